From an optimization exercise on the open Yosys and OpenROAD flow, aimed at small area; shortcuts taken in it are not production practice. The RTL was checked by simulation tests, not by an equivalence proof against the original design. The runs stand in the order in which they began. Some may have run side by side, so a run need not build on the results above it, and the first need not be the original design. Some runs may be left out. An edit can pass the tests and still lose a function that they never use. Power is estimated from default activity; no workload was simulated.

==> config.mk <==
export PLATFORM = sky130hd
export DESIGN_NAME = gc_controller_param
export DESIGN_NICKNAME = gc_controller_param
export VERILOG_FILES = /design/flow/design.v
export SDC_FILE = /design/flow/constraint.sdc
export NUM_CORES = 4
export LEC_CHECK = 0
export CAP_MARGIN = 20
export CELL_PAD_IN_SITES_DETAIL_PLACEMENT = 1
export CELL_PAD_IN_SITES_GLOBAL_PLACEMENT = 2
export CORE_MARGIN = 2
export CORE_UTILIZATION = 25
export PLACE_DENSITY = 0.45
export SLEW_MARGIN = 20
==> constraint.sdc <==
create_clock -name core_clock -period 10.0 [get_ports {CLK}]
set_input_delay 2.0000 -clock core_clock [delete_from_list [all_inputs] [get_ports {CLK}]]
set_output_delay 2.0000 -clock core_clock [all_outputs]
set_load 0.01 [all_outputs]
==> design.v <==
module gc_controller_param #(
    parameter int BLK_W         = 8,
    parameter int PAGES_PER_BLK = 64,
    parameter int FREE_HIGH     = 8,
    parameter int FREE_LOW      = 2
) (
    input  logic             CLK,
    input  logic             nRST,
    input  logic             gc_ini,
    input  logic             gc_start,
    input  logic             invalid_flag,
    input  logic [BLK_W-1:0] invalid_blk_num,
    input  logic             new_active_request,
    input  logic             move_done_flag,
    output logic             gc_request,
    output logic             gc_interrupt,
    output logic             req_done,
    output logic [BLK_W-1:0] erase_blk_num,
    output logic [BLK_W-1:0] active_blk_num,
    output logic             move_flag,
    output logic [BLK_W:0]   free_cnt,
    output logic             busy
);
    localparam int NUM_BLK = 1 << BLK_W;
    localparam int PC_W    = $clog2(PAGES_PER_BLK + 1);
    localparam logic [PC_W-1:0]  PC_MAX      = PC_W'(PAGES_PER_BLK);
    localparam logic [BLK_W-1:0] LAST_IDX    = BLK_W'(NUM_BLK - 1);
    localparam logic [BLK_W-1:0] ONE_BLK     = BLK_W'(1);
    localparam logic [BLK_W:0]   ONE_FC      = (BLK_W + 1)'(1);
    localparam logic [BLK_W:0]   FREE_HIGH_C = (BLK_W + 1)'(FREE_HIGH);
    localparam logic [BLK_W:0]   FREE_LOW_C  = (BLK_W + 1)'(FREE_LOW);
    typedef enum logic [2:0] {
        ST_UNINIT,
        ST_INIT,
        ST_IDLE,
        ST_REQ,
        ST_SCAN,
        ST_MOVE,
        ST_ERASE,
        ST_DONE
    } state_t;
    state_t           state_q, state_d;
    logic [BLK_W-1:0] idx_q, idx_d;
    logic [BLK_W-1:0] rd_ptr_q, rd_ptr_d;
    logic [BLK_W-1:0] wr_ptr_q, wr_ptr_d;
    logic [BLK_W:0]   free_cnt_q, free_cnt_d;
    logic [BLK_W-1:0] active_q, active_d;
    logic [BLK_W-1:0] erase_blk_q, erase_blk_d;
    logic [BLK_W-1:0] best_blk_q, best_blk_d;
    logic [PC_W-1:0]  best_cnt_q, best_cnt_d;
    logic             best_vld_q, best_vld_d;
    logic             gc_request_q, gc_request_d;
    logic             gc_interrupt_q, gc_interrupt_d;
    logic             req_done_q, req_done_d;
    logic             move_flag_q, move_flag_d;
    logic             busy_q, busy_d;
    logic [PC_W-1:0]  inv_cnt_q [NUM_BLK];
    logic             closed_q  [NUM_BLK];
    logic [BLK_W-1:0] fifo_q    [NUM_BLK];
    logic             inc_en;
    logic [BLK_W-1:0] inc_blk;
    logic             clr_en;
    logic [BLK_W-1:0] clr_blk;
    logic             close_en;
    logic [BLK_W-1:0] close_blk;
    logic             push_en;
    logic [BLK_W-1:0] push_data;
    logic             pop_en;
    logic             live;
    logic             cand;
    logic             take;
    logic             nb_vld;
    logic [PC_W-1:0]  nb_cnt;
    logic [BLK_W-1:0] nb_blk;
    always_comb begin
        state_d     = state_q;
        idx_d       = idx_q;
        rd_ptr_d    = rd_ptr_q;
        wr_ptr_d    = wr_ptr_q;
        free_cnt_d  = free_cnt_q;
        active_d    = active_q;
        erase_blk_d = erase_blk_q;
        best_blk_d  = best_blk_q;
        best_cnt_d  = best_cnt_q;
        best_vld_d  = best_vld_q;
        inc_en    = 1'b0;
        inc_blk   = invalid_blk_num;
        clr_en    = 1'b0;
        clr_blk   = idx_q;
        close_en  = 1'b0;
        close_blk = active_q;
        push_en   = 1'b0;
        push_data = idx_q;
        pop_en    = 1'b0;
        cand   = 1'b0;
        take   = 1'b0;
        nb_vld = best_vld_q;
        nb_cnt = best_cnt_q;
        nb_blk = best_blk_q;
        live = (state_q != ST_UNINIT) && (state_q != ST_INIT);
        if (live && invalid_flag) begin
            inc_en = 1'b1;
        end
        if (gc_ini) begin
            state_d    = ST_INIT;
            idx_d      = '0;
            rd_ptr_d   = '0;
            wr_ptr_d   = '0;
            free_cnt_d = '0;
            best_vld_d = 1'b0;
            best_cnt_d = '0;
            best_blk_d = '0;
        end else begin
            case (state_q)
                ST_UNINIT: begin
                    state_d = ST_UNINIT;
                end
                ST_INIT: begin
                    clr_en  = 1'b1;
                    clr_blk = idx_q;
                    if (idx_q != '0) begin
                        push_en   = 1'b1;
                        push_data = idx_q;
                    end
                    idx_d = idx_q + ONE_BLK;
                    if (idx_q == LAST_IDX) begin
                        state_d  = ST_IDLE;
                        active_d = '0;
                    end
                end
                ST_IDLE: begin
                    if (free_cnt_q < FREE_HIGH_C) begin
                        state_d = ST_REQ;
                    end
                end
                ST_REQ: begin
                    if (gc_start) begin
                        state_d    = ST_SCAN;
                        idx_d      = '0;
                        best_vld_d = 1'b0;
                        best_cnt_d = '0;
                        best_blk_d = '0;
                    end else if (free_cnt_q >= FREE_HIGH_C) begin
                        state_d = ST_IDLE;
                    end
                end
                ST_SCAN: begin
                    cand = closed_q[idx_q] && (idx_q != active_q);
                    take = cand && (!best_vld_q || (inv_cnt_q[idx_q] > best_cnt_q));
                    if (take) begin
                        nb_vld = 1'b1;
                        nb_cnt = inv_cnt_q[idx_q];
                        nb_blk = idx_q;
                    end
                    best_vld_d = nb_vld;
                    best_cnt_d = nb_cnt;
                    best_blk_d = nb_blk;
                    idx_d      = idx_q + ONE_BLK;
                    if (idx_q == LAST_IDX) begin
                        erase_blk_d = nb_blk;
                        if (!nb_vld || (nb_cnt == '0)) begin
                            state_d = ST_DONE;
                        end else if (nb_cnt == PC_MAX) begin
                            state_d = ST_ERASE;
                        end else begin
                            state_d = ST_MOVE;
                        end
                    end
                end
                ST_MOVE: begin
                    if (move_done_flag) begin
                        state_d = ST_ERASE;
                    end
                end
                ST_ERASE: begin
                    clr_en    = 1'b1;
                    clr_blk   = erase_blk_q;
                    push_en   = 1'b1;
                    push_data = erase_blk_q;
                    state_d   = ST_DONE;
                end
                ST_DONE: begin
                    state_d = ST_IDLE;
                end
                default: begin
                    state_d = ST_UNINIT;
                end
            endcase
            if (live && new_active_request && (free_cnt_q != '0)) begin
                pop_en = 1'b1;
            end
        end
        if (pop_en) begin
            close_en  = 1'b1;
            close_blk = active_q;
            active_d  = fifo_q[rd_ptr_q];
            rd_ptr_d  = rd_ptr_q + ONE_BLK;
        end
        if (push_en) begin
            wr_ptr_d = wr_ptr_q + ONE_BLK;
        end
        if (push_en && !pop_en) begin
            free_cnt_d = free_cnt_q + ONE_FC;
        end else if (pop_en && !push_en) begin
            free_cnt_d = free_cnt_q - ONE_FC;
        end
        gc_request_d   = (state_d == ST_REQ);
        gc_interrupt_d = (state_d == ST_REQ) && (free_cnt_d <= FREE_LOW_C);
        req_done_d     = (state_d == ST_DONE);
        move_flag_d    = (state_d == ST_MOVE);
        busy_d         = (state_d == ST_INIT) || (state_d == ST_SCAN) ||
                         (state_d == ST_MOVE) || (state_d == ST_ERASE) ||
                         (state_d == ST_DONE);
    end
    always_ff @(posedge CLK) begin
        if (!nRST) begin
            state_q        <= ST_UNINIT;
            idx_q          <= '0;
            rd_ptr_q       <= '0;
            wr_ptr_q       <= '0;
            free_cnt_q     <= '0;
            active_q       <= '0;
            erase_blk_q    <= '0;
            best_blk_q     <= '0;
            best_cnt_q     <= '0;
            best_vld_q     <= 1'b0;
            gc_request_q   <= 1'b0;
            gc_interrupt_q <= 1'b0;
            req_done_q     <= 1'b0;
            move_flag_q    <= 1'b0;
            busy_q         <= 1'b0;
        end else begin
            state_q        <= state_d;
            idx_q          <= idx_d;
            rd_ptr_q       <= rd_ptr_d;
            wr_ptr_q       <= wr_ptr_d;
            free_cnt_q     <= free_cnt_d;
            active_q       <= active_d;
            erase_blk_q    <= erase_blk_d;
            best_blk_q     <= best_blk_d;
            best_cnt_q     <= best_cnt_d;
            best_vld_q     <= best_vld_d;
            gc_request_q   <= gc_request_d;
            gc_interrupt_q <= gc_interrupt_d;
            req_done_q     <= req_done_d;
            move_flag_q    <= move_flag_d;
            busy_q         <= busy_d;
        end
    end
    always_ff @(posedge CLK) begin
        if (!nRST) begin
            for (int i = 0; i < NUM_BLK; i++) begin
                inv_cnt_q[i] <= '0;
                closed_q[i]  <= 1'b0;
            end
        end else begin
            if (inc_en && (inv_cnt_q[inc_blk] != PC_MAX)) begin
                inv_cnt_q[inc_blk] <= inv_cnt_q[inc_blk] + PC_W'(1);
            end
            if (close_en) begin
                closed_q[close_blk] <= 1'b1;
            end
            if (clr_en) begin
                inv_cnt_q[clr_blk] <= '0;
                closed_q[clr_blk]  <= 1'b0;
            end
        end
    end
    always_ff @(posedge CLK) begin
        if (push_en) begin
            fifo_q[wr_ptr_q] <= push_data;
        end
    end
    assign gc_request     = gc_request_q;
    assign gc_interrupt   = gc_interrupt_q;
    assign req_done       = req_done_q;
    assign erase_blk_num  = erase_blk_q;
    assign active_blk_num = active_q;
    assign move_flag      = move_flag_q;
    assign free_cnt       = free_cnt_q;
    assign busy           = busy_q;
endmodule
==> run.sh <==
#!/bin/bash
# synth_recipe.tcl (not shown) runs the flow's synth.tcl, then flattens the netlist and writes it again
# the make line also repeats each setting of config.mk as NAME=value (left out here)
make -C /OpenROAD-flow-scripts/flow DESIGN_CONFIG=/design/flow/config.mk WORK_HOME=/design/flow/orfs CLKGATE_MAP_FILE= SYNTH_SCRIPT=/design/flow/synth_recipe.tcl finish
==> key figures, run 1 <==
Yosys
  • FFs w/ async S/R, synth: 0%
  • Area contributors post-synth: edfxtp_1 31%, dfxtp_1 22%, mux4_2 19%
  • Synth Area per Inst: roughly 13 um2
  • Post-synth top cells: 2,137 x dfxtp_1, 2,048 x edfxtp_1, 1,822 x nand2_1
  • Top FF cell, synth: dfxtp_1
  • Yosys warning count: 1
  • Post-Syn Nets: 15,100
  • Top cell type's share of synthesized area: 31.4%
  • Post-Syn Instances: 15,000
  • Post-synth cell types: 85
  • Post-synth EDFFs: between 2,000 and 2,500
  • Most frequent cell after synthesis: dfxtp_1
  • Synthesized cell area: between 150,000 and 200,000 um2
  • Sequential area share after synthesis: between 50% and 60%
  • Synth area leader: edfxtp_1
  • FF+latch count, synth: between 4,000 and 5,000

Critical path
  • Critical Path RT: around 11,000 ps
  • CP max stage cell: a2111oi_0
  • Worst setup EP type: flip-flop
  • Arr. time, crit path: 9300 ps
  • Max incr delay on CP: approximately 930 ps
  • R2r setup slk: approximately 1700 ps
  • Crit-path cells: buf_12 > clkinv_2 > buf_4 > mux2i_1 > o22ai_1 > a2111oi_0 > and4b_1 > ha_1 > nor2b_1 > o21ai_0 > nand2b_1 > a21oi_1 > o21ai_0 > a21oi_1 > nor2_2 > a31oi_1 > nor3b_1 > nor3b_1 > nor3b_1
  • Max FO, Critical Path: 38
  • Cell repeated most along the worst path: nor3b_1
  • R2R depth: 19
  • Critical Path Source Type: flip-flop
  • Kind of critical path: reg2reg
  • RR Endpoint: gc_request_q

CTS
  • Postcts setup bufs: 0
  • Clk Tree Root Cell: clkbuf_16
  • Cts bufs inserted: approximately 540
  • CTS tree: done
  • Clock buffer depth: 4
  • Worst-Skew Late Latency: approximately 1100 ps
  • Post-cts sizing count: 0
  • Clock Pin Slew Worst Setup and Hold Paths: about 60 ps
  • Hold buffers post-CTS: 0
  • Htree depth: 6
  • Clock Sinks: roughly 4,200

Global route
  • Initial antenna violation count: 96
  • Vias in the first global route: 140,000
  • Routing usage on met3: 3.12%
  • Largest net degree at the start of global routing: ~170
  • Total global-route track usage: between 20% and 30%
  • GRT met2 Usage: a little under 40%
  • Met1 usage: about a third
  • Top Usage Layer GRT: met2
  • First-pass GRT wire length: between 1000 and 1500 mm
  • Grt ovf: 0

Final layout
  • Final core utilization: 29.0%
  • Layout cell share with drive strength beyond 1: between 20% and 30%
  • Area Growth Syn to Fin: 15.7%
  • Filler cells: 83,200
  • Reg area: roughly 100,000 um2
  • Nets: roughly 15,000
  • Area of the multi-input gates: 86,700 um2

Floorplanning
  • Starting Density: about a quarter
  • Die area: roughly 800,000 um2
  • Die X: 889 um
  • I/O pins: 45
  • Core area: around 780,000 um2
  • Floorplan die height: roughly 900 um
  • Rows: 324

Drt
  • Via Count: roughly 140k
  • Initial DRC Count: between 10,000 and 15,000
  • Drt via density: around 5.4
  • Routed Wire Length: ~980 mm
  • DRC viols: 0
  • Wire length per cell: approximately 38 um
  • Final ANT Viol Nets: 0
  • DRT Pass-1 Iters: 5

Run
  • Max_cap viols: 0

Pwr
  • Pwr dens: roughly 170 nW/um2
  • LEAKAGE: 69.9 nW
  • Worst IR drop on VDD: ~0.18 mV

Min path
  • Worst Hold Class: reg2reg
  • Hold Path Stages: 2
  • Hold Crit Start: best_blk_q[6]
  • Hold endpoint: best_blk_q[6]

STA
  • Highest Clock Rate: approximately 120 MHz
  • Period utilization: a little over four fifths
  • Min Clock Period, post-route: between 8000 and 9000 ps
  • Final worst setup slack: around 1700 ps
  • Slew HR: between 10% and 20%
  • RSZ-0062 raised after global routing: false
  • Setup tns final: 0 ps
  • # setup viols final: 0
  • Measured slew at the worst slew-check pin: 1300 ps
  • Worst Skew: 80.6 ps
  • Hold_ws: ~500 ps
  • Fin. max-slew vios: 0
  • Final hold vios: 0

Placement
  • Port buffer count: between 40 and 50
  • Pre-CTS WS: between 1000 and 1500 ps
  • Final Wtd Congestion: about 0.88
  • HPWL after detailed placement: 663 mm

Outcome
  • Status: timing/DRC/antenna clean
## critical path: cells and delay by family (launching register included)
family | cells | cell delay [ps]
compound gates | 7 | 2830
simple gates | 7 | 1670
buf+inv | 3 | 1570
mux | 1 | 840
flops | 1 | 740
fa+ha+maj | 1 | 350
## kinds of logic after synthesis
logic type                 share of synthesized area, %
muxes                                              24.0
buffers and inverters                              2.83
xor gates and xnor gates                          0.188
DFF                                                53.3
adders and majority gates                         0.122
AOI/OAI and AO/OA                                  6.15
and+or+nand+nor                                    13.4
## where the power goes
| group | internal, mW | switching [mW] |
|---|---|---|
| Sequential | 17.8 | 0.00660 |
| Combinational | 0.273 | 1.13 |
| Clock | 11.2 | 8.21 |
| Total | 29.3 | 9.34 |
## layout by cell type (no fill, tap or decap), types with 165 or more instances in the layout
| cell | Yosys | routed |
|---|---|---|
| a21oi_1 | 613 | 613 |
| mux4_2 | 1679 | 1679 |
| buf_4 | 58 | 378 |
| mux2i_1 | 172 | 165 |
| clkbuf_16 | 0 | 554 |
| mux2_1 | 538 | 538 |
| nor2_1 | 1598 | 1554 |
| edfxtp_1 | 2048 | 2048 |
| a22oi_1 | 374 | 374 |
| nand2_1 | 1822 | 1772 |
| nor3_4 | 240 | 243 |
| nand3_1 | 716 | 707 |
| nand3b_1 | 513 | 513 |
| o22ai_1 | 704 | 703 |
| dfxtp_1 | 2137 | 2124 |
## cell type report
class | count | area share, %
Antenna cell | 48 | 0.0531
Clock buffer | 770 | 6.76
Clock inverter | 189 | 0.755
Inverter | 38 | 0.0990
Multi-Input combinational cell | 9681 | 38.3
Sequential cell | 4185 | 46.1
Tap cell | 10400 | 5.77
Timing Repair Buffer | 499 | 2.13
## how the worst max path moves through the flow
stage                   endpoint  depth (start not counted)
2_1_floorplan   inv_cnt_q[41][6]                         11
3_3_place_gp   inv_cnt_q[246][4]                         18
3_5_place_dp   inv_cnt_q[246][4]                         18
4_1_cts             gc_request_q                         19
5_1_grt             gc_request_q                         19
6_report            gc_request_q                         19
## through the flow
step           power, mW  cells  area, um2
2_1_floorplan       19.0  15000     196000
3_3_place_gp        19.6  24800     209000
3_5_place_dp        19.6  24800     209000
4_1_cts             39.1  25800     226000
5_1_grt             39.8  25800     226000
6_report            38.6  25800     226000
## state kept, by name, indices dropped and copies added (netlist names), 3 cells and up, named ones only
| signal | count |
|---|---|
| wr_ptr_q | 8 |
| state_q | 3 |
| inv_cnt_q | 1792 |
| best_blk_q | 8 |
| fifo_q | 2048 |
| free_cnt_q | 9 |
| active_q | 8 |
| erase_blk_q | 8 |
| best_cnt_q | 7 |
| rd_ptr_q | 8 |
| closed_q | 256 |
| idx_q | 8 |
## per-layer routing
layer | routed length, um | vias to the layer above | part of all wire (%)
met5 | 86 | - | 0.0088
met4 | 44300 | 14 | 4.5
met3 | 46100 | 1148 | 4.7
met1 | 429000 | 75100 | 44
li1 | - | 58100 | -
met2 | 455000 | 4024 | 47
==> run 2, diff against run 1 <==
==> design.v (replaced) <==
module gc_controller_param #(
    parameter int BLK_W         = 8,
    parameter int PAGES_PER_BLK = 64,
    parameter int FREE_HIGH     = 8,
    parameter int FREE_LOW      = 2
) (
    input  logic             CLK,
    input  logic             nRST,
    input  logic             gc_ini,
    input  logic             gc_start,
    input  logic             invalid_flag,
    input  logic [BLK_W-1:0] invalid_blk_num,
    input  logic             new_active_request,
    input  logic             move_done_flag,
    output logic             gc_request,
    output logic             gc_interrupt,
    output logic             req_done,
    output logic [BLK_W-1:0] erase_blk_num,
    output logic [BLK_W-1:0] active_blk_num,
    output logic             move_flag,
    output logic [BLK_W:0]   free_cnt,
    output logic             busy
);
    localparam int NUM_BLK = 1 << BLK_W;
    localparam int PC_W    = $clog2(PAGES_PER_BLK + 1);
    localparam int Q_N     = FREE_HIGH;
    localparam int Q_W     = (Q_N > 1) ? $clog2(Q_N) : 1;
    localparam logic [PC_W-1:0]  PC_MAX      = PC_W'(PAGES_PER_BLK);
    localparam logic [BLK_W-1:0] LAST_IDX    = BLK_W'(NUM_BLK - 1);
    localparam logic [BLK_W-1:0] ONE_BLK     = BLK_W'(1);
    localparam logic [BLK_W:0]   ONE_FC      = (BLK_W + 1)'(1);
    localparam logic [BLK_W:0]   FREE_HIGH_C = (BLK_W + 1)'(FREE_HIGH);
    localparam logic [BLK_W:0]   FREE_LOW_C  = (BLK_W + 1)'(FREE_LOW);
    typedef enum logic [2:0] {
        ST_UNINIT = 3'd0,
        ST_INIT   = 3'd1,
        ST_IDLE   = 3'd2,
        ST_REQ    = 3'd3,
        ST_SCAN   = 3'd4,
        ST_MOVE   = 3'd5,
        ST_ERASE  = 3'd6,
        ST_DONE   = 3'd7
    } state_t;
    state_t           state_q, state_d;
    logic [BLK_W-1:0] idx_q, idx_d;
    logic [BLK_W:0]   free_cnt_q, free_cnt_d;
    logic [BLK_W-1:0] active_q, active_d;
    logic [BLK_W-1:0] erase_blk_q, erase_blk_d;
    logic [BLK_W-1:0] best_blk_q, best_blk_d;
    logic [PC_W-1:0]  best_cnt_q, best_cnt_d;
    logic             best_vld_q, best_vld_d;
    logic             iseg_q, iseg_d;
    logic [BLK_W-1:0] ihead_q, ihead_d;
    logic [BLK_W-1:0] qd_q [Q_N];
    logic [Q_N-1:0]   qv_q, qv_d;
    logic [Q_W-1:0]   qrd_q, qrd_d;
    logic [Q_W-1:0]   qwr_q, qwr_d;
    logic [PC_W-1:0]  inv_cnt_q [NUM_BLK];
    logic             live;
    logic             push_en;
    logic             pop_en;
    logic             inc_en;
    logic             clr_en;
    logic [PC_W-1:0]  scan_rd;
    logic             in_free;
    logic             cand;
    logic             take;
    logic             nb_vld;
    logic [PC_W-1:0]  nb_cnt;
    logic [BLK_W-1:0] nb_blk;
    assign live = (state_q != ST_UNINIT) && (state_q != ST_INIT);
    always_comb begin
        in_free = iseg_q && (idx_q >= ihead_q);
        for (int j = 0; j < Q_N; j++) begin
            if (qv_q[j] && (qd_q[j] == idx_q)) in_free = 1'b1;
        end
    end
    always_comb begin
        state_d     = state_q;
        idx_d       = idx_q;
        free_cnt_d  = free_cnt_q;
        active_d    = active_q;
        erase_blk_d = erase_blk_q;
        best_blk_d  = best_blk_q;
        best_cnt_d  = best_cnt_q;
        best_vld_d  = best_vld_q;
        iseg_d      = iseg_q;
        ihead_d     = ihead_q;
        qv_d        = qv_q;
        qrd_d       = qrd_q;
        qwr_d       = qwr_q;
        push_en = 1'b0;
        pop_en  = 1'b0;
        cand   = 1'b0;
        take   = 1'b0;
        nb_vld = best_vld_q;
        nb_cnt = best_cnt_q;
        nb_blk = best_blk_q;
        if (gc_ini) begin
            state_d    = ST_INIT;
            idx_d      = '0;
            free_cnt_d = '0;
            iseg_d     = 1'b1;
            ihead_d    = ONE_BLK;
            qv_d       = '0;
            qrd_d      = '0;
            qwr_d      = '0;
        end else begin
            case (state_q)
                ST_UNINIT: begin
                    state_d = ST_UNINIT;
                end
                ST_INIT: begin
                    if (idx_q != '0) begin
                        push_en = 1'b1;
                    end
                    idx_d = idx_q + ONE_BLK;
                    if (idx_q == LAST_IDX) begin
                        state_d  = ST_IDLE;
                        active_d = '0;
                    end
                end
                ST_IDLE: begin
                    if (free_cnt_q < FREE_HIGH_C) begin
                        state_d = ST_REQ;
                    end
                end
                ST_REQ: begin
                    if (gc_start) begin
                        state_d    = ST_SCAN;
                        idx_d      = '0;
                        best_vld_d = 1'b0;
                        best_cnt_d = '0;
                        best_blk_d = '0;
                    end else if (free_cnt_q >= FREE_HIGH_C) begin
                        state_d = ST_IDLE;
                    end
                end
                ST_SCAN: begin
                    cand = !in_free && (idx_q != active_q);
                    take = cand && (!best_vld_q || (scan_rd > best_cnt_q));
                    if (take) begin
                        nb_vld = 1'b1;
                        nb_cnt = scan_rd;
                        nb_blk = idx_q;
                    end
                    best_vld_d = nb_vld;
                    best_cnt_d = nb_cnt;
                    best_blk_d = nb_blk;
                    idx_d      = idx_q + ONE_BLK;
                    if (idx_q == LAST_IDX) begin
                        erase_blk_d = nb_blk;
                        idx_d       = nb_blk;
                        if (!nb_vld || (nb_cnt == '0)) begin
                            state_d = ST_DONE;
                        end else if (nb_cnt == PC_MAX) begin
                            state_d = ST_ERASE;
                        end else begin
                            state_d = ST_MOVE;
                        end
                    end
                end
                ST_MOVE: begin
                    if (move_done_flag) begin
                        state_d = ST_ERASE;
                    end
                end
                ST_ERASE: begin
                    push_en = 1'b1;
                    state_d = ST_DONE;
                end
                ST_DONE: begin
                    state_d = ST_IDLE;
                end
                default: begin
                    state_d = ST_UNINIT;
                end
            endcase
            if (live && new_active_request && (free_cnt_q != '0)) begin
                pop_en = 1'b1;
            end
            if (pop_en) begin
                if (iseg_q) begin
                    active_d = ihead_q;
                    ihead_d  = ihead_q + ONE_BLK;
                    if (ihead_q == LAST_IDX) iseg_d = 1'b0;
                end else begin
                    active_d     = qd_q[qrd_q];
                    qv_d[qrd_q]  = 1'b0;
                    qrd_d        = qrd_q + Q_W'(1);
                end
            end
            if (push_en && (state_q == ST_ERASE)) begin
                qv_d[qwr_q] = 1'b1;
                qwr_d       = qwr_q + Q_W'(1);
            end
            if (push_en && !pop_en) begin
                free_cnt_d = free_cnt_q + ONE_FC;
            end else if (pop_en && !push_en) begin
                free_cnt_d = free_cnt_q - ONE_FC;
            end
        end
    end
    always_ff @(posedge CLK) begin
        if (!nRST) begin
            state_q     <= ST_UNINIT;
            free_cnt_q  <= '0;
            active_q    <= '0;
            erase_blk_q <= '0;
        end else begin
            state_q     <= state_d;
            free_cnt_q  <= free_cnt_d;
            active_q    <= active_d;
            erase_blk_q <= erase_blk_d;
        end
    end
    always_ff @(posedge CLK) begin
        idx_q      <= idx_d;
        best_blk_q <= best_blk_d;
        best_cnt_q <= best_cnt_d;
        best_vld_q <= best_vld_d;
        iseg_q     <= iseg_d;
        ihead_q    <= ihead_d;
        qv_q       <= qv_d;
        qrd_q      <= qrd_d;
        qwr_q      <= qwr_d;
    end
    always_ff @(posedge CLK) begin
        if (!gc_ini && (state_q == ST_ERASE)) begin
            qd_q[qwr_q] <= erase_blk_q;
        end
    end
    localparam logic [15:0] FB_TT = 16'h8af5;
    function automatic logic [PC_W-1:0] cnt_next(input logic [PC_W-1:0] s);
        cnt_next = {s[PC_W-2:0], FB_TT[{s[6], s[4], s[2], s[0]}]};
    endfunction
    function automatic logic [PC_W-1:0] cnt_value(input logic [PC_W-1:0] s);
        logic [PC_W-1:0] r;
        case (s)
            7'd0: r = 7'd0;
            7'd1: r = 7'd1;
            7'd2: r = 7'd2;
            7'd4: r = 7'd24;
            7'd5: r = 7'd3;
            7'd7: r = 7'd56;
            7'd9: r = 7'd25;
            7'd10: r = 7'd4;
            7'd14: r = 7'd57;
            7'd15: r = 7'd46;
            7'd16: r = 7'd21;
            7'd18: r = 7'd26;
            7'd19: r = 7'd34;
            7'd20: r = 7'd29;
            7'd21: r = 7'd5;
            7'd23: r = 7'd13;
            7'd24: r = 7'd42;
            7'd28: r = 7'd37;
            7'd29: r = 7'd58;
            7'd30: r = 7'd47;
            7'd33: r = 7'd22;
            7'd36: r = 7'd32;
            7'd37: r = 7'd27;
            7'd39: r = 7'd35;
            7'd41: r = 7'd30;
            7'd43: r = 7'd6;
            7'd44: r = 7'd8;
            7'd47: r = 7'd14;
            7'd48: r = 7'd53;
            7'd49: r = 7'd43;
            7'd50: r = 7'd10;
            7'd57: r = 7'd38;
            7'd59: r = 7'd59;
            7'd60: r = 7'd16;
            7'd61: r = 7'd48;
            7'd63: r = 7'd63;
            7'd66: r = 7'd23;
            7'd67: r = 7'd55;
            7'd71: r = 7'd45;
            7'd72: r = 7'd20;
            7'd73: r = 7'd33;
            7'd74: r = 7'd28;
            7'd75: r = 7'd12;
            7'd76: r = 7'd41;
            7'd78: r = 7'd36;
            7'd82: r = 7'd31;
            7'd86: r = 7'd7;
            7'd88: r = 7'd52;
            7'd89: r = 7'd9;
            7'd94: r = 7'd15;
            7'd95: r = 7'd62;
            7'd97: r = 7'd54;
            7'd99: r = 7'd44;
            7'd100: r = 7'd19;
            7'd101: r = 7'd11;
            7'd102: r = 7'd40;
            7'd108: r = 7'd51;
            7'd111: r = 7'd61;
            7'd114: r = 7'd18;
            7'd115: r = 7'd39;
            7'd118: r = 7'd50;
            7'd119: r = 7'd60;
            7'd121: r = 7'd17;
            7'd123: r = 7'd49;
            7'd127: r = 7'd64;
            default: r = '0;
        endcase
        cnt_value = r;
    endfunction
    logic [NUM_BLK-1:0] sel_idx;
    logic [NUM_BLK-1:0] sel_inc;
    logic [PC_W-1:0]    scan_st;
    assign inc_en = live && invalid_flag &&
                    !((state_q == ST_ERASE) && (invalid_blk_num == idx_q));
    assign clr_en = (state_q == ST_INIT) || (state_q == ST_ERASE);
    always_comb begin
        scan_st = '0;
        for (int i = 0; i < NUM_BLK; i++) begin
            sel_idx[i] = (idx_q == BLK_W'(i));
            sel_inc[i] = inc_en && (invalid_blk_num == BLK_W'(i));
            scan_st    = scan_st | ({PC_W{sel_idx[i]}} & inv_cnt_q[i]);
        end
    end
    assign scan_rd = cnt_value(scan_st);
    for (genvar i = 0; i < NUM_BLK; i++) begin : g_cnt
        logic hold;
        assign hold = !(sel_inc[i] || (clr_en && sel_idx[i]));
        always_ff @(posedge CLK) begin
            inv_cnt_q[i] <= ({PC_W{sel_inc[i]}} & cnt_next(inv_cnt_q[i])) |
                            ({PC_W{hold}} & inv_cnt_q[i]);
        end
    end
    assign gc_request     = (state_q == ST_REQ);
    assign gc_interrupt   = (state_q == ST_REQ) && (free_cnt_q <= FREE_LOW_C);
    assign req_done       = (state_q == ST_DONE);
    assign move_flag      = (state_q == ST_MOVE);
    assign busy           = (state_q == ST_INIT) || (state_q == ST_SCAN) ||
                            (state_q == ST_MOVE) || (state_q == ST_ERASE) ||
                            (state_q == ST_DONE);
    assign erase_blk_num  = erase_blk_q;
    assign active_blk_num = active_q;
    assign free_cnt       = free_cnt_q;
endmodule
--- a/config.mk
+++ b/config.mk
@@ -6,9 +6,10 @@
 export NUM_CORES = 4
 export LEC_CHECK = 0
+export ABC_AREA = 1
 export CAP_MARGIN = 20
 export CELL_PAD_IN_SITES_DETAIL_PLACEMENT = 1
 export CELL_PAD_IN_SITES_GLOBAL_PLACEMENT = 2
 export CORE_MARGIN = 2
-export CORE_UTILIZATION = 25
-export PLACE_DENSITY = 0.45
+export CORE_UTILIZATION = 55
+export PLACE_DENSITY = 0.65
 export SLEW_MARGIN = 20
==> key figures, run 2 <==
Yosys
  • Post-Syn Nets: 12,600 (was 15,100)
  • Top cell type's share of synthesized area: 42.1% (was 31.4%)
  • Top FF cell, synth: dfxtp_1 (unchanged)
  • Most frequent cell after synthesis: nand2_1 (was dfxtp_1)
  • Area contributors post-synth: dfxtp_1 42%, nand2_1 15%, o22ai_1 11% (was edfxtp_1 31%, dfxtp_1 22%, mux4_2 19%)
  • FF+latch count, synth: 1,934 (was 4,185)
  • Post-synth top cells: 3,420 x nand2_1, 2,199 x inv_1, 1,854 x dfxtp_1 (was 2,137 x dfxtp_1, 2,048 x edfxtp_1, 1,822 x nand2_1)
  • Synthesized cell area: 88,200 um2 (was 196,000 um2)
  • Synth area leader: dfxtp_1 (was edfxtp_1)
  • FFs w/ async S/R, synth: 0% (unchanged)
  • Post-synth cell types: 53 (was 85)
  • Sequential area share after synthesis: 44.8% (was 53.3%)
  • Yosys warning count: 2 (was 1)
  • Post-Syn Instances: 12,600 (was 15,000)
  • Post-synth EDFFs: 80 (was 2,048)
  • Synth Area per Inst: 7.01 um2 (was 13.0 um2)

Floorplanning
  • Rows: 146 (was 324)
  • Floorplan die height: 404 um (was 889 um)
  • Die X: 404 um (was 889 um)
  • Starting Density: 55.5% (was 25.1%)

Outcome
  • Error: [ERROR GPL-0301] Utilization 110.795 % exceeds 100%.
  • Status: stopped before the end (was timing/DRC/antenna clean)
  • Halt Stage: global placement without I/O (3_1_place_gp_skip_io)
-- run 2: changes by cell type after synthesis, sizes merged, moves of 447 or more --
cell    delta
o22ai    +809
nand2   +1613
mux2     -654
edfxtp  -1968
clkbuf   -530
nand3b   -511
inv     +2174
nor2     -447
mux4    -1679
-- run 2: cells by family after synthesis --
family          synth area share, %
buf+inv                        10.7
compound gates                 17.7
fa+ha+maj                     0.605
simple gates                   25.8
mux                          0.0681
xor+xnor                      0.397
flops                          44.8
==> run 3, diff against run 2 <==
--- a/design.v
+++ b/design.v
@@ -52,5 +52,5 @@
     logic             iseg_q, iseg_d;
     logic [BLK_W-1:0] ihead_q, ihead_d;
-    logic [BLK_W-1:0] qd_q [Q_N];
+    logic [Q_N-1:0][BLK_W-1:0] qd_q;
     logic [Q_N-1:0]   qv_q, qv_d;
     logic [Q_W-1:0]   qrd_q, qrd_d;
@@ -231,7 +231,7 @@
         end
     end
-    localparam logic [15:0] FB_TT = 16'h8af5;
+    localparam logic [15:0] FB_TT = 16'h2a55;
     function automatic logic [PC_W-1:0] cnt_next(input logic [PC_W-1:0] s);
-        cnt_next = {s[PC_W-2:0], FB_TT[{s[6], s[4], s[2], s[0]}]};
+        cnt_next = {s[PC_W-2:0], FB_TT[{s[6], s[2], s[1], s[0]}]};
     endfunction
     function automatic logic [PC_W-1:0] cnt_value(input logic [PC_W-1:0] s);
@@ -241,66 +241,81 @@
             7'd1: r = 7'd1;
             7'd2: r = 7'd2;
-            7'd4: r = 7'd24;
+            7'd4: r = 7'd40;
             7'd5: r = 7'd3;
-            7'd7: r = 7'd56;
-            7'd9: r = 7'd25;
+            7'd7: r = 7'd64;
+            7'd8: r = 7'd19;
+            7'd9: r = 7'd41;
             7'd10: r = 7'd4;
-            7'd14: r = 7'd57;
-            7'd15: r = 7'd46;
-            7'd16: r = 7'd21;
-            7'd18: r = 7'd26;
-            7'd19: r = 7'd34;
-            7'd20: r = 7'd29;
+            7'd11: r = 7'd23;
+            7'd14: r = 7'd64;
+            7'd16: r = 7'd37;
+            7'd17: r = 7'd20;
+            7'd18: r = 7'd42;
+            7'd19: r = 7'd50;
+            7'd20: r = 7'd45;
             7'd21: r = 7'd5;
-            7'd23: r = 7'd13;
-            7'd24: r = 7'd42;
-            7'd28: r = 7'd37;
-            7'd29: r = 7'd58;
-            7'd30: r = 7'd47;
-            7'd33: r = 7'd22;
-            7'd36: r = 7'd32;
-            7'd37: r = 7'd27;
-            7'd39: r = 7'd35;
-            7'd41: r = 7'd30;
-            7'd43: r = 7'd6;
-            7'd44: r = 7'd8;
-            7'd47: r = 7'd14;
-            7'd48: r = 7'd53;
-            7'd49: r = 7'd43;
-            7'd50: r = 7'd10;
-            7'd57: r = 7'd38;
-            7'd59: r = 7'd59;
-            7'd60: r = 7'd16;
-            7'd61: r = 7'd48;
-            7'd63: r = 7'd63;
-            7'd66: r = 7'd23;
-            7'd67: r = 7'd55;
-            7'd71: r = 7'd45;
-            7'd72: r = 7'd20;
-            7'd73: r = 7'd33;
-            7'd74: r = 7'd28;
-            7'd75: r = 7'd12;
-            7'd76: r = 7'd41;
-            7'd78: r = 7'd36;
-            7'd82: r = 7'd31;
-            7'd86: r = 7'd7;
-            7'd88: r = 7'd52;
-            7'd89: r = 7'd9;
-            7'd94: r = 7'd15;
-            7'd95: r = 7'd62;
-            7'd97: r = 7'd54;
-            7'd99: r = 7'd44;
-            7'd100: r = 7'd19;
-            7'd101: r = 7'd11;
-            7'd102: r = 7'd40;
-            7'd108: r = 7'd51;
-            7'd111: r = 7'd61;
-            7'd114: r = 7'd18;
-            7'd115: r = 7'd39;
-            7'd118: r = 7'd50;
-            7'd119: r = 7'd60;
-            7'd121: r = 7'd17;
-            7'd123: r = 7'd49;
-            7'd127: r = 7'd64;
+            7'd22: r = 7'd24;
+            7'd24: r = 7'd15;
+            7'd27: r = 7'd53;
+            7'd28: r = 7'd32;
+            7'd29: r = 7'd64;
+            7'd33: r = 7'd38;
+            7'd34: r = 7'd21;
+            7'd36: r = 7'd48;
+            7'd37: r = 7'd43;
+            7'd38: r = 7'd51;
+            7'd39: r = 7'd30;
+            7'd41: r = 7'd46;
+            7'd42: r = 7'd6;
+            7'd43: r = 7'd8;
+            7'd44: r = 7'd10;
+            7'd45: r = 7'd25;
+            7'd46: r = 7'd64;
+            7'd48: r = 7'd64;
+            7'd49: r = 7'd16;
+            7'd51: r = 7'd12;
+            7'd52: r = 7'd27;
+            7'd54: r = 7'd54;
+            7'd55: r = 7'd57;
+            7'd56: r = 7'd60;
+            7'd57: r = 7'd33;
+            7'd58: r = 7'd64;
+            7'd59: r = 7'd64;
+            7'd66: r = 7'd39;
+            7'd67: r = 7'd64;
+            7'd68: r = 7'd18;
+            7'd69: r = 7'd22;
+            7'd71: r = 7'd63;
+            7'd72: r = 7'd36;
+            7'd73: r = 7'd49;
+            7'd74: r = 7'd44;
+            7'd76: r = 7'd14;
+            7'd77: r = 7'd52;
+            7'd78: r = 7'd31;
+            7'd82: r = 7'd47;
+            7'd83: r = 7'd29;
+            7'd85: r = 7'd7;
+            7'd86: r = 7'd9;
+            7'd87: r = 7'd64;
+            7'd88: r = 7'd64;
+            7'd89: r = 7'd11;
+            7'd90: r = 7'd26;
+            7'd91: r = 7'd56;
+            7'd92: r = 7'd59;
+            7'd93: r = 7'd64;
+            7'd97: r = 7'd64;
+            7'd98: r = 7'd17;
+            7'd99: r = 7'd62;
+            7'd100: r = 7'd35;
+            7'd102: r = 7'd13;
+            7'd105: r = 7'd28;
+            7'd107: r = 7'd64;
+            7'd108: r = 7'd64;
+            7'd109: r = 7'd55;
+            7'd110: r = 7'd58;
+            7'd113: r = 7'd61;
+            7'd114: r = 7'd34;
+            7'd117: r = 7'd64;
+            7'd118: r = 7'd64;
             default: r = '0;
         endcase
==> flow/run.sh (new file) <==
#!/bin/bash
# Own layout flow: the standard flow, except that
#  - synthesis maps the logic with an area-oriented ABC script (flow/area.abc)
#    in place of ORFS's; everything else in synthesis is synth_recipe.tcl
#    unchanged, so registers keep the standard names and cells;
#  - clock tree synthesis adds no dummy loads.
# Each tool's output goes to a log file in the work folder.
set -euo pipefail
W=$PWD
FL=$W/flow
ORFS=$W/orfs

cat > "$W/own_synth.tcl" <<EOF
proc abc {args} {
  set i [lsearch -exact \$args -script]
  if {\$i >= 0} { lset args [expr {\$i + 1}] $FL/area.abc }
  yosys abc {*}\$args
}
source $W/synth_recipe.tcl
EOF

make -C "$FLOW_HOME" DESIGN_CONFIG="$W/config.mk" WORK_HOME="$ORFS" CLKGATE_MAP_FILE= \
  SYNTH_SCRIPT="$W/own_synth.tcl" synth > "$W/own_synth.log" 2>&1

export CTS_ARGS="-sink_clustering_enable -repair_clock_nets -dont_use_dummy_load"
bash "$W/standard.sh" > "$W/own_layout.log" 2>&1
==> flow/area.abc (new file) <==
strash; &get -n; &dch -f; &nf -R 1000; &put
==> standard.sh (new file) <==
#!/bin/bash
# synth_recipe.tcl (not shown) runs the flow's synth.tcl, then flattens the netlist and writes it again
# the make line also repeats each setting of config.mk as NAME=value (left out here)
make -C /OpenROAD-flow-scripts/flow DESIGN_CONFIG=/design/flow/config.mk WORK_HOME=/design/flow/orfs CLKGATE_MAP_FILE= SYNTH_SCRIPT=/design/flow/synth_recipe.tcl "${@:-finish}"
--- a/config.mk
+++ b/config.mk
@@ -8,8 +8,8 @@
 export ABC_AREA = 1
 export CAP_MARGIN = 20
-export CELL_PAD_IN_SITES_DETAIL_PLACEMENT = 1
-export CELL_PAD_IN_SITES_GLOBAL_PLACEMENT = 2
+export CELL_PAD_IN_SITES_DETAIL_PLACEMENT = 0
+export CELL_PAD_IN_SITES_GLOBAL_PLACEMENT = 0
 export CORE_MARGIN = 2
-export CORE_UTILIZATION = 55
-export PLACE_DENSITY = 0.65
+export CORE_UTILIZATION = 50
+export PLACE_DENSITY = 0.62
 export SLEW_MARGIN = 20
removed: run.sh
==> key figures, run 3 <==
Placement
  • HPWL after detailed placement: 193 mm
  • Final Wtd Congestion: ~0.94
  • Port buffer count: 44

Yosys
  • FFs w/ async S/R, synth: 0% (unchanged)
  • Mux cell area share after synthesis: 0.777% (was 0.0681%)
  • Main combinational cell family by area after synthesis: compound AO/OA/AOI/OAI gates (was simple AND/OR/NAND/NOR gates)
  • Most frequent cell after synthesis: dfxtp_1 (was nand2_1)
  • Yosys warning count: 2 (unchanged)
  • Post-synth top cells: 1,851 x dfxtp_1, 1,817 x a22o_1, 845 x a221o_1 (was 3,420 x nand2_1, 2,199 x inv_1, 1,854 x dfxtp_1)
  • Post-synth EDFFs: 80 (unchanged)
  • Post-synthesis compound-gate area fraction: 37.2% (was 17.7%)
  • Post-Syn Instances: 7,248 (was 12,600)
  • Post-Syn Nets: 7,313 (was 12,600)
  • Sequential area share after synthesis: 51.0% (was 44.8%)
  • Synth area leader: dfxtp_1 (unchanged)
  • Simple-gate share of the synthesized area: 8.89% (was 25.8%)
  • Post-synth cell types: 55 (was 53)
  • Top FF cell, synth: dfxtp_1 (unchanged)
  • Synthesized cell area: 77,300 um2 (was 88,200 um2)
  • Synth Area per Inst: 10.7 um2 (was 7.01 um2)
  • FF+latch count, synth: 1,931 (was 1,934)
  • Area contributors post-synth: dfxtp_1 48%, a22o_1 21%, a221o_1 11% (was dfxtp_1 42%, nand2_1 15%, o22ai_1 11%)
  • Top cell type's share of synthesized area: 47.9% (was 42.1%)
  • XOR/XNOR Fraction of Synth Area: 1.10% (was 0.397%)
  • Adder-Cell Fraction of Synth Area: 0.819% (was 0.605%)

STA
  • Measured slew at the worst slew-check pin: approximately 1100 ps
  • Hold_ws: between 400 and 500 ps
  • Final worst setup slack: -30,390 ps
  • Min Clock Period, post-route: between 40,000 and 50,000 ps
  • Fin. max-slew vios: 0
  • Highest Clock Rate: roughly 25 MHz
  • Period utilization: 404%
  • # setup viols final: 33
  • Final hold vios: 0
  • Worst Skew: 85.9 ps
  • Slew HR: about 25%
  • Setup tns final: -994,310 ps
  • RSZ-0062 raised after global routing: true

Drt
  • Final ANT Viol Nets: 0
  • DRT Pass-1 Iters: 6
  • DRC viols: 0
  • Drt via density: between 6 and 7
  • Initial DRC Count: approximately 7,700
  • Routed Wire Length: 277 mm
  • Wire length per cell: between 20 and 25 um
  • Via Count: between 70,000 and 80,000

Final layout
  • Nets: 9,624
  • Commonest non-fill, non-tap cell in the layout: buf_4
  • Reg area: 39,500 um2
  • Layout cell share with drive strength beyond 1: between 20% and 30%
  • Max FFs per register: between 1,500 and 2,000
  • Most frequent cells in the layout: 2,039 x buf_4, 1,843 x dfxtp_1, 1,817 x a22o_1
  • Largest registers: inv_cnt_q (1792), qd_q (64), free_cnt_q (9)
  • Area of the multi-input gates: between 30,000 and 40,000 um2
  • Largest reg by FF count: inv_cnt_q
  • Filler cells: between 10,000 and 15,000
  • Area Growth Syn to Fin: 31.4%

Min path
  • Worst Hold Class: reg2reg
  • Hold Crit Start: inv_cnt_q[254][3]

Floorplanning
  • Core area: between 150,000 and 200,000 um2
  • Rows: 144 (was 146)
  • Die X: 397 um (was 404 um)
  • Starting Density: 50.2% (was 55.5%)
  • Floorplan die height: 397 um (was 404 um)
  • Die area: 158,000 um2
  • I/O pins: 45

Critical path
  • Critical Path RT: approximately 11,000 ps
  • Cell repeated most along the worst path: a221o_1
  • R2R Path Start: idx_q[1]
  • Worst setup EP type: flip-flop
  • CP max stage cell: dfxtp_4
  • Max incr delay on CP: between 300 and 400 ps
  • Kind of critical path: reg2reg
  • CP startpoint: idx_q[1]
  • Critical Path Source Type: flip-flop
  • R2r setup slk: -30,390 ps
  • Max FO, Critical Path: 5
  • Arr. time, crit path: 41,060 ps

CTS
  • Worst-Skew Late Latency: between 800 and 900 ps
  • Clk Tree Root Cell: clkbuf_16
  • Clock Pin Slew Worst Setup and Hold Paths: 60 ps
  • CTS tree: done
  • Clock Sinks: about 1,900
  • Clock buffer depth: 3
  • Cts bufs inserted: ~200
  • Htree depth: 4

Global route
  • First-pass GRT wire length: between 400 and 500 mm
  • Total global-route track usage: ~34%
  • Met1 usage: 45.8%
  • Initial antenna violation count: 18
  • GRT met2 Usage: about 52%
  • Vias in the first global route: between 70,000 and 80,000
  • Routing usage on met3: approximately 6.6%
  • Grt ovf: 0
  • Top Usage Layer GRT: met2
  • Largest net degree at the start of global routing: between 60 and 70

Outcome
  • SO Viols: setup timing
  • Status: finished with violations (was stopped before the end)

Pwr
  • LEAKAGE: just over 40 nW
  • Total Power: about 15 mW
  • Pwr dens: approximately 150 nW/um2
  • Worst IR drop on VDD: around 0.18 mV

Run
  • Max_cap viols: 0
## run 3: cell types whose count changed after synthesis, sizes merged, moves of 88 or more
| cell | change |
|---|---|
| o32ai | -224 |
| nor2 | -466 |
| nand4 | -192 |
| a221o | +845 |
| buf | -88 |
| o22ai | -1512 |
| nor3 | -263 |
| inv | -2210 |
| nand3 | -139 |
| clkbuf | -156 |
| a22o | +1812 |
| nand2 | -2989 |
## run 3: critical path, delay by kind of cell (launching register included)
| kind | cells | cell delay [ps] |
|---|---|---|
| compound gates | 132 | 36690 |
| fa+ha+maj | 2 | 500 |
| buf+inv | 7 | 880 |
| flops | 1 | 380 |
| mux | 2 | 410 |
| simple gates | 16 | 1380 |
## run 3: cell families after synthesis
logic type | count (synthesis)
compound gates | 3474
xor+xnor | 97
fa+ha+maj | 50
buf+inv | 39
flops | 1931
mux | 39
simple gates | 1618
## run 3: cell type report
cell class              instances  share of cell area (%)
diodes                          9                  0.0222
clock buffers                 199                    4.90
inverters                      39                   0.168
multi-input cells            5279                    37.6
flip-flops and latches       1931                    38.9
well taps                    2044                    2.52
repair buffers               2109                    15.9
## run 3: per-layer routing
metal | routed length (um) | vias to the layer above
met4 | 13000 | 12
li1 | - | 34500
met1 | 119000 | 36200
met2 | 121000 | 3124
met5 | 69 | -
met3 | 23600 | 665
## run 3: stage by stage
step | area (um2) | setup WS (ps) | util [%] | instances
4_1_cts | 101000 | -30060 | 65.9 | 11600
2_1_floorplan | 77500 | -26380 | - | 7248
6_report | 102000 | -30390 | 66.0 | 11600
3_3_place_gp | 96100 | -30590 | 62.4 | 11400
3_5_place_dp | 96100 | -30240 | 62.4 | 11400
5_1_grt | 102000 | -31350 | 66.0 | 11600
## run 3: what timing repair did
action	4_1_cts	5_1_grt
setup buffers	16	7
gates resized for setup	57	30
endpoints found under the setup margin	33	33
hold buffers	0	0
pin swaps	38	22
gates cloned	1	0
## run 3: path summary, 6_finish.rpt
kind,endpoint,cells after the start
max,state_q[1],159
min,inv_cnt_q[254][4],1
max reg2reg,state_q[1],159
min reg2reg,inv_cnt_q[254][4],1
## run 3: report_power, final
part / internal, mW / switching [mW] / total [mW]
clock network: 3.46 / 2.82 / 6.28
registers: 7.81 / 0.0680 / 7.88
logic: 0.350 / 0.626 / 0.977
==> run 4, diff against run 3 <==
--- a/design.v
+++ b/design.v
@@ -328,10 +328,15 @@
                     !((state_q == ST_ERASE) && (invalid_blk_num == idx_q));
     assign clr_en = (state_q == ST_INIT) || (state_q == ST_ERASE);
+    logic [PC_W-1:0][NUM_BLK-1:0] scan_terms;
     always_comb begin
-        scan_st = '0;
         for (int i = 0; i < NUM_BLK; i++) begin
             sel_idx[i] = (idx_q == BLK_W'(i));
             sel_inc[i] = inc_en && (invalid_blk_num == BLK_W'(i));
-            scan_st    = scan_st | ({PC_W{sel_idx[i]}} & inv_cnt_q[i]);
+            for (int b = 0; b < PC_W; b++) begin
+                scan_terms[b][i] = sel_idx[i] && inv_cnt_q[i][b];
+            end
+        end
+        for (int b = 0; b < PC_W; b++) begin
+            scan_st[b] = |scan_terms[b];
         end
     end
--- a/flow/run.sh
+++ b/flow/run.sh
@@ -4,5 +4,6 @@
 #    in place of ORFS's; everything else in synthesis is synth_recipe.tcl
 #    unchanged, so registers keep the standard names and cells;
-#  - clock tree synthesis adds no dummy loads.
+#  - clock tree synthesis adds no dummy loads and uses small clock buffers
+#    in small clusters.
 # Each tool's output goes to a log file in the work folder.
 set -euo pipefail
@@ -23,4 +24,4 @@
   SYNTH_SCRIPT="$W/own_synth.tcl" synth > "$W/own_synth.log" 2>&1
 
-export CTS_ARGS="-sink_clustering_enable -repair_clock_nets -dont_use_dummy_load"
+export CTS_ARGS="-sink_clustering_enable -repair_clock_nets -dont_use_dummy_load -buf_list sky130_fd_sc_hd__clkbuf_4 -sink_clustering_size 8 -sink_clustering_max_diameter 30"
 bash "$W/standard.sh" > "$W/own_layout.log" 2>&1
==> flow/area.abc (replaced) <==
strash; &get -n; &dch -f; &nf -R 1000; &put; topo; stime -c; buffer -c; upsize -c; dnsize -c
--- a/config.mk
+++ b/config.mk
@@ -6,10 +6,10 @@
 export NUM_CORES = 4
 export LEC_CHECK = 0
-export ABC_AREA = 1
-export CAP_MARGIN = 20
+export CAP_MARGIN = 10
 export CELL_PAD_IN_SITES_DETAIL_PLACEMENT = 0
 export CELL_PAD_IN_SITES_GLOBAL_PLACEMENT = 0
 export CORE_MARGIN = 2
 export CORE_UTILIZATION = 50
+export GPL_TIMING_DRIVEN = 0
 export PLACE_DENSITY = 0.62
-export SLEW_MARGIN = 20
+export SLEW_MARGIN = 10
==> key figures, run 4 <==
Placement
  • Pre-CTS WS: -1250 ps (was -30,240 ps)
  • Port buffer count: 39 (was 44)
  • HPWL after detailed placement: 205 mm (was 193 mm)
  • Final Wtd Congestion: 0.993 (was 0.944)

Drt
  • Wire length per cell: 27.2 um (was 23.8 um)
  • DRT Pass-1 Iters: 8 (was 6)
  • Routed Wire Length: 293 mm (was 277 mm)
  • Initial DRC Count: 10,200 (was 7,671)
  • DRC viols: 0 (unchanged)
  • Via Count: 72,500 (was 74,500)
  • Drt via density: 6.74 (was 6.42)
  • Final ANT Viol Nets: 0 (unchanged)

Critical path
  • Max FO, Critical Path: 10 (was 5)
  • Max incr delay on CP: 900 ps (was 380 ps)
  • Worst setup EP type: flip-flop (unchanged)
  • Kind of critical path: reg2reg (unchanged)
  • Arr. time, crit path: 11,060 ps (was 41,060 ps)
  • Critical Path Source Type: flip-flop (unchanged)
  • Critical Path RT: 11,310 ps (was 10,670 ps)
  • CP max stage cell: nor4_1 (was dfxtp_4)
  • Cell repeated most along the worst path: a21oi_1 (was a221o_1)

Floorplanning
  • Floorplan die height: 400 um (was 397 um)
  • I/O pins: 45 (unchanged)
  • Die area: 160,000 um2 (was 158,000 um2)
  • Die X: 400 um (was 397 um)
  • Starting Density: 50.2% (about the same)
  • Core area: 156,000 um2 (was 154,000 um2)
  • Rows: 145 (was 144)

Final layout
  • Nets: 8,740 (was 9,624)
  • Filler cells: 14,200 (was 12,500)
  • Commonest non-fill, non-tap cell in the layout: dfxtp_1 (was buf_4)
  • Area Growth Syn to Fin: 8.93% (was 31.4%)
  • Largest reg by FF count: inv_cnt_q (unchanged)
  • Layout cell share with drive strength beyond 1: 7.33% (was 24.9%)
  • Final core utilization: 54.7% (was 66.0%)
  • Max FFs per register: 1,792 (unchanged)
  • Largest registers: inv_cnt_q (1792), qd_q (64), free_cnt_q (9) (unchanged)
  • Most frequent cells in the layout: 1,851 x dfxtp_1, 1,605 x a22o_1, 1,314 x nand2_1 (was 2,039 x buf_4, 1,843 x dfxtp_1, 1,817 x a22o_1)

Yosys
  • Synth area leader: dfxtp_1 (unchanged)
  • Yosys warning count: 2 (unchanged)
  • Area contributors post-synth: dfxtp_1 47%, a22o_1 18%, a22oi_1 6.6% (was dfxtp_1 48%, a22o_1 21%, a221o_1 11%)
  • Post-synth EDFFs: 80 (unchanged)
  • Synthesized cell area: 78,300 um2 (was 77,300 um2)
  • Post-synth top cells: 1,851 x dfxtp_1, 1,605 x a22o_1, 1,326 x nand2_1 (was 1,851 x dfxtp_1, 1,817 x a22o_1, 845 x a221o_1)
  • FFs w/ async S/R, synth: 0% (unchanged)
  • Top cell type's share of synthesized area: 47.3% (was 47.9%)
  • Top FF cell, synth: dfxtp_1 (unchanged)
  • Synth Area per Inst: 9.56 um2 (was 10.7 um2)
  • FF+latch count, synth: 1,931 (unchanged)
  • Post-Syn Instances: 8,188 (was 7,248)
  • Post-Syn Nets: 8,252 (was 7,313)
  • Post-synth cell types: 71 (was 55)
  • Sequential area share after synthesis: 50.4% (was 51.0%)
  • Most frequent cell after synthesis: dfxtp_1 (unchanged)

Run
  • Max_cap viols: 1 (was 0)

CTS
  • CTS tree: done (unchanged)
  • Clock Sinks: 1,931 (unchanged)
  • Worst-Skew Late Latency: 1550 ps (was 820 ps)
  • Clk Tree Root Cell: clkbuf_4 (was clkbuf_16)
  • Cts bufs inserted: 428 (was 199)
  • Htree depth: 5 (was 4)
  • Clock Pin Slew Worst Setup and Hold Paths: 70 ps (was 60 ps)
  • Clock buffer depth: 4 (was 3)
  • Hold buffers post-CTS: 0 (unchanged)

Global route
  • Largest net degree at the start of global routing: 33 (was 65)
  • Initial antenna violation count: 34 (was 18)
  • Met1 usage: 48.2% (was 45.8%)
  • Vias in the first global route: 64,200 (was 70,500)
  • Total global-route track usage: 35.2% (was 33.7%)
  • GRT met2 Usage: 51.1% (was 52.0%)
  • Grt ovf: 0 (unchanged)
  • First-pass GRT wire length: 420 mm (was 415 mm)
  • Routing usage on met3: 8.57% (was 6.63%)
  • Top Usage Layer GRT: met2 (unchanged)

STA
  • Measured slew at the worst slew-check pin: 1510 ps (was 1120 ps)
  • RSZ-0062 raised after global routing: false (was true)
  • Period utilization: 97.5% (was 404%)
  • Slew HR: -1.50% (was 25.3%)
  • # setup viols final: 0 (was 33)
  • Worst Skew: 143 ps (was 85.9 ps)
  • Final worst setup slack: 254 ps (was -30,390 ps)
  • Hold_ws: 403 ps (was 466 ps)
  • Final hold vios: 0 (unchanged)
  • Highest Clock Rate: 103 MHz (was 24.8 MHz)
  • Min Clock Period, post-route: 9750 ps (was 40,390 ps)
  • Fin. max-slew vios: 2 (was 0)

Outcome
  • Status: finished with violations (unchanged)
  • SO Viols: capacitance limit (was setup timing)

Pwr
  • Pwr dens: 153 nW/um2 (was 149 nW/um2)
  • Worst IR drop on VDD: 0.150 mV (was 0.176 mV)
  • LEAKAGE: 30.9 nW (was 41.1 nW)
  • Total Power: 13.0 mW (was 15.1 mW)

Min path
  • Worst Hold Class: reg2reg (unchanged)
run 4: changes by cell type after synthesis, moves of 39 or more:
cell	before	now
nand2_1	446	1326
a221o_1	845	1
a22oi_1	12	683
a22o_1	1817	1605
nand4_1	33	185
clkbuf_1	0	95
nor2_1	686	608
a221oi_1	9	84
nand3_1	320	374
nor4_1	26	68
buf_2	0	39
clkinv_1	39	0
run 4: layout make-up:
type                            count  area [um2]  share of cell area (%)
Antenna cell                       19        47.5                  0.0558
Buffer                            159         790                   0.926
Multi-Input combinational cell   6062       38300                    44.9
Sequential cell                  1931       39500                    46.3
Clock buffer                      428        3210                    3.77
Timing Repair Buffer               59         732                   0.858
Tap cell                         2058        2570                    3.02
Inverter                           35         131                   0.154
run 4: metal layers:
layer	routed length [um]	part of all wire, %	vias to the layer above
li1	-	-	32700
met3	30300	10	795
met2	123000	42	3884
met4	16300	5.6	18
met5	126	0.043	-
met1	123000	42	35100
run 4: repair_timing:
| item | in CTS | in global routing |
|---|---|---|
| setup endpoints to repair | 33 | 25 |
| resized for setup | 29 | 31 |
| setup buffers | 0 | 0 |
| endpoints found under the hold margin | 0 | 0 |
run 4: cells by family after synthesis:
group / share of synthesized area [%]
buffers and inverters: 1.08
adders and majority gates: 0.793
DFF: 50.4
xor gates and xnor gates: 1.10
muxes: 0.812
AOI/OAI and AO/OA: 31.0
and+or+nand+nor: 14.8
run 4: worst paths after layout:
check | slack, ps | startpoint | cells after the start | endpoint
setup / recovery | 250 | idx_q[1] | 32 | idx_q[3]
hold reg to reg | 400 | inv_cnt_q[184][5] | 2 | inv_cnt_q[184][6]
setup reg to reg | 250 | idx_q[1] | 32 | idx_q[3]
hold / removal | 400 | inv_cnt_q[184][5] | 2 | inv_cnt_q[184][6]
run 4: power by group:
part,total [mW],switching [mW],internal (mW)
clock,4.81,2.87,1.94
combinational,0.461,0.358,0.103
sequential,7.77,0.0219,7.75
total,13.0,3.25,9.79
run 4: per-stage QoR:
stage,instance area [um2],instances,TNS [ps]
4_1_cts,85000,10700,0
5_1_grt,85200,10700,0
6_report,85300,10800,0
3_3_place_gp,81200,10300,-38660
2_1_floorplan,78300,8188,0
3_5_place_dp,81700,10300,-26410
run 4: worst max-delay path: cells and delay by family, from the launching register on:
family	cells	cell delay (ps)
adder cells (fa/ha/maj)	2	650
multiplexers	1	140
AND/OR/NAND/NOR	10	3810
buffers and inverters	6	2080
AO/OA/AOI/OAI	13	2500
flip-flops	1	400
==> run 5, diff against run 4 <==
==> run.sh (new file) <==
#!/bin/bash
# synth_recipe.tcl (not shown) runs the flow's synth.tcl, then flattens the netlist and writes it again
# the make line also repeats each setting of config.mk as NAME=value (left out here)
make -C /OpenROAD-flow-scripts/flow DESIGN_CONFIG=/design/flow/config.mk WORK_HOME=/design/flow/orfs CLKGATE_MAP_FILE= SYNTH_SCRIPT=/design/flow/synth_recipe.tcl finish
--- a/config.mk
+++ b/config.mk
@@ -6,10 +6,13 @@
 export NUM_CORES = 4
 export LEC_CHECK = 0
-export CAP_MARGIN = 10
+export ABC_AREA = 1
+export CAP_MARGIN = 20
 export CELL_PAD_IN_SITES_DETAIL_PLACEMENT = 0
 export CELL_PAD_IN_SITES_GLOBAL_PLACEMENT = 0
 export CORE_MARGIN = 2
 export CORE_UTILIZATION = 50
-export GPL_TIMING_DRIVEN = 0
+export CTS_BUF_LIST = sky130_fd_sc_hd__clkbuf_4
+export CTS_CLUSTER_DIAMETER = 30
+export CTS_CLUSTER_SIZE = 8
 export PLACE_DENSITY = 0.62
-export SLEW_MARGIN = 10
+export SLEW_MARGIN = 20
removed: flow/run.sh
removed: flow/area.abc
removed: standard.sh
==> key figures, run 5 <==
Global route
  • Routing usage on met3: 9.09% (was 8.57%)
  • Largest net degree at the start of global routing: 95 (was 33)
  • Initial antenna violation count: 23 (was 34)
  • GRT met2 Usage: 59.0% (was 51.1%)
  • Grt ovf: 0 (unchanged)
  • Met1 usage: 51.3% (was 48.2%)
  • Vias in the first global route: 84,700 (was 64,200)
  • Top Usage Layer GRT: met2 (unchanged)
  • First-pass GRT wire length: 533 mm (was 420 mm)
  • Total global-route track usage: 39.4% (was 35.2%)

Critical path
  • Max incr delay on CP: 790 ps (was 900 ps)
  • Worst setup EP type: flip-flop (unchanged)
  • CP startpoint: idx_q[1] (unchanged)
  • Critical Path RT: 11,370 ps (was 11,310 ps)
  • Arr. time, crit path: 9980 ps (was 11,060 ps)
  • Max FO, Critical Path: 33 (was 10)
  • Cell repeated most along the worst path: nand2_1 (was a21oi_1)
  • R2R Path Start: idx_q[1] (unchanged)
  • Kind of critical path: reg2reg (unchanged)
  • Critical Path Source Type: flip-flop (unchanged)
  • CP max stage cell: dfxtp_1 (was nor4_1)

Final layout
  • Layout cell share with drive strength beyond 1: 7.13% (was 7.33%)
  • Final core utilization: 56.4% (was 54.7%)
  • Max FFs per register: 1,792 (unchanged)
  • Nets: 13,100 (was 8,740)
  • Most frequent cells in the layout: 2,686 x nand2_1, 2,442 x inv_1, 1,851 x dfxtp_1 (was 1,851 x dfxtp_1, 1,605 x a22o_1, 1,314 x nand2_1)
  • Largest registers: inv_cnt_q (1792), qd_q (64), free_cnt_q (9) (unchanged)
  • Largest reg by FF count: inv_cnt_q (unchanged)
  • Area Growth Syn to Fin: 12.1% (was 8.93%)
  • Commonest non-fill, non-tap cell in the layout: nand2_1 (was dfxtp_1)
  • Filler cells: 17,500 (was 14,200)

Yosys
  • Post-synth cell types: 47 (was 71)
  • Top cell type's share of synthesized area: 41.8% (was 47.3%)
  • Top FF cell, synth: dfxtp_1 (unchanged)
  • Post-Syn Instances: 12,700 (was 8,188)
  • FFs w/ async S/R, synth: 0% (unchanged)
  • Synth area leader: dfxtp_1 (unchanged)
  • FF+latch count, synth: 1,931 (unchanged)
  • Synthesized cell area: 88,700 um2 (was 78,300 um2)
  • Sequential area share after synthesis: 44.5% (was 50.4%)
  • Synth Area per Inst: 6.99 um2 (was 9.56 um2)
  • Yosys warning count: 2 (unchanged)
  • Post-synth EDFFs: 80 (unchanged)
  • Post-synth top cells: 2,691 x nand2_1, 2,448 x inv_1, 1,851 x dfxtp_1 (was 1,851 x dfxtp_1, 1,605 x a22o_1, 1,326 x nand2_1)
  • Most frequent cell after synthesis: nand2_1 (was dfxtp_1)
  • Post-Syn Nets: 12,700 (was 8,252)
  • Area contributors post-synth: dfxtp_1 42%, o22ai_1 12%, nand2_1 11% (was dfxtp_1 47%, a22o_1 18%, a22oi_1 6.6%)

CTS
  • Clock buffer depth: 4 (unchanged)
  • Hold buffers post-CTS: 0 (unchanged)
  • Clk Tree Root Cell: clkbuf_4 (unchanged)
  • Worst-Skew Late Latency: 1530 ps (was 1550 ps)
  • Cts bufs inserted: 449 (was 428)
  • Htree depth: 5 (unchanged)
  • Post-cts sizing count: 0 (was 29)
  • Postcts setup bufs: 0 (unchanged)
  • Clock Sinks: 1,931 (unchanged)
  • CTS tree: done (unchanged)
  • Clock Pin Slew Worst Setup and Hold Paths: 80 ps (was 70 ps)

Pwr
  • Pwr dens: 166 nW/um2 (was 153 nW/um2)
  • Worst IR drop on VDD: 0.127 mV (was 0.150 mV)
  • LEAKAGE: 39.8 nW (was 30.9 nW)

Drt
  • Drt via density: 5.84 (was 6.74)
  • Via Count: 92,200 (was 72,500)
  • Final ANT Viol Nets: 0 (unchanged)
  • DRC viols: 0 (unchanged)
  • DRT Pass-1 Iters: 6 (was 8)
  • Wire length per cell: 23.4 um (was 27.2 um)
  • Initial DRC Count: 11,400 (was 10,200)
  • Routed Wire Length: 370 mm (was 293 mm)

Floorplanning
  • Rows: 154 (was 145)
  • Die area: 181,000 um2 (was 160,000 um2)
  • Starting Density: 50.3% (was 50.2%)
  • Floorplan die height: 425 um (was 400 um)
  • Core area: 176,000 um2 (was 156,000 um2)
  • I/O pins: 45 (unchanged)
  • Die X: 425 um (was 400 um)

Placement
  • Final Wtd Congestion: 1.06 (was 0.993)
  • HPWL after detailed placement: 268 mm (was 205 mm)
  • Port buffer count: 44 (was 39)

Outcome
  • Status: timing/DRC/antenna clean (was finished with violations)

STA
  • Measured slew at the worst slew-check pin: 1270 ps (was 1510 ps)
  • # setup viols final: 0 (unchanged)
  • Worst Skew: 109 ps (was 143 ps)
  • Period utilization: 86.1% (was 97.5%)
  • Fin. max-slew vios: 0 (was 2)
  • Slew HR: 15.4% (was -1.50%)
  • Final hold vios: 0 (unchanged)
  • Min Clock Period, post-route: 8610 ps (was 9750 ps)
  • Setup tns final: 0 ps (unchanged)
  • Hold_ws: 426 ps (was 403 ps)
  • RSZ-0062 raised after global routing: false (unchanged)
  • Highest Clock Rate: 116 MHz (was 103 MHz)

Min path
  • Hold Crit Start: inv_cnt_q[155][2] (was inv_cnt_q[184][5])
  • Worst Hold Class: reg2reg (unchanged)

Run
  • Max_cap viols: 0 (was 1)
run 5: changes by cell type in the layout (fill, tap and decap cells not counted), sizes merged, moves of 247 or more:
| cell | change |
|---|---|
| inv | +2433 |
| nand2 | +1361 |
| o22ai | +1760 |
| nor2 | +865 |
| a22o | -1597 |
| o21ai | +247 |
| a22oi | -678 |
| nand3 | +281 |
run 5: logic make-up after synthesis:
logic type	count (synthesis)	synth area share (%)
simple gates	4970	22.5
compound gates	2998	20.5
buf+inv	2698	11.6
flops	1931	44.5
fa+ha+maj	49	0.700
xor+xnor	31	0.306
run 5: worst max-delay path, delay by kind of cell, from the launching register on:
kind,cells,cell delay (ps)
AND/OR/NAND/NOR,22,4000
flip-flops,1,790
buffers and inverters,4,1880
AO/OA/AOI/OAI,9,1020
adder cells (fa/ha/maj),2,740
run 5: layout make-up:
cell class / instances / area (um2) / area share [%]
sequential: 1931 / 39500 / 39.7
clock buffer: 510 / 3830 / 3.85
timing repair buffer: 158 / 1370 / 1.38
multi-input combinational: 8048 / 39200 / 39.4
clock inverter: 299 / 3310 / 3.33
tap: 2340 / 2930 / 2.95
antenna: 24 / 60.1 / 0.0604
inverter: 2470 / 9280 / 9.34
run 5: path summary, 6_finish.rpt:
check / slack, ps / cells past startpoint / to
hold reg to reg: 430 / 2 / inv_cnt_q[155][3]
hold / removal: 430 / 2 / inv_cnt_q[155][3]
setup reg to reg: 1390 / 37 / state_q[0]
setup / recovery: 1390 / 37 / state_q[0]
run 5: metal layers:
| metal | up-vias | part of all wire (%) | routed length, um |
|---|---|---|---|
| li1 | 43200 | - | - |
| met5 | - | 0.018 | 66 |
| met2 | 4940 | 42 | 156000 |
| met4 | 10 | 6.8 | 25300 |
| met1 | 43000 | 40 | 148000 |
| met3 | 1065 | 11 | 40400 |
run 5: where the power goes:
part	switching, mW	total [mW]	internal (mW)	leakage (nW)
clock	3.63	7.97	4.34	3.87
combinational	0.514	0.663	0.148	20.3
sequential	0.0459	7.83	7.78	15.6
run 5: through the flow:
stage,cell area (um2),worst slack [ps],std cells,total power [mW]
final,99400,1390,15800,16.5
after global routing,99400,731,15800,16.9
after CTS,99300,1150,15800,16.5
after detailed placement,92200,1140,14900,8.64
after global placement,92200,1280,14900,8.63
after floorplan,88700,4260,12700,8.32
==> run 6, diff against run 5 <==
==> flow/run.sh (new file) <==
#!/bin/bash
# Own layout flow: the standard flow, except that
#  - synthesis maps the logic with an area-oriented ABC script (flow/area.abc)
#    in place of ORFS's; everything else in synthesis is synth_recipe.tcl
#    unchanged, so registers keep the standard names and cells;
#  - clock tree synthesis adds no dummy loads and uses small clock buffers
#    in small clusters.
# Each tool's output goes to a log file in the work folder.
set -euo pipefail
W=$PWD
FL=$W/flow
ORFS=$W/orfs

cat > "$W/own_synth.tcl" <<EOF
proc abc {args} {
  set i [lsearch -exact \$args -script]
  if {\$i >= 0} { lset args [expr {\$i + 1}] $FL/area.abc }
  yosys abc {*}\$args
}
source $W/synth_recipe.tcl
EOF

make -C "$FLOW_HOME" DESIGN_CONFIG="$W/config.mk" WORK_HOME="$ORFS" CLKGATE_MAP_FILE= \
  SYNTH_SCRIPT="$W/own_synth.tcl" synth > "$W/own_synth.log" 2>&1

export CTS_ARGS="-sink_clustering_enable -repair_clock_nets -dont_use_dummy_load -buf_list sky130_fd_sc_hd__clkbuf_4 -sink_clustering_size 8 -sink_clustering_max_diameter 30"
bash "$W/standard.sh" > "$W/own_layout.log" 2>&1
==> flow/area.abc (new file) <==
strash; &get -n; &dch -f; &nf -R 1000; &put; topo; stime -c; buffer -c; upsize -c; dnsize -c
==> standard.sh (new file) <==
#!/bin/bash
# synth_recipe.tcl (not shown) runs the flow's synth.tcl, then flattens the netlist and writes it again
# the make line also repeats each setting of config.mk as NAME=value (left out here)
make -C /OpenROAD-flow-scripts/flow DESIGN_CONFIG=/design/flow/config.mk WORK_HOME=/design/flow/orfs CLKGATE_MAP_FILE= SYNTH_SCRIPT=/design/flow/synth_recipe.tcl "${@:-finish}"
--- a/config.mk
+++ b/config.mk
@@ -6,5 +6,4 @@
 export NUM_CORES = 4
 export LEC_CHECK = 0
-export ABC_AREA = 1
 export CAP_MARGIN = 20
 export CELL_PAD_IN_SITES_DETAIL_PLACEMENT = 0
@@ -12,7 +11,6 @@
 export CORE_MARGIN = 2
 export CORE_UTILIZATION = 50
-export CTS_BUF_LIST = sky130_fd_sc_hd__clkbuf_4
-export CTS_CLUSTER_DIAMETER = 30
-export CTS_CLUSTER_SIZE = 8
+export GPL_TIMING_DRIVEN = 0
 export PLACE_DENSITY = 0.62
+export SETUP_SLACK_MARGIN = 0.2
 export SLEW_MARGIN = 20
removed: run.sh
==> key figures, run 6 <==
Floorplanning
  • Floorplan die height: 400 um (was 425 um)
  • Rows: 145 (was 154)
  • I/O pins: 45 (unchanged)
  • Core area: 156,000 um2 (was 176,000 um2)
  • Die X: 400 um (was 425 um)
  • Starting Density: 50.2% (was 50.3%)
  • Die area: 160,000 um2 (was 181,000 um2)

STA
  • Worst Skew: 108 ps (was 109 ps)
  • Measured slew at the worst slew-check pin: 1340 ps (was 1270 ps)
  • Slew HR: 10.0% (was 15.4%)
  • RSZ-0062 raised after global routing: false (unchanged)
  • Final hold vios: 0 (unchanged)
  • Highest Clock Rate: 103 MHz (was 116 MHz)
  • Fin. max-slew vios: 0 (unchanged)
  • # setup viols final: 0 (unchanged)
  • Hold_ws: 419 ps (was 426 ps)
  • Min Clock Period, post-route: 9670 ps (was 8610 ps)
  • Period utilization: 96.7% (was 86.1%)

Yosys
  • Top FF cell, synth: dfxtp_1 (unchanged)
  • Synth Area per Inst: 9.56 um2 (was 6.99 um2)
  • Synth area leader: dfxtp_1 (unchanged)
  • Post-Syn Instances: 8,188 (was 12,700)
  • Yosys warning count: 2 (unchanged)
  • Most frequent cell after synthesis: dfxtp_1 (was nand2_1)
  • Post-synth EDFFs: 80 (unchanged)
  • Post-Syn Nets: 8,252 (was 12,700)
  • Synthesized cell area: 78,300 um2 (was 88,700 um2)
  • Top cell type's share of synthesized area: 47.3% (was 41.8%)
  • Sequential area share after synthesis: 50.4% (was 44.5%)
  • Post-synth cell types: 71 (was 47)
  • FFs w/ async S/R, synth: 0% (unchanged)
  • Post-synth top cells: 1,851 x dfxtp_1, 1,605 x a22o_1, 1,326 x nand2_1 (was 2,691 x nand2_1, 2,448 x inv_1, 1,851 x dfxtp_1)
  • FF+latch count, synth: 1,931 (unchanged)
  • Area contributors post-synth: dfxtp_1 47%, a22o_1 18%, a22oi_1 6.6% (was dfxtp_1 42%, o22ai_1 12%, nand2_1 11%)

Outcome
  • Status: timing/DRC/antenna clean (unchanged)

Placement
  • Port buffer count: 39 (was 44)
  • HPWL after detailed placement: 208 mm (was 268 mm)
  • Final Wtd Congestion: 0.993 (was 1.06)
  • Area after DPL: 82,200 um2 (was 92,200 um2)

Critical path
  • Max FO, Critical Path: 10 (was 33)
  • CP max stage cell: nor4_1 (was dfxtp_1)
  • R2r setup slk: 330 ps (was 1390 ps)
  • Max incr delay on CP: 1110 ps (was 790 ps)
  • Critical Path Source Type: flip-flop (unchanged)
  • Worst setup EP type: flip-flop (unchanged)
  • Arr. time, crit path: 10,950 ps (was 9980 ps)
  • Kind of critical path: reg2reg (unchanged)
  • Critical Path RT: 11,280 ps (was 11,370 ps)

Pwr
  • Worst IR drop on VDD: 0.114 mV (was 0.127 mV)
  • LEAKAGE: 31.1 nW (was 39.8 nW)
  • Pwr dens: 152 nW/um2 (was 166 nW/um2)

Final layout
  • Largest reg by FF count: inv_cnt_q (unchanged)
  • Largest registers: inv_cnt_q (1792), qd_q (64), free_cnt_q (9) (unchanged)
  • Fin area: 85,800 um2 (was 99,400 um2)
  • Layout cell share with drive strength beyond 1: 7.76% (was 7.13%)
  • Final core utilization: 55.1% (was 56.4%)
  • Nets: 8,767 (was 13,100)
  • Commonest non-fill, non-tap cell in the layout: dfxtp_1 (was nand2_1)
  • Area Growth Syn to Fin: 9.63% (was 12.1%)
  • Max FFs per register: 1,792 (unchanged)
  • Most frequent cells in the layout: 1,851 x dfxtp_1, 1,605 x a22o_1, 1,310 x nand2_1 (was 2,686 x nand2_1, 2,442 x inv_1, 1,851 x dfxtp_1)

CTS
  • Htree depth: 5 (unchanged)
  • Worst-Skew Late Latency: 1390 ps (was 1530 ps)
  • Postcts setup bufs: 0 (unchanged)
  • Clock Sinks: 1,931 (unchanged)
  • CTS tree: done (unchanged)
  • Cts bufs inserted: 436 (was 449)
  • Clk Tree Root Cell: clkbuf_4 (unchanged)
  • Hold buffers post-CTS: 0 (unchanged)
  • Clock buffer depth: 4 (unchanged)
  • Clock Pin Slew Worst Setup and Hold Paths: 90 ps (was 80 ps)

Drt
  • Wire length per cell: 27.2 um (was 23.4 um)
  • Routed Wire Length: 293 mm (was 370 mm)
  • DRT Pass-1 Iters: 8 (was 6)
  • DRC viols: 0 (unchanged)
  • Drt via density: 6.72 (was 5.84)
  • Via Count: 72,500 (was 92,200)
  • Initial DRC Count: 9,538 (was 11,400)
  • Final ANT Viol Nets: 0 (unchanged)

Min path
  • Worst Hold Class: reg2reg (unchanged)

Global route
  • Vias in the first global route: 64,400 (was 84,700)
  • Largest net degree at the start of global routing: 29 (was 95)
  • Grt ovf: 0 (unchanged)
  • First-pass GRT wire length: 422 mm (was 533 mm)
  • Initial antenna violation count: 27 (was 23)
  • Total global-route track usage: 35.4% (was 39.4%)

Run
  • Max_cap viols: 0 (unchanged)
run 6: per-stage QoR:
step | power (mW) | setup WS (ps) | setup TNS, ps | std cells
final | 13.1 | 334 | 0 | 10800
after global routing | 13.5 | 296 | 0 | 10800
after CTS | 13.1 | 205 | 0 | 10800
after detailed placement | 8.41 | -1100 | -22420 | 10300
after global placement | 8.37 | -1610 | -38660 | 10300
after floorplan | 8.14 | 3450 | 0 | 8188
run 6: timing repair:
action	CTS	global route
hold endpoints to repair	0	0
setup endpoints to repair	33	25
pin swaps	0	1
resized for setup	33	19
cloned	0	0
run 6: critical path, delay by kind of cell, from the launching register on:
family	cells	cell delay, ps
AO/OA/AOI/OAI	10	1880
flip-flops	1	390
multiplexers	2	400
AND/OR/NAND/NOR	13	3920
adder cells (fa/ha/maj)	2	650
buffers and inverters	7	2280
run 6: path summary, 6_finish.rpt:
path | startpoint | endpoint | cells past startpoint
max | idx_q[1] | idx_q[3] | 34
min | inv_cnt_q[184][5] | inv_cnt_q[184][6] | 2
max reg2reg | idx_q[1] | idx_q[3] | 34
min reg2reg | inv_cnt_q[184][5] | inv_cnt_q[184][6] | 2
run 6: cells by family (layout without fill, tap and decap cells):
group                      after synthesis  in the layout  share of synthesized area (%)
AOI/OAI and AO/OA                     3180           3180                           31.0
and+or+nand+nor                       2693           2693                           14.8
DFF                                   1931           1931                           50.4
buffers and inverters                  195            708                           1.08
xor gates and xnor gates                98             98                           1.10
adders and majority gates               49             49                          0.793
muxes                                   42             42                          0.812
other                                    0             32                              0
run 6: metal layers:
| layer | up-vias | GRT usage [%] | share of wire [%] |
|---|---|---|---|
| li1 | 32700 | - | - |
| met1 | 35200 | 48.5 | 42 |
| met2 | 3863 | 51.7 | 42 |
| met3 | 725 | 8.67 | 10 |
| met4 | 10 | 17.8 | 5.0 |
| met5 | - | 0 | 0.019 |
run 6: power by group:
group          switching (mW)  internal (mW)
clock network            2.85           1.97
logic                   0.365          0.126
registers              0.0222           7.75
total                    3.23           9.85
run 6: area by class of cell:
cell class / instances / area (um2)
Multi-Input combinational cell: 6062 / 38300
Antenna cell: 32 / 80.1
Buffer: 159 / 786
Fill cell: 14200 / 70000
Tap cell: 2058 / 2570
Inverter: 35 / 131
Clock buffer: 436 / 3270
Timing Repair Buffer: 78 / 1180
Sequential cell: 1931 / 39500

==> afterwards: timing with drivers on the ports <==
How much do the figures lean on ideal ports? The routed layouts below were timed once more, with nothing changed but the port constraints.
Step 1 assumes that a clkbuf_16 drives the clock port and a buf_2 every other input.
Step 2 moves the port delays by t, midway between the first and last clock arrival at a register: inputs arrive t later, outputs are due t later. That takes back most of the time a late clock gives input paths.
Slacks: no drivers / after step 1 / after step 2; pairs: no drivers / after step 1.
run	t (ns)	slack for setup (ns)	clock arrival spread, ns	worst data-port slew with drivers (ns)
run 1	1.225	1.668 / 1.668 / 1.249	0.081 / 0.080	0.14
run 3	0.861	-30.389 / -30.389 / -30.389	0.086 / 0.086	0.09
run 4	1.538	0.254 / 0.254 / 0.254	0.182 / 0.181	0.04
run 5	1.571	1.388 / 1.388 / 1.388	0.132 / 0.132	0.10
run 6	1.446	0.334 / 0.334 / 0.334	0.161 / 0.161	0.04
For run 1, which loses most, drivers alone change the setup slack by 0.000 ns; drivers and shift together by -0.419 ns.
